What follows belongs to an exercise in optimizing a design on an open flow for a short achievable clock period and few clock cycles; a production flow would make more cautious choices. Function was checked by simulation only, so behaviour that the tests miss may differ from the original. Order is by start time. A run may have started before the one above it ended, and the first run may already hold edits. Some runs may be left out. An edit can pass the tests and still lose a function that they never use. Power figures rest on the tool's default switching activity, not on a simulated workload.

==> flow/design.v <==
`default_nettype none
package rv_pipe_pkg;
    typedef logic [32-1:0]   word_t;
    typedef logic [5-1:0] reg_addr_t;
    typedef logic [2:0]            funct3_t;
    typedef enum logic [6:0] {
        OPC_OP     = 7'b0110011,
        OPC_OP_IMM = 7'b0010011,
        OPC_LUI    = 7'b0110111,
        OPC_AUIPC  = 7'b0010111,
        OPC_LOAD   = 7'b0000011,
        OPC_STORE  = 7'b0100011,
        OPC_BRANCH = 7'b1100011,
        OPC_JAL    = 7'b1101111
    } opcode_e;
    typedef enum logic [3:0] {
        ALU_ADD,
        ALU_SUB,
        ALU_SLL,
        ALU_SLT,
        ALU_SLTU,
        ALU_XOR,
        ALU_SRL,
        ALU_SRA,
        ALU_OR,
        ALU_AND,
        ALU_PASS_B
    } alu_op_e;
    typedef struct packed {
        logic    valid;
        logic    rd_we;
        logic    is_load;
        logic    is_store;
        logic    is_branch;
        logic    is_jal;
        logic    op_a_pc;
        logic    op_b_imm;
        alu_op_e alu_op;
    } ctrl_t;
    typedef struct packed {
        ctrl_t     ctrl;
        word_t     pc;
        word_t     rs1_val;
        word_t     rs2_val;
        reg_addr_t rs1;
        reg_addr_t rs2;
        reg_addr_t rd;
        word_t     imm;
        funct3_t   funct3;
    } id_ex_t;
    typedef struct packed {
        logic      valid;
        logic      rd_we;
        logic      is_load;
        logic      is_store;
        funct3_t   funct3;
        reg_addr_t rd;
        word_t     alu_res;
        word_t     st_data;
        word_t     pc;
    } ex_mem_t;
    typedef struct packed {
        logic      valid;
        word_t     pc;
        logic      rd_we;
        reg_addr_t rd;
        word_t     rd_data;
    } retire_t;
    typedef struct packed {
        logic  taken;
        word_t target;
    } redirect_t;
    typedef struct packed {
        logic      we;
        reg_addr_t rd;
        word_t     data;
    } wb_t;
endpackage
`default_nettype wire
`timescale 1ns/1ps
`default_nettype none
module rv_decode (
    input  wire logic                   clk_i,
    input  wire logic                   rst_ni,
    input  wire rv_pipe_pkg::word_t     imem_data_i,
    input  wire rv_pipe_pkg::redirect_t redirect_i,
    input  wire rv_pipe_pkg::wb_t       wb_i,
    output rv_pipe_pkg::word_t          imem_addr_o,
    output rv_pipe_pkg::id_ex_t         id_ex_o
);
    rv_pipe_pkg::word_t     pc_q;
    logic      ifid_vld_q;
    rv_pipe_pkg::word_t     ifid_pc_q;
    rv_pipe_pkg::word_t     ifid_insn_q;
    rv_pipe_pkg::reg_addr_t rs1;
    rv_pipe_pkg::reg_addr_t rs2;
    rv_pipe_pkg::word_t     rs1_val;
    rv_pipe_pkg::word_t     rs2_val;
    rv_pipe_pkg::word_t     imm_i;
    rv_pipe_pkg::word_t     imm_s;
    rv_pipe_pkg::word_t     imm_b;
    rv_pipe_pkg::word_t     imm_u;
    rv_pipe_pkg::word_t     imm_j;
    rv_pipe_pkg::word_t     imm;
    rv_pipe_pkg::ctrl_t     ctrl;
    logic      load_use;
    logic      stall;
    rv_pipe_pkg::id_ex_t    id_ex_q;
    rv_pipe_pkg::word_t     regs_q [2**5];
    function automatic rv_pipe_pkg::alu_op_e alu_decode(
        input rv_pipe_pkg::funct3_t funct3,
        input logic    alt,
        input logic    is_op
    );
        rv_pipe_pkg::alu_op_e op;
        case (funct3)
            3'b000:  op = (is_op && alt) ? rv_pipe_pkg::ALU_SUB : rv_pipe_pkg::ALU_ADD;
            3'b001:  op = rv_pipe_pkg::ALU_SLL;
            3'b010:  op = rv_pipe_pkg::ALU_SLT;
            3'b011:  op = rv_pipe_pkg::ALU_SLTU;
            3'b100:  op = rv_pipe_pkg::ALU_XOR;
            3'b101:  op = alt ? rv_pipe_pkg::ALU_SRA : rv_pipe_pkg::ALU_SRL;
            3'b110:  op = rv_pipe_pkg::ALU_OR;
            default: op = rv_pipe_pkg::ALU_AND;
        endcase
        alu_decode = op;
    endfunction
    function automatic rv_pipe_pkg::word_t rf_read(input rv_pipe_pkg::reg_addr_t addr);
        rv_pipe_pkg::word_t val;
        if (addr == '0) begin
            val = '0;
        end else if (wb_i.we && (wb_i.rd == addr)) begin
            val = wb_i.data;
        end else begin
            val = regs_q[addr];
        end
        rf_read = val;
    endfunction
    always_ff @(posedge clk_i or negedge rst_ni) begin
        if (!rst_ni) begin
            pc_q <= 32'h0000_0000;
        end else if (redirect_i.taken) begin
            pc_q <= redirect_i.target;
        end else if (!stall) begin
            pc_q <= pc_q + 32'd4;
        end
    end
    always_ff @(posedge clk_i or negedge rst_ni) begin
        if (!rst_ni) begin
            ifid_vld_q <= 1'b0;
        end else if (redirect_i.taken) begin
            ifid_vld_q <= 1'b0;
        end else if (!stall) begin
            ifid_vld_q <= 1'b1;
        end
    end
    always_ff @(posedge clk_i) begin
        if (!stall) begin
            ifid_pc_q   <= pc_q;
            ifid_insn_q <= imem_data_i;
        end
    end
    assign rs1 = ifid_insn_q[19:15];
    assign rs2 = ifid_insn_q[24:20];
    always_ff @(posedge clk_i) begin
        if (wb_i.we && (wb_i.rd != '0)) begin
            regs_q[wb_i.rd] <= wb_i.data;
        end
    end
    always_comb begin
        rs1_val = rf_read(rs1);
        rs2_val = rf_read(rs2);
    end
    assign imm_i = {{20{ifid_insn_q[31]}}, ifid_insn_q[31:20]};
    assign imm_s = {{20{ifid_insn_q[31]}}, ifid_insn_q[31:25], ifid_insn_q[11:7]};
    assign imm_b = {{19{ifid_insn_q[31]}}, ifid_insn_q[31], ifid_insn_q[7],
                    ifid_insn_q[30:25], ifid_insn_q[11:8], 1'b0};
    assign imm_u = {ifid_insn_q[31:12], 12'b0};
    assign imm_j = {{11{ifid_insn_q[31]}}, ifid_insn_q[31], ifid_insn_q[19:12],
                    ifid_insn_q[20], ifid_insn_q[30:21], 1'b0};
    always_comb begin
        ctrl = '0;
        imm  = '0;
        if (ifid_vld_q) begin
            ctrl.valid = 1'b1;
            case (ifid_insn_q[6:0])
                rv_pipe_pkg::OPC_OP: begin
                    ctrl.rd_we  = 1'b1;
                    ctrl.alu_op = alu_decode(ifid_insn_q[14:12], ifid_insn_q[30], 1'b1);
                end
                rv_pipe_pkg::OPC_OP_IMM: begin
                    ctrl.rd_we    = 1'b1;
                    ctrl.op_b_imm = 1'b1;
                    ctrl.alu_op   = alu_decode(ifid_insn_q[14:12], ifid_insn_q[30], 1'b0);
                    imm           = imm_i;
                end
                rv_pipe_pkg::OPC_LUI: begin
                    ctrl.rd_we    = 1'b1;
                    ctrl.op_b_imm = 1'b1;
                    ctrl.alu_op   = rv_pipe_pkg::ALU_PASS_B;
                    imm           = imm_u;
                end
                rv_pipe_pkg::OPC_AUIPC: begin
                    ctrl.rd_we    = 1'b1;
                    ctrl.op_a_pc  = 1'b1;
                    ctrl.op_b_imm = 1'b1;
                    imm           = imm_u;
                end
                rv_pipe_pkg::OPC_LOAD: begin
                    ctrl.rd_we    = 1'b1;
                    ctrl.is_load  = 1'b1;
                    ctrl.op_b_imm = 1'b1;
                    imm           = imm_i;
                end
                rv_pipe_pkg::OPC_STORE: begin
                    ctrl.is_store = 1'b1;
                    ctrl.op_b_imm = 1'b1;
                    imm           = imm_s;
                end
                rv_pipe_pkg::OPC_BRANCH: begin
                    ctrl.is_branch = 1'b1;
                    imm            = imm_b;
                end
                rv_pipe_pkg::OPC_JAL: begin
                    ctrl.rd_we  = 1'b1;
                    ctrl.is_jal = 1'b1;
                    imm         = imm_j;
                end
                default: ;
            endcase
        end
    end
    assign load_use = id_ex_q.ctrl.is_load && (id_ex_q.rd != '0) && ifid_vld_q &&
                      ((id_ex_q.rd == rs1) || (id_ex_q.rd == rs2));
    assign stall    = load_use && !redirect_i.taken;
    always_ff @(posedge clk_i or negedge rst_ni) begin
        if (!rst_ni) begin
            id_ex_q <= '0;
        end else if (redirect_i.taken || stall) begin
            id_ex_q.ctrl <= '0;
        end else begin
            id_ex_q.ctrl    <= ctrl;
            id_ex_q.pc      <= ifid_pc_q;
            id_ex_q.rs1_val <= rs1_val;
            id_ex_q.rs2_val <= rs2_val;
            id_ex_q.rs1     <= rs1;
            id_ex_q.rs2     <= rs2;
            id_ex_q.rd      <= ifid_insn_q[11:7];
            id_ex_q.imm     <= imm;
            id_ex_q.funct3  <= ifid_insn_q[14:12];
        end
    end
    assign imem_addr_o = pc_q;
    assign id_ex_o     = id_ex_q;
endmodule
`default_nettype wire
`timescale 1ns/1ps
`default_nettype none
module rv_execute (
    input  wire logic                clk_i,
    input  wire logic                rst_ni,
    input  wire rv_pipe_pkg::id_ex_t id_ex_i,
    input  wire rv_pipe_pkg::wb_t    wb_i,
    output rv_pipe_pkg::redirect_t   redirect_o,
    output rv_pipe_pkg::ex_mem_t     ex_mem_o
);
    rv_pipe_pkg::ex_mem_t    ex_mem_q;
    rv_pipe_pkg::word_t      rs1_fwd;
    rv_pipe_pkg::word_t      rs2_fwd;
    rv_pipe_pkg::word_t      op_a;
    rv_pipe_pkg::word_t      op_b;
    logic [4:0] shamt;
    rv_pipe_pkg::word_t      alu_res;
    rv_pipe_pkg::word_t      link;
    rv_pipe_pkg::word_t      target;
    logic       br_take;
    function automatic rv_pipe_pkg::word_t fwd(input rv_pipe_pkg::reg_addr_t rs, input rv_pipe_pkg::word_t id_val);
        rv_pipe_pkg::word_t val;
        if (ex_mem_q.rd_we && !ex_mem_q.is_load && (ex_mem_q.rd != '0) &&
            (ex_mem_q.rd == rs)) begin
            val = ex_mem_q.alu_res;
        end else if (wb_i.we && (wb_i.rd == rs)) begin
            val = wb_i.data;
        end else begin
            val = id_val;
        end
        fwd = val;
    endfunction
    always_comb begin
        rs1_fwd = fwd(id_ex_i.rs1, id_ex_i.rs1_val);
        rs2_fwd = fwd(id_ex_i.rs2, id_ex_i.rs2_val);
    end
    assign op_a  = id_ex_i.ctrl.op_a_pc ? id_ex_i.pc : rs1_fwd;
    assign op_b  = id_ex_i.ctrl.op_b_imm ? id_ex_i.imm : rs2_fwd;
    assign shamt = op_b[4:0];
    always_comb begin
        case (id_ex_i.ctrl.alu_op)
            rv_pipe_pkg::ALU_ADD:    alu_res = op_a + op_b;
            rv_pipe_pkg::ALU_SUB:    alu_res = op_a - op_b;
            rv_pipe_pkg::ALU_SLL:    alu_res = op_a << shamt;
            rv_pipe_pkg::ALU_SLT:    alu_res = {31'b0, $signed(op_a) < $signed(op_b)};
            rv_pipe_pkg::ALU_SLTU:   alu_res = {31'b0, op_a < op_b};
            rv_pipe_pkg::ALU_XOR:    alu_res = op_a ^ op_b;
            rv_pipe_pkg::ALU_SRL:    alu_res = op_a >> shamt;
            rv_pipe_pkg::ALU_SRA:    alu_res = $signed(op_a) >>> shamt;
            rv_pipe_pkg::ALU_OR:     alu_res = op_a | op_b;
            rv_pipe_pkg::ALU_AND:    alu_res = op_a & op_b;
            rv_pipe_pkg::ALU_PASS_B: alu_res = op_b;
            default:    alu_res = '0;
        endcase
    end
    always_comb begin
        case (id_ex_i.funct3)
            3'b000:  br_take = (rs1_fwd == rs2_fwd);
            3'b001:  br_take = (rs1_fwd != rs2_fwd);
            3'b100:  br_take = ($signed(rs1_fwd) < $signed(rs2_fwd));
            3'b101:  br_take = ($signed(rs1_fwd) >= $signed(rs2_fwd));
            3'b110:  br_take = (rs1_fwd < rs2_fwd);
            3'b111:  br_take = (rs1_fwd >= rs2_fwd);
            default: br_take = 1'b0;
        endcase
    end
    assign link   = id_ex_i.pc + 32'd4;
    assign target = id_ex_i.pc + id_ex_i.imm;
    assign redirect_o.taken  = id_ex_i.ctrl.is_jal || (id_ex_i.ctrl.is_branch && br_take);
    assign redirect_o.target = target;
    always_ff @(posedge clk_i or negedge rst_ni) begin
        if (!rst_ni) begin
            ex_mem_q <= '0;
        end else begin
            ex_mem_q.valid    <= id_ex_i.ctrl.valid;
            ex_mem_q.rd_we    <= id_ex_i.ctrl.rd_we;
            ex_mem_q.is_load  <= id_ex_i.ctrl.is_load;
            ex_mem_q.is_store <= id_ex_i.ctrl.is_store;
            ex_mem_q.funct3   <= id_ex_i.funct3;
            ex_mem_q.rd       <= id_ex_i.rd;
            ex_mem_q.alu_res  <= id_ex_i.ctrl.is_jal ? link : alu_res;
            ex_mem_q.st_data  <= rs2_fwd;
            ex_mem_q.pc       <= id_ex_i.pc;
        end
    end
    assign ex_mem_o = ex_mem_q;
endmodule
`default_nettype wire
`timescale 1ns/1ps
`default_nettype none
module rv_result (
    input  wire logic                 clk_i,
    input  wire logic                 rst_ni,
    input  wire rv_pipe_pkg::ex_mem_t ex_mem_i,
    output rv_pipe_pkg::wb_t          wb_o,
    output rv_pipe_pkg::retire_t      retire_o
);
    rv_pipe_pkg::word_t                  dmem_q [64];
    logic [6-1:0] word_idx;
    logic [1:0]             byte_off;
    logic [3:0]             byte_en;
    rv_pipe_pkg::word_t                  wr_data;
    rv_pipe_pkg::word_t                  rd_word;
    logic [7:0]             rd_byte;
    logic [15:0]            rd_half;
    rv_pipe_pkg::word_t                  ld_data;
    rv_pipe_pkg::retire_t                mem_wb_q;
    assign word_idx = ex_mem_i.alu_res[6+1:2];
    assign byte_off = ex_mem_i.alu_res[1:0];
    always_comb begin
        case (ex_mem_i.funct3[1:0])
            2'b00: begin
                byte_en = 4'b0001 << byte_off;
                wr_data = {4{ex_mem_i.st_data[7:0]}};
            end
            2'b01: begin
                byte_en = byte_off[1] ? 4'b1100 : 4'b0011;
                wr_data = {2{ex_mem_i.st_data[15:0]}};
            end
            default: begin
                byte_en = 4'b1111;
                wr_data = ex_mem_i.st_data;
            end
        endcase
    end
    always_ff @(posedge clk_i) begin
        if (ex_mem_i.is_store) begin
            for (int i = 0; i < 4; i++) begin
                if (byte_en[i]) begin
                    dmem_q[word_idx][8*i +: 8] <= wr_data[8*i +: 8];
                end
            end
        end
    end
    assign rd_word = dmem_q[word_idx];
    assign rd_byte = rd_word[8*byte_off +: 8];
    assign rd_half = byte_off[1] ? rd_word[31:16] : rd_word[15:0];
    always_comb begin
        case (ex_mem_i.funct3)
            3'b000:  ld_data = {{24{rd_byte[7]}}, rd_byte};
            3'b001:  ld_data = {{16{rd_half[15]}}, rd_half};
            3'b100:  ld_data = {24'b0, rd_byte};
            3'b101:  ld_data = {16'b0, rd_half};
            default: ld_data = rd_word;
        endcase
    end
    always_ff @(posedge clk_i or negedge rst_ni) begin
        if (!rst_ni) begin
            mem_wb_q <= '0;
        end else begin
            mem_wb_q.valid   <= ex_mem_i.valid;
            mem_wb_q.pc      <= ex_mem_i.pc;
            mem_wb_q.rd_we   <= ex_mem_i.rd_we && (ex_mem_i.rd != '0);
            mem_wb_q.rd      <= ex_mem_i.rd;
            mem_wb_q.rd_data <= ex_mem_i.is_load ? ld_data : ex_mem_i.alu_res;
        end
    end
    assign wb_o.we   = mem_wb_q.rd_we;
    assign wb_o.rd   = mem_wb_q.rd;
    assign wb_o.data = mem_wb_q.rd_data;
    assign retire_o = mem_wb_q;
endmodule
`default_nettype wire
`timescale 1ns/1ps
`default_nettype none
module rv_pipe (
    input  wire logic               clk_i,
    input  wire logic               rst_ni,
    input  wire rv_pipe_pkg::word_t imem_data_i,
    output rv_pipe_pkg::word_t      imem_addr_o,
    output logic                    insn_vld_o,
    output rv_pipe_pkg::word_t      pc_debug_o,
    output rv_pipe_pkg::retire_t    retire_o
);
    rv_pipe_pkg::id_ex_t    id_ex;
    rv_pipe_pkg::redirect_t redirect;
    rv_pipe_pkg::ex_mem_t   ex_mem;
    rv_pipe_pkg::wb_t       wb;
    rv_decode u_decode (
        .clk_i       (clk_i),
        .rst_ni      (rst_ni),
        .imem_data_i (imem_data_i),
        .redirect_i  (redirect),
        .wb_i        (wb),
        .imem_addr_o (imem_addr_o),
        .id_ex_o     (id_ex)
    );
    rv_execute u_execute (
        .clk_i      (clk_i),
        .rst_ni     (rst_ni),
        .id_ex_i    (id_ex),
        .wb_i       (wb),
        .redirect_o (redirect),
        .ex_mem_o   (ex_mem)
    );
    rv_result u_result (
        .clk_i    (clk_i),
        .rst_ni   (rst_ni),
        .ex_mem_i (ex_mem),
        .wb_o     (wb),
        .retire_o (retire_o)
    );
    assign insn_vld_o = retire_o.valid;
    assign pc_debug_o = retire_o.pc;
endmodule
`default_nettype wire
==> flow/run.sh <==
#!/bin/bash
# synth_recipe.tcl (not shown) runs the flow's synth.tcl, then flattens the netlist and writes it again
# the make line also repeats each setting of config.mk as NAME=value (left out here)
make -C /OpenROAD-flow-scripts/flow DESIGN_CONFIG=/design/flow/config.mk WORK_HOME=/design/flow/orfs CLKGATE_MAP_FILE= SYNTH_SCRIPT=/design/flow/synth_recipe.tcl finish
==> flow/config.mk <==
export PLATFORM = sky130hd
export DESIGN_NAME = rv_pipe
export DESIGN_NICKNAME = rv_pipe
export VERILOG_FILES = /design/flow/design.v
export SDC_FILE = /design/flow/constraint.sdc
export NUM_CORES = 4
export LEC_CHECK = 0
export CAP_MARGIN = 20
export CORE_MARGIN = 2
export CORE_UTILIZATION = 40
export SLEW_MARGIN = 20
==> flow/constraint.sdc <==
create_clock -name core_clock -period 8.0 [get_ports {clk_i}]
set_input_delay 1.6000 -clock core_clock [delete_from_list [all_inputs] [get_ports {clk_i}]]
set_output_delay 1.6000 -clock core_clock [all_outputs]
set_load 0.01 [all_outputs]
==> results of run 1 <==
## stage by stage
stage	instances	hold slack [ps]	cell area, um^2	util
CTS	15200	346	174000	0.455
global placement	14500	334	162000	0.423
floorplan	9682	331	153000	-
global route	15200	343	174000	0.455
detailed placement	14500	335	162000	0.424
finish	15200	344	174000	0.455
## cell usage in the layout, fill, tap and decap left out, drive strengths merged, types with 234 or more instances in the layout
cell    synthesis  layout
mux4          657     657
a22oi         615     615
a21oi         250     250
nand2         515     515
clkbuf        385     464
nor2          519     519
o21ai         296     296
mux2i         294     294
edfxtp       3136    3136
buf           337     331
a221oi        234     234
dfrtp         370     370
## power breakdown
part / switching [mW] / total (mW) / internal (mW)
combinational: 9.56 / 13.6 / 4.05
clock: 7.36 / 17.3 / 9.90
sequential: 0.995 / 22.7 / 21.7
## cell type report
class | instances | area share
well taps | 5038 | 0.0362
repair buffers | 499 | 0.0261
clock buffers | 464 | 0.0563
multi-input cells | 5293 | 0.269
clock inverters | 213 | 0.0129
diodes | 15 | 0.000216
flip-flops and latches | 3516 | 0.596
inverters | 151 | 0.00326
## how the worst min path moves through the flow
| stage | from | end | slack, ps | cells after the start |
|---|---|---|---|---|
| global placement | u_execute.ex_mem_q[8] | u_result.mem_wb_q[46] | 330 | 0 |
| floorplan | u_decode.id_ex_q[154] | u_execute.ex_mem_q[104] | 330 | 0 |
| global route | u_execute.ex_mem_q[3] | u_result.mem_wb_q[41] | 340 | 0 |
| finish | u_execute.ex_mem_q[3] | u_result.mem_wb_q[41] | 340 | 0 |
| detailed placement | u_execute.ex_mem_q[23] | u_result.mem_wb_q[61] | 330 | 0 |
| CTS | u_execute.ex_mem_q[3] | u_result.mem_wb_q[41] | 350 | 0 |
## worst max-delay path, stage by stage, from the launching register on
cell      delay, ps
dfrtp_1         530
xnor2_1         280
nand4_1         890
buf_4           520
o21ai_0         220
a31oi_2         190
ha_1            390
and4_1          250
nand4_1         180
or4_1           570
or3_1           420
or3_1           450
xor2_1          210
nor4b_2          80
a211oi_2        460
nand3_4         660
buf_12          480
o31ai_1         330
## per-layer routing
layer  track usage  part of all wire
met2         0.407              0.45
met4         0.115             0.050
met3        0.0531             0.098
met1         0.376              0.40
met5             0           0.00027
## synth_stat cells, drive strengths merged, types with 93 or more instances
cell type	number	area (um^2)
a21oi	250	1250
a221oi	234	2060
a22o	213	1870
a22oi	615	4620
a31oi	224	1420
buf	337	1630
clkbuf	385	1450
dfrtp	370	9260
edfxtp	3136	94200
ha	162	2030
inv	149	559
mux2	105	1180
mux2i	294	3060
mux4	657	14800
nand2	515	1940
nand3	168	841
nor2	519	1960
nor3	98	490
o21ai	296	1480
o31ai	106	796
xnor2	93	815
## cell families (layout without fill, tap and decap cells)
group | after synthesis | in the layout | synth area share
DFF | 3516 | 3516 | 0.676
AOI/OAI and AO/OA | 2303 | 2303 | 0.107
and+or+nand+nor | 1596 | 1596 | 0.0469
muxes | 1056 | 1056 | 0.124
buffers and inverters | 873 | 1327 | 0.0238
adders and majority gates | 165 | 165 | 0.0136
xor gates and xnor gates | 141 | 141 | 0.00806
other | 1 | 47 | 0.0000245
## flip-flops by register name (all words and copies together), names as in the netlist, named ones only
register,flops
u_decode.ifid_insn_q,32
u_decode.ifid_pc_q,32
u_decode.id_ex_q,158
u_decode.regs_q,1024
u_decode.pc_q,32
u_result.dmem_q,2048
u_execute.ex_mem_q,108
u_result.mem_wb_q,71
u_decode.ifid_vld_q,1
==> results_dict.tcl, run 1 <==
set metrics [dict create \
    gp_congestion 0.964 \
    period_share 0.920 \
    status "no timing/DRC/antenna violations" \
    cts-htree-levels 5 \
    drc 0 \
    postRouteAntennaNets 0 \
    clockBufferDepth 4 \
    drtPass1Iterations 8 \
    cts_resized 0 \
    synth-async-reset-ratio 0.105 \
    power_density_nw_per_um2 308 \
    track_usage 0.268 \
    ys_seq_elements 3516 \
    yosysWarnings 3 \
    placementRows 227 \
    synth_edf_count 3136 \
    layout-drive-gt1-share 0.175 \
    die_y_um 623 \
    grt_pass1_wl_um 741000 \
    post_cts_buffers 0 \
    cp.required_ps 8800 \
    power_mw 53.5 \
    grt_setup_unrepaired "no" \
    critPathLaunch "u_result.mem_wb_q[35]" \
    min_path_type "reg2reg" \
    avgSynthCellArea_um2 15.9 \
    port_buffers 169 \
    syn_to_final_growth_pct 13.4 \
    drt_iter0_markers 13200 \
    cts_tree "done" \
    fin_crit_ps 7360 \
    worst_slew_pin_slew_ps 1260 \
    cp-endpoint "u_decode.id_ex_q[87]" \
    p_leak_nw 56.5 \
    reg2reg_slack_ps 640 \
    multi_input_comb_area_um2 46800 \
    fillers 32700 \
    vias_per_cell 6.40 \
    r2r-start "u_result.mem_wb_q[35]" \
    crit_type "reg2reg" \
    antenna_found_initial 26 \
    arrival_ps 8150 \
    finalWorstSetupSlack_ps 642 \
    cts_buffers 367 \
    pin_count 170 \
    slew_violations 0 \
    fp.coreArea_um2 382000 \
    clock_sinks 3516 \
    postCtsHoldBufs 0 \
    grt_max_degree 168 \
    synth_cell_type_count 96 \
    wl_per_cell_um 35.2 \
    finalHoldViolations 0 \
    syn_area_um2 153000 \
    crit_path_end_kind "register" \
    clock_latency_ps 990 \
    r2r-end "u_decode.id_ex_q[87]" \
    finalSetupTns_ps 0 \
    grt-ovfl-total 0 \
    seq_area_um2 104000 \
    relSlewSlack 0.150 \
    finalSetupViolCount 0 \
    fin_skew_ps 95.6 \
    grt_pass1_vias 94000 \
    cts_root_buf "clkbuf_16" \
    dp_slack_ps 886 \
    max_cap_viol_count 0 \
    cp-start-kind "register" \
    ys_seq_area_frac 0.676 \
    dieWidth_um 623 \
    start_util 0.401 \
    max_freq_mhz 136 \
    cp_max_fo 128 \
    place_hpwl_um 338000 \
    via_count 97300 \
    ff2ff_path_depth 17 \
    peakVddDrop_uv 239 \
    syn_inst 9651 \
    synth_flop_cell "edfxtp_1" \
    clk_pin_slew_ps 60 \
    die_area_um2 388000 \
    layout.nets 10000 \
    routed_wl_um 535000 \
]
Testbench counts, summed over its fixed seeds: cycles 26,897.
==> run 2, diff against run 1 <==
==> flow/design.v (replaced) <==
`default_nettype none
package rv_pipe_pkg;
    typedef logic [32-1:0]   word_t;
    typedef logic [5-1:0] reg_addr_t;
    typedef logic [2:0]            funct3_t;
    typedef enum logic [6:0] {
        OPC_OP     = 7'b0110011,
        OPC_OP_IMM = 7'b0010011,
        OPC_LUI    = 7'b0110111,
        OPC_AUIPC  = 7'b0010111,
        OPC_LOAD   = 7'b0000011,
        OPC_STORE  = 7'b0100011,
        OPC_BRANCH = 7'b1100011,
        OPC_JAL    = 7'b1101111
    } opcode_e;
    typedef enum logic [3:0] {
        ALU_ADD,
        ALU_SUB,
        ALU_SLL,
        ALU_SLT,
        ALU_SLTU,
        ALU_XOR,
        ALU_SRL,
        ALU_SRA,
        ALU_OR,
        ALU_AND,
        ALU_PASS_B
    } alu_op_e;
    typedef struct packed {
        logic    valid;
        logic    rd_we;
        logic    is_load;
        logic    is_store;
        logic    is_branch;
        logic    is_jal;
        logic    op_a_pc;
        logic    op_b_imm;
        alu_op_e alu_op;
    } ctrl_t;
    typedef struct packed {
        ctrl_t     ctrl;
        word_t     pc;
        word_t     rs1_val;
        word_t     rs2_val;
        reg_addr_t rs1;
        reg_addr_t rs2;
        reg_addr_t rd;
        word_t     imm;
        funct3_t   funct3;
    } id_ex_t;
    typedef struct packed {
        logic      valid;
        logic      rd_we;
        logic      is_load;
        logic      is_store;
        funct3_t   funct3;
        reg_addr_t rd;
        word_t     alu_res;
        word_t     st_data;
        word_t     pc;
    } ex_mem_t;
    typedef struct packed {
        logic      valid;
        word_t     pc;
        logic      rd_we;
        reg_addr_t rd;
        word_t     rd_data;
    } retire_t;
    typedef struct packed {
        logic  taken;
        word_t target;
    } redirect_t;
    typedef struct packed {
        logic      we;
        reg_addr_t rd;
        word_t     data;
    } wb_t;
endpackage
`default_nettype wire
`timescale 1ns/1ps
`default_nettype none
module rv_pipe (
    input  wire logic        clk_i,
    input  wire logic        rst_ni,
    input  wire logic [31:0] imem_data_i,
    output logic [31:0]      imem_addr_o,
    output logic             insn_vld_o,
    output logic [31:0]      pc_debug_o,
    output logic [70:0]      retire_o
);
    localparam int BTB_N  = 32;
    localparam int BTB_IW = 5;
    function automatic logic [31:0] ks_add(input logic [31:0] a, input logic [31:0] b,
                                           input logic cin);
        logic [31:0] p;
        logic [31:0] g;
        logic [31:0] pp;
        logic [31:0] gg;
        p  = a ^ b;
        g  = a & b;
        gg = g;
        pp = p;
        gg[0] = g[0] | (p[0] & cin);
        for (int d = 1; d < 32; d = d * 2) begin
            for (int i = 31; i >= d; i--) begin
                gg[i] = gg[i] | (pp[i] & gg[i-d]);
                pp[i] = pp[i] & pp[i-d];
            end
        end
        ks_add = p ^ {gg[30:0], cin};
    endfunction
    function automatic logic [1:0] cmp31(input logic [30:0] a, input logic [30:0] b);
        logic [31:0] lt;
        logic [31:0] eq;
        lt = {1'b0, ~a & b};
        eq = {1'b1, ~(a ^ b)};
        for (int d = 1; d < 32; d = d * 2) begin
            for (int i = 0; i + d < 32; i = i + 2 * d) begin
                lt[i] = lt[i+d] | (eq[i+d] & lt[i]);
                eq[i] = eq[i+d] & eq[i];
            end
        end
        cmp31 = {lt[0], eq[0]};
    endfunction
    logic [31:0] pc_q;
    logic [31:0] pcn_q;
    logic [31:0] pc_next;
    logic        d_vld_q;
    logic [31:0] d_pc_q;
    logic [31:0] d_ir_q;
    logic        d_hit_q;
    logic [7:0]  d_cls_q;
    logic        e_vld_q;
    logic [31:0] e_pc_q;
    logic        e_rd_we_q;
    logic [4:0]  e_rd_q;
    logic [31:0] e_a_q;
    logic [31:0] e_b_q;
    logic [31:0] e_st_q;
    logic        e_sel_add_q;
    logic        e_sel_sub_q;
    logic        e_sel_slt_q;
    logic        e_sel_sltu_q;
    logic        e_sel_xor_q;
    logic        e_sel_or_q;
    logic        e_sel_and_q;
    logic        e_sel_sll_q;
    logic        e_sel_sr_q;
    logic        e_sra_q;
    logic        e_sel_cst_q;
    logic        e_sel_ld_q;
    logic [31:0] e_cst_q;
    logic        e_is_br_q;
    logic        e_is_jal_q;
    logic [2:0]  e_f3_q;
    logic        e_pred_q;
    logic        e_hit_q;
    logic        e_br_vld_q;
    logic        e_c_eq_q;
    logic        e_c_lt_q;
    logic        e_c_ltu_q;
    logic        e_c_inv_q;
    logic        e_br_k_q;
    logic [31:0] e_fix_q;
    logic [31:0] e_tgt_q;
    logic [31:0] e_link_q;
    logic        e_is_st_q;
    logic [7:0]  e_addr_q;
    logic        w_vld_q;
    logic [31:0] w_pc_q;
    logic        w_rd_we_q;
    logic [4:0]  w_rd_q;
    logic [31:0] w_data_q;
    logic [31:0] regs_q [32];
    logic [31:0] dmem_q [64];
    logic             btb_vld_q [BTB_N];
    logic [26:0]      btb_tag_q [BTB_N];
    logic [31:0]      btb_tgt_q [BTB_N];
    logic             bu_jal_q;
    logic             bu_br_q;
    logic             bu_hit_q;
    logic             bu_cond_q;
    logic             bu_inv_cond_q;
    logic             bu_take;
    logic             bu_we;
    logic             bu_inv;
    logic [BTB_IW-1:0] bu_idx_q;
    logic [26:0]      bu_tag_q;
    logic [31:0]      bu_tgt_q;
    logic [26:0] f_tag;
    logic        f_hit;
    logic [31:0] f_btb_tgt;
    assign f_tag = {pc_q[31:7], pc_q[1:0]};
    always_comb begin
        f_hit     = 1'b0;
        f_btb_tgt = '0;
        for (int i = 0; i < BTB_N; i++) begin
            if (btb_vld_q[i] && (btb_tag_q[i] == f_tag) && (pc_q[6:2] == BTB_IW'(i))) begin
                f_hit     = 1'b1;
                f_btb_tgt = f_btb_tgt | btb_tgt_q[i];
            end
        end
    end
    logic [6:0]  d_opc;
    logic [2:0]  d_f3;
    logic [4:0]  d_rs1;
    logic [4:0]  d_rs2;
    logic [4:0]  d_rd;
    logic        d_is_op;
    logic        d_is_opi;
    logic        d_is_lui;
    logic        d_is_auipc;
    logic        d_is_ld;
    logic        d_is_st;
    logic        d_is_br;
    logic        d_is_jal;
    logic        d_rd_we;
    logic [31:0] d_imm_i;
    logic [31:0] d_imm_s;
    logic [31:0] d_imm_b;
    logic [31:0] d_imm_u;
    logic [31:0] d_imm_j;
    logic [31:0] d_tgt;
    logic [31:0] d_link;
    logic [31:0] d_rs1_val;
    logic [31:0] d_rs2_val;
    logic [7:0]  d_addr_imm;
    logic [7:0]  d_addr;
    logic        d_static_taken;
    logic        d_redirect;
    logic        d_stall;
    logic        d_fwd_a;
    logic        d_fwd_b;
    logic        e_writes;
    assign d_opc = d_ir_q[6:0];
    assign d_f3  = d_ir_q[14:12];
    assign d_rs1 = d_ir_q[19:15];
    assign d_rs2 = d_ir_q[24:20];
    assign d_rd  = d_ir_q[11:7];
    assign d_is_op    = d_cls_q[0];
    assign d_is_opi   = d_cls_q[1];
    assign d_is_lui   = d_cls_q[2];
    assign d_is_auipc = d_cls_q[3];
    assign d_is_ld    = d_cls_q[4];
    assign d_is_st    = d_cls_q[5];
    assign d_is_br    = d_cls_q[6];
    assign d_is_jal   = d_cls_q[7];
    assign d_rd_we    = (d_is_op || d_is_opi || d_is_lui || d_is_auipc || d_is_ld || d_is_jal) &&
                        (d_rd != 5'd0);
    assign d_imm_i = {{20{d_ir_q[31]}}, d_ir_q[31:20]};
    assign d_imm_s = {{20{d_ir_q[31]}}, d_ir_q[31:25], d_ir_q[11:7]};
    assign d_imm_b = {{19{d_ir_q[31]}}, d_ir_q[31], d_ir_q[7], d_ir_q[30:25], d_ir_q[11:8], 1'b0};
    assign d_imm_u = {d_ir_q[31:12], 12'b0};
    assign d_imm_j = {{11{d_ir_q[31]}}, d_ir_q[31], d_ir_q[19:12], d_ir_q[20], d_ir_q[30:21], 1'b0};
    logic [31:0] d_tgt_j;
    logic [31:0] d_tgt_b;
    logic [31:0] d_auipc;
    assign d_tgt_j = d_pc_q + d_imm_j;
    assign d_tgt_b = d_pc_q + d_imm_b;
    assign d_auipc = d_pc_q + d_imm_u;
    assign d_tgt   = d_is_jal ? d_tgt_j : d_tgt_b;
    assign d_link  = d_pc_q + 32'd4;
    function automatic logic [31:0] rf_read(input logic [4:0] a);
        logic [31:0] v;
        if (a == 5'd0) begin
            v = '0;
        end else if (w_rd_we_q && (w_rd_q == a)) begin
            v = w_data_q;
        end else begin
            v = regs_q[a];
        end
        rf_read = v;
    endfunction
    assign d_rs1_val = rf_read(d_rs1);
    assign d_rs2_val = rf_read(d_rs2);
    assign d_addr_imm = d_is_st ? {d_ir_q[27:25], d_ir_q[11:7]} : d_ir_q[27:20];
    assign d_addr     = d_rs1_val[7:0] + d_addr_imm;
    assign d_static_taken = d_is_jal || (d_is_br && d_ir_q[31] && (d_f3[2:1] != 2'b01));
    assign d_redirect     = d_vld_q && d_static_taken && !d_hit_q;
    assign e_writes = e_vld_q && e_rd_we_q;
    assign d_stall = d_vld_q && (d_is_ld || d_is_st) && e_writes && (e_rd_q == d_rs1);
    assign d_fwd_a  = e_writes && (e_rd_q == d_rs1);
    assign d_fwd_b  = e_writes && (e_rd_q == d_rs2);
    logic [31:0] ea;
    logic [31:0] eb;
    logic [31:0] e_sum;
    logic [32:0] e_diff;
    logic        e_lt;
    logic        e_ltu;
    logic        e_eq;
    logic [31:0] e_sll;
    logic [31:0] e_sr;
    logic [31:0] e_ld_word;
    logic [7:0]  e_ld_byte;
    logic [15:0] e_ld_half;
    logic [31:0] e_ld;
    logic [31:0] e_res;
    logic        e_take;
    logic        e_mispred;
    logic [31:0] e_fix_pc;
    logic [3:0]  e_be;
    logic [31:0] e_wdata;
    assign ea = e_a_q;
    assign eb = e_b_q;
    logic [31:0] e_sd;
    assign e_sd = e_st_q;
    logic [1:0]  e_cmp_lo;
    logic        e_same_sign;
    logic        e_cond;
    assign e_sum  = ks_add(ea, eb, 1'b0);
    assign e_diff = {1'b0, ks_add(ea, ~eb, 1'b1)};
    assign e_cmp_lo    = cmp31(ea[30:0], eb[30:0]);
    assign e_same_sign = !(ea[31] ^ eb[31]);
    assign e_ltu  = (!ea[31] && eb[31]) || (e_same_sign && e_cmp_lo[1]);
    assign e_lt   = (ea[31] && !eb[31]) || (e_same_sign && e_cmp_lo[1]);
    assign e_eq   = e_same_sign && e_cmp_lo[0];
    assign e_sll  = ea << eb[4:0];
    assign e_sr   = 32'($signed({e_sra_q & ea[31], ea}) >>> eb[4:0]);
    assign e_ld_word = dmem_q[e_addr_q[7:2]];
    assign e_ld_byte = e_ld_word[8*e_addr_q[1:0] +: 8];
    assign e_ld_half = e_addr_q[1] ? e_ld_word[31:16] : e_ld_word[15:0];
    always_comb begin
        case (e_f3_q)
            3'b000:  e_ld = {{24{e_ld_byte[7]}}, e_ld_byte};
            3'b001:  e_ld = {{16{e_ld_half[15]}}, e_ld_half};
            3'b100:  e_ld = {24'b0, e_ld_byte};
            3'b101:  e_ld = {16'b0, e_ld_half};
            default: e_ld = e_ld_word;
        endcase
    end
    assign e_res = ({32{e_sel_add_q}}  & e_sum) |
                   ({32{e_sel_sub_q}}  & e_diff[31:0]) |
                   ({32{e_sel_slt_q}}  & {31'b0, e_lt}) |
                   ({32{e_sel_sltu_q}} & {31'b0, e_ltu}) |
                   ({32{e_sel_xor_q}}  & (ea ^ eb)) |
                   ({32{e_sel_or_q}}   & (ea | eb)) |
                   ({32{e_sel_and_q}}  & (ea & eb)) |
                   ({32{e_sel_sll_q}}  & e_sll) |
                   ({32{e_sel_sr_q}}   & e_sr) |
                   ({32{e_sel_cst_q}}  & e_cst_q) |
                   ({32{e_sel_ld_q}}   & e_ld);
    assign e_cond    = (e_c_eq_q && e_eq) || (e_c_lt_q && e_lt) || (e_c_ltu_q && e_ltu);
    assign e_take    = e_cond ^ e_c_inv_q;
    assign e_mispred = e_br_vld_q && (e_cond ^ e_br_k_q);
    assign e_fix_pc  = e_fix_q;
    always_comb begin
        case (e_f3_q[1:0])
            2'b00: begin
                e_be    = 4'b0001 << e_addr_q[1:0];
                e_wdata = {4{e_sd[7:0]}};
            end
            2'b01: begin
                e_be    = e_addr_q[1] ? 4'b1100 : 4'b0011;
                e_wdata = {2{e_sd[15:0]}};
            end
            default: begin
                e_be    = 4'b1111;
                e_wdata = e_sd;
            end
        endcase
    end
    always_ff @(posedge clk_i) begin
        if (e_vld_q && e_is_st_q) begin
            for (int i = 0; i < 4; i++) begin
                if (e_be[i]) begin
                    dmem_q[e_addr_q[7:2]][8*i +: 8] <= e_wdata[8*i +: 8];
                end
            end
        end
    end
    always_comb begin
        if (e_mispred) begin
            pc_next = e_fix_pc;
        end else if (d_redirect) begin
            pc_next = d_tgt;
        end else if (d_stall) begin
            pc_next = pc_q;
        end else begin
            pc_next = f_hit ? f_btb_tgt : (pc_q + 32'd4);
        end
    end
    always_ff @(posedge clk_i or negedge rst_ni) begin
        if (!rst_ni) begin
            pc_q  <= 32'h0000_0000;
            pcn_q <= 32'hffff_ffff;
        end else begin
            pc_q  <= pc_next;
            pcn_q <= ~pc_next;
        end
    end
    always_ff @(posedge clk_i or negedge rst_ni) begin
        if (!rst_ni) begin
            d_vld_q <= 1'b0;
        end else if (e_mispred || d_redirect) begin
            d_vld_q <= 1'b0;
        end else if (!d_stall) begin
            d_vld_q <= 1'b1;
        end
    end
    always_ff @(posedge clk_i) begin
        if (!d_stall) begin
            d_pc_q <= pc_q;
            d_ir_q <= imem_data_i;
            d_hit_q <= f_hit;
            d_cls_q <= {imem_data_i[6:0] == 7'b1101111,
                        imem_data_i[6:0] == 7'b1100011,
                        imem_data_i[6:0] == 7'b0100011,
                        imem_data_i[6:0] == 7'b0000011,
                        imem_data_i[6:0] == 7'b0010111,
                        imem_data_i[6:0] == 7'b0110111,
                        imem_data_i[6:0] == 7'b0010011,
                        imem_data_i[6:0] == 7'b0110011};
        end
    end
    always_ff @(posedge clk_i or negedge rst_ni) begin
        if (!rst_ni) begin
            e_vld_q    <= 1'b0;
            e_br_vld_q <= 1'b0;
        end else begin
            e_vld_q    <= d_vld_q && !e_mispred && !d_stall;
            e_br_vld_q <= d_vld_q && !e_mispred && !d_stall && d_is_br;
        end
    end
    always_ff @(posedge clk_i) begin
        e_pc_q       <= d_pc_q;
        e_rd_we_q    <= d_rd_we;
        e_rd_q       <= d_rd;
        e_a_q        <= d_fwd_a ? e_res : d_rs1_val;
        e_b_q        <= d_is_opi ? d_imm_i : (d_fwd_b ? e_res : d_rs2_val);
        e_st_q       <= d_fwd_b ? e_res : d_rs2_val;
        e_sel_add_q  <= (d_is_op && d_f3 == 3'b000 && !d_ir_q[30]) || (d_is_opi && d_f3 == 3'b000);
        e_sel_sub_q  <= d_is_op && d_f3 == 3'b000 && d_ir_q[30];
        e_sel_slt_q  <= (d_is_op || d_is_opi) && d_f3 == 3'b010;
        e_sel_sltu_q <= (d_is_op || d_is_opi) && d_f3 == 3'b011;
        e_sel_xor_q  <= (d_is_op || d_is_opi) && d_f3 == 3'b100;
        e_sel_or_q   <= (d_is_op || d_is_opi) && d_f3 == 3'b110;
        e_sel_and_q  <= (d_is_op || d_is_opi) && d_f3 == 3'b111;
        e_sel_sll_q  <= (d_is_op || d_is_opi) && d_f3 == 3'b001;
        e_sel_sr_q   <= (d_is_op || d_is_opi) && d_f3 == 3'b101;
        e_sra_q      <= d_ir_q[30];
        e_sel_cst_q  <= d_is_lui || d_is_auipc || d_is_jal;
        e_sel_ld_q   <= d_is_ld;
        e_cst_q      <= d_is_lui ? d_imm_u : (d_is_auipc ? d_auipc : d_link);
        e_is_br_q    <= d_is_br;
        e_is_jal_q   <= d_is_jal;
        e_f3_q       <= d_f3;
        e_pred_q     <= d_hit_q || d_static_taken;
        e_hit_q      <= d_hit_q;
        e_c_eq_q     <= d_f3[2:1] == 2'b00;
        e_c_lt_q     <= d_f3[2:1] == 2'b10;
        e_c_ltu_q    <= d_f3[2:1] == 2'b11;
        e_c_inv_q    <= d_f3[0] && (d_f3[2:1] != 2'b01);
        e_br_k_q     <= (d_f3[0] && (d_f3[2:1] != 2'b01)) ^ (d_hit_q || d_static_taken);
        e_fix_q      <= (d_hit_q || d_static_taken) ? d_link : d_tgt;
        e_tgt_q      <= d_tgt;
        e_link_q     <= d_link;
        e_is_st_q    <= d_is_st;
        e_addr_q     <= d_addr;
    end
    always_ff @(posedge clk_i or negedge rst_ni) begin
        if (!rst_ni) begin
            w_vld_q   <= 1'b0;
            w_rd_we_q <= 1'b0;
        end else begin
            w_vld_q   <= e_vld_q;
            w_rd_we_q <= e_vld_q && e_rd_we_q;
        end
    end
    always_ff @(posedge clk_i) begin
        w_pc_q    <= e_pc_q;
        w_rd_q    <= e_rd_q;
        w_data_q  <= e_res;
    end
    always_ff @(posedge clk_i) begin
        if (w_rd_we_q) begin
            regs_q[w_rd_q] <= w_data_q;
        end
    end
    always_ff @(posedge clk_i or negedge rst_ni) begin
        if (!rst_ni) begin
            bu_jal_q <= 1'b0;
            bu_br_q  <= 1'b0;
        end else begin
            bu_jal_q <= e_vld_q && e_is_jal_q && !e_hit_q;
            bu_br_q  <= e_br_vld_q;
        end
    end
    always_ff @(posedge clk_i) begin
        bu_hit_q      <= e_hit_q;
        bu_cond_q     <= e_cond;
        bu_inv_cond_q <= e_c_inv_q;
        bu_idx_q <= e_pc_q[6:2];
        bu_tag_q <= {e_pc_q[31:7], e_pc_q[1:0]};
        bu_tgt_q <= e_tgt_q;
    end
    assign bu_take = bu_cond_q ^ bu_inv_cond_q;
    assign bu_we   = bu_jal_q || (bu_br_q && bu_take && !bu_hit_q);
    assign bu_inv  = bu_br_q && !bu_take && bu_hit_q;
    always_ff @(posedge clk_i or negedge rst_ni) begin
        if (!rst_ni) begin
            for (int i = 0; i < BTB_N; i++) begin
                btb_vld_q[i] <= 1'b0;
            end
        end else begin
            for (int i = 0; i < BTB_N; i++) begin
                if ((bu_we || bu_inv) && (bu_idx_q == BTB_IW'(i))) begin
                    btb_vld_q[i] <= bu_we;
                end
            end
        end
    end
    always_ff @(posedge clk_i) begin
        for (int i = 0; i < BTB_N; i++) begin
            if (bu_we && (bu_idx_q == BTB_IW'(i))) begin
                btb_tag_q[i] <= bu_tag_q;
                btb_tgt_q[i] <= bu_tgt_q;
            end
        end
    end
    logic        r_vld_q;
    logic [31:0] r_pc_q;
    logic        r_rd_we_q;
    logic [4:0]  r_rd_q;
    logic [31:0] r_data_q;
    always_ff @(posedge clk_i or negedge rst_ni) begin
        if (!rst_ni) begin
            r_vld_q <= 1'b0;
        end else begin
            r_vld_q <= w_vld_q;
        end
    end
    always_ff @(posedge clk_i) begin
        r_pc_q    <= w_pc_q;
        r_rd_we_q <= w_rd_we_q;
        r_rd_q    <= w_rd_q;
        r_data_q  <= w_data_q;
    end
    assign imem_addr_o = ~pcn_q;
    assign retire_o    = {r_vld_q, r_pc_q, r_rd_we_q, r_rd_q, r_data_q};
    assign insn_vld_o  = r_vld_q;
    assign pc_debug_o  = r_pc_q;
endmodule
`default_nettype wire
--- a/flow/config.mk
+++ b/flow/config.mk
@@ -5,7 +5,10 @@
 export SDC_FILE = /design/flow/constraint.sdc
 export NUM_CORES = 4
 export LEC_CHECK = 0
+export ABC_CLOCK_PERIOD_IN_PS = 2500
 export CAP_MARGIN = 20
 export CORE_MARGIN = 2
 export CORE_UTILIZATION = 40
+export SETUP_SLACK_MARGIN = 5.0
 export SLEW_MARGIN = 20
+export TNS_END_PERCENT = 100
==> run 2 against run 1 <==
Net effect:
- die area grew 53%
- global-route usage up 3.5 points
- largest power group unchanged
- worst setup slack gained 3100 ps
- wire length is 74% higher
- combinational power increased by 110%
- synthesized cell count increased by 49%
- fmax rose by 72%
- largest cell class unchanged
- highest routed layer unchanged
- final cell count grew 59%
==> results_dict.tcl, run 2 <==
set metrics [dict create \
    cp.buffers_inverters 3 \
    start_util 0.401 \
    vias_per_cell 6.50 \
    routed_wl_um 933000 \
    critPathMaxStageDelay_ps 800 \
    layout_commonest_cell "edfxtp_1" \
    postRouteAntennaNets 0 \
    fp.coreArea_um2 585000 \
    pin_count 170 \
    arrival_ps 5180 \
    drc 0 \
    wl_met2_um 398000 \
    critPathLaunch "e_addr_q[4]" \
    worst_slew_pin_slew_ps 1240 \
    min_from "e_tgt_q[15]" \
    p_leak_nw 95.5 \
    synth_edf_count 4994 \
    cts_tree "done" \
    clockBufferDepth 4 \
    synth_top_cells_by_area "edfxtp_1 64%, mux4_2 8.2%, dfxtp_1 3.8%, xnor2_1 3.1%, mux2i_1 1.4%" \
    port_buffers 169 \
    dieWidth_um 770 \
    grt_pass1_wl_um 1250000 \
    layout-drive-gt1-share 0.330 \
    ys_seq_elements 5540 \
    synth_area_leader_cell "edfxtp_1" \
    grt_max_degree 97 \
    synth.most_common_cell "edfxtp_1" \
    r2r-start "e_addr_q[4]" \
    fillers 47900 \
    power_density_nw_per_um2 320 \
    grt_setup_unrepaired "yes" \
    slew_violations 0 \
    syn_area_um2 235000 \
    synth_common_cells "4994 x edfxtp_1, 858 x mux4_2, 833 x xnor2_1" \
    place_area_um2 247000 \
    antenna_found_initial 57 \
    via_count 157000 \
    final_cell_mix "4994 x edfxtp_1, 897 x buf_4, 858 x mux4_2" \
    relSlewSlack 0.171 \
    route.met3.wl_um 131000 \
    max_cap_viol_count 0 \
    max_freq_mhz 234 \
    die_area_um2 593000 \
    cp_cell_sequence "buf_6, buf_12, buf_16, mux2_4, a221o_1, a22oi_2, o2bb2ai_4, nor4_4, a2111oi_4, o311a_4, or3_4, a221oi_4, o22ai_1" \
    clock_sinks 5540 \
    synth_flop_cell "edfxtp_1" \
    die_y_um 770 \
    fin_skew_ps 111 \
    grt-ovfl-total 0 \
    cp_max_fo 7 \
    syn_to_final_growth_pct 23.8 \
    top_layer "met5" \
    cts_root_buf "clkbuf_16" \
    cp.required_ps 8910 \
    drtPass1Iterations 7 \
    cp-start-kind "register" \
    peakVddDrop_uv 287 \
    fin_crit_ps 4270 \
    synth_cell_type_count 114 \
    grt_pass1_vias 148000 \
    avgSynthCellArea_um2 16.3 \
    status "no timing/DRC/antenna violations" \
    wl_per_cell_um 38.6 \
    place_hpwl_um 517000 \
    crit_type "reg2reg" \
    track_usage 0.303 \
    clock_latency_ps 1160 \
    crit_path_end_kind "register" \
    syn_inst 14400 \
    yosysTopAreaCellShare 0.639 \
    finalSetupViolCount 0 \
    yosysWarnings 4 \
    gp_congestion 1.00 \
    min_path_type "reg2reg" \
    drt_iter0_markers 25900 \
    finalHoldViolations 0 \
    synth-async-reset-ratio 0.0188 \
    cts_buffers 587 \
    cts-htree-levels 6 \
    crit_slowest_cell "nor4_4" \
    clk_pin_slew_ps 60 \
    layout.nets 16100 \
    design_area_um2 290000 \
    finalSetupTns_ps 0 \
    crit_family "compound AO/OA/AOI/OAI gates" \
    largest_reg_flops 2048 \
    ys_seq_area_frac 0.688 \
    period_share 0.534 \
    wl_met1_um 338000 \
    placementRows 281 \
]
-- run 2: changes by cell type in the layout (fill, tap and decap cells not counted), moves of 245 or more --
cell and change:
a22oi_1 -365, buf_4 +595, buf_6 +338, dfrtp_1 -315, dfxtp_1 +245, edfxtp_1 +1858
nand4_1 +339, nor2_4 +261, xnor2_1 +672
-- run 2: through the flow --
stage                     utilization  hold WS [ps]  power (mW)  worst slack, ps  instances
after floorplan                     -           310        47.5             4090      14400
after global placement          0.422           310        56.9             2140      21900
after detailed placement        0.422           312        57.0             2150      21900
after CTS                       0.488           323        90.2             3940      23900
after global routing            0.496           323        94.1             3840      24100
final                           0.496           317        92.8             3730      24100
-- run 2: timing repair --
item | in CTS | in global routing
gates cloned | 117 | 13
setup buffers | 818 | 208
pin swaps | 422 | 308
gates resized for setup | 2750 | 526
hold buffers | 0 | 0
setup endpoints to repair | 3472 | 2147
-- run 2: final cells by class --
class	instances	area (um^2)	area share
Timing Repair Buffer	1738	21100	0.0726
Inverter	284	1200	0.00413
Clock inverter	301	2840	0.00978
Sequential cell	5540	162000	0.558
Tap cell	7782	9740	0.0335
Clock buffer	764	15900	0.0546
Antenna cell	39	97.6	0.000336
Timing Repair inverter	6	57.6	0.000198
Multi-Input combinational cell	7690	77500	0.267
-- run 2: cell families (layout without fill, tap and decap cells) --
family | count (synthesis) | count (layout) | synth area share
compound gates | 2382 | 2382 | 0.0742
flops | 5540 | 5540 | 0.688
mux | 1400 | 1400 | 0.107
buf+inv | 1213 | 3093 | 0.0249
xor+xnor | 979 | 979 | 0.0366
simple gates | 2701 | 2732 | 0.0587
other cells | 0 | 39 | 0
fa+ha+maj | 197 | 197 | 0.0107
-- run 2: power breakdown --
group	switching, mW	leakage [nW]	total [mW]	internal (mW)
Combinational	17.9	36.1	29.0	11.1
Sequential	2.43	50.3	36.9	34.5
Clock	11.8	9.11	27.0	15.1
Total	32.1	95.5	92.8	60.7
-- run 2: final timing paths --
kind	cells after the start	slack [ps]	to
setup reg to reg	13	3730	e_st_q[31]
max in group asynchronous	2	6050	async pin
hold / removal	0	320	bu_tgt_q[15]
min in group asynchronous	1	510	r_vld_q
setup / recovery	13	3730	e_st_q[31]
hold reg to reg	0	320	bu_tgt_q[15]
-- run 2: worst reg2reg max path: stages (launching register included) --
cell	delay, ps
dfxtp_4	410
buf_6	120
buf_12	140
buf_16	160
mux2_4	320
a221o_1	310
a22oi_2	270
o2bb2ai_4	120
nor4_4	800
a2111oi_4	130
o311a_4	450
or3_4	370
a221oi_4	260
o22ai_1	150
-- run 2: routing by layer --
metal	vias to the layer above	global-route usage
met5	-	0.000162
met4	38	0.164
met3	2815	0.0941
met2	12500	0.443
met1	80600	0.404
li1	60900	-
Testbench counts for the RTL of run 2, summed over its fixed seeds: cycles 21,292.
==> run 3, diff against run 2 <==
--- a/flow/design.v
+++ b/flow/design.v
@@ -88,8 +88,8 @@
     output logic [31:0]      pc_debug_o,
     output logic [70:0]      retire_o
 );
-    localparam int BTB_N  = 32;
-    localparam int BTB_IW = 5;
+    localparam int BTB_N  = 16;
+    localparam int BTB_IW = 4;
     function automatic logic [31:0] ks_add(input logic [31:0] a, input logic [31:0] b,
                                            input logic cin);
         logic [31:0] p;
@@ -109,6 +109,25 @@
         end
         ks_add = p ^ {gg[30:0], cin};
     endfunction
+    function automatic logic [63:0] sum_dec(input logic [5:0] a, input logic [5:0] b,
+                                            input logic cin);
+        logic [63:0] oh;
+        logic        m;
+        logic        c;
+        for (int k = 0; k < 64; k++) begin
+            m = 1'b1;
+            for (int i = 0; i < 6; i++) begin
+                if (i == 0) begin
+                    c = cin;
+                end else begin
+                    c = (a[i-1] & b[i-1]) | ((a[i-1] | b[i-1]) & !k[i-1]);
+                end
+                m = m & ((a[i] ^ b[i] ^ k[i]) == c);
+            end
+            oh[k] = m;
+        end
+        sum_dec = oh;
+    endfunction
     function automatic logic [1:0] cmp31(input logic [30:0] a, input logic [30:0] b);
         logic [31:0] lt;
         logic [31:0] eq;
@@ -130,12 +149,22 @@
     logic [31:0] d_ir_q;
     logic        d_hit_q;
     logic [7:0]  d_cls_q;
+    logic [31:0] d_rs1_oh_q;
+    logic [31:0] d_rs2_oh_q;
+    logic        d_byp1_q;
+    logic        d_byp2_q;
+    logic        d_fwd1_q;
+    logic        d_fwd2_q;
     logic        e_vld_q;
     logic [31:0] e_pc_q;
     logic        e_rd_we_q;
     logic [4:0]  e_rd_q;
     logic [31:0] e_a_q;
     logic [31:0] e_b_q;
+    logic [31:0] e_an_q;
+    logic [31:0] e_bn_q;
+    logic [31:0] e_s_q;
+    logic [4:0]  e_sh_q;
     logic [31:0] e_st_q;
     logic        e_sel_add_q;
     logic        e_sel_sub_q;
@@ -148,7 +177,6 @@
     logic        e_sel_sr_q;
     logic        e_sra_q;
     logic        e_sel_cst_q;
-    logic        e_sel_ld_q;
     logic [31:0] e_cst_q;
     logic        e_is_br_q;
     logic        e_is_jal_q;
@@ -166,6 +194,15 @@
     logic [31:0] e_link_q;
     logic        e_is_st_q;
     logic [7:0]  e_addr_q;
+    logic [63:0] e_wsel_q;       
+    logic [63:0] e_swsel_q;      
+    logic [3:0]  e_ls0_q;        
+    logic        e_ls1_l1_q;     
+    logic        e_ls1_l3_q;     
+    logic        e_ls2_q;        
+    logic [3:0]  e_lsg_q;        
+    logic        e_lfill1_q;     
+    logic        e_lfill2_q;     
     logic        w_vld_q;
     logic [31:0] w_pc_q;
     logic        w_rd_we_q;
@@ -174,9 +211,8 @@
     logic [31:0] regs_q [32];
     logic [31:0] dmem_q [64];
     logic             btb_vld_q [BTB_N];
-    logic [26:0]      btb_tag_q [BTB_N];
+    logic [27:0]      btb_tag_q [BTB_N];
     logic [31:0]      btb_tgt_q [BTB_N];
-    logic             bu_jal_q;
     logic             bu_br_q;
     logic             bu_hit_q;
     logic             bu_cond_q;
@@ -185,22 +221,41 @@
     logic             bu_we;
     logic             bu_inv;
     logic [BTB_IW-1:0] bu_idx_q;
-    logic [26:0]      bu_tag_q;
+    logic [27:0]      bu_tag_q;
     logic [31:0]      bu_tgt_q;
-    logic [26:0] f_tag;
+    logic [27:0] f_tag;
     logic        f_hit;
     logic [31:0] f_btb_tgt;
-    assign f_tag = {pc_q[31:7], pc_q[1:0]};
+    assign f_tag = {pc_q[31:6], pc_q[1:0]};
     always_comb begin
         f_hit     = 1'b0;
         f_btb_tgt = '0;
         for (int i = 0; i < BTB_N; i++) begin
-            if (btb_vld_q[i] && (btb_tag_q[i] == f_tag) && (pc_q[6:2] == BTB_IW'(i))) begin
+            if (btb_vld_q[i] && (btb_tag_q[i] == f_tag) && (pc_q[5:2] == BTB_IW'(i))) begin
                 f_hit     = 1'b1;
                 f_btb_tgt = f_btb_tgt | btb_tgt_q[i];
             end
         end
     end
+    logic        f_is_jal;
+    logic        f_is_br;
+    logic        f_static;
+    logic [31:0] f_imm_j;
+    logic [31:0] f_imm_b;
+    logic [31:0] f_tgt_j;
+    logic [31:0] f_tgt_b;
+    logic [31:0] f_tgt;
+    assign f_is_jal = (imem_data_i[6:0] == 7'b1101111);
+    assign f_is_br  = (imem_data_i[6:0] == 7'b1100011);
+    assign f_static = f_is_jal ||
+                      (f_is_br && imem_data_i[31] && (imem_data_i[14:13] != 2'b01));
+    assign f_imm_j  = {{11{imem_data_i[31]}}, imem_data_i[31], imem_data_i[19:12],
+                       imem_data_i[20], imem_data_i[30:21], 1'b0};
+    assign f_imm_b  = {{19{imem_data_i[31]}}, imem_data_i[31], imem_data_i[7],
+                       imem_data_i[30:25], imem_data_i[11:8], 1'b0};
+    assign f_tgt_j  = pc_q + f_imm_j;
+    assign f_tgt_b  = pc_q + f_imm_b;
+    assign f_tgt    = ({32{f_is_jal}} & f_tgt_j) | ({32{!f_is_jal}} & f_tgt_b);
     logic [6:0]  d_opc;
     logic [2:0]  d_f3;
     logic [4:0]  d_rs1;
@@ -260,27 +315,55 @@
     assign d_auipc = d_pc_q + d_imm_u;
     assign d_tgt   = d_is_jal ? d_tgt_j : d_tgt_b;
     assign d_link  = d_pc_q + 32'd4;
-    function automatic logic [31:0] rf_read(input logic [4:0] a);
+    function automatic logic [31:0] rf_read(input logic byp, input logic [31:0] oh);
         logic [31:0] v;
-        if (a == 5'd0) begin
-            v = '0;
-        end else if (w_rd_we_q && (w_rd_q == a)) begin
+        v = '0;
+        for (int i = 1; i < 32; i++) begin
+            v = v | ({32{oh[i]}} & regs_q[i]);
+        end
+        if (byp) begin
             v = w_data_q;
-        end else begin
-            v = regs_q[a];
         end
         rf_read = v;
     endfunction
-    assign d_rs1_val = rf_read(d_rs1);
-    assign d_rs2_val = rf_read(d_rs2);
+    assign d_rs1_val = rf_read(d_byp1_q, d_rs1_oh_q);
+    assign d_rs2_val = rf_read(d_byp2_q, d_rs2_oh_q);
     assign d_addr_imm = d_is_st ? {d_ir_q[27:25], d_ir_q[11:7]} : d_ir_q[27:20];
     assign d_addr     = d_rs1_val[7:0] + d_addr_imm;
+    logic        d_addr_c2;
+    logic [63:0] d_wsel;
+    assign d_addr_c2 = (d_rs1_val[1] & d_addr_imm[1]) |
+                       ((d_rs1_val[1] ^ d_addr_imm[1]) & d_rs1_val[0] & d_addr_imm[0]);
+    assign d_wsel    = sum_dec(d_rs1_val[7:2], d_addr_imm[7:2], d_addr_c2);
     assign d_static_taken = d_is_jal || (d_is_br && d_ir_q[31] && (d_f3[2:1] != 2'b01));
-    assign d_redirect     = d_vld_q && d_static_taken && !d_hit_q;
+    assign d_redirect     = 1'b0;
     assign e_writes = e_vld_q && e_rd_we_q;
     assign d_stall = d_vld_q && (d_is_ld || d_is_st) && e_writes && (e_rd_q == d_rs1);
-    assign d_fwd_a  = e_writes && (e_rd_q == d_rs1);
-    assign d_fwd_b  = e_writes && (e_rd_q == d_rs2);
+    assign d_fwd_a  = d_fwd1_q;
+    assign d_fwd_b  = d_fwd2_q;
+    logic [4:0] x_rs1;
+    logic [4:0] x_rs2;
+    assign x_rs1 = d_stall ? d_rs1 : imem_data_i[19:15];
+    assign x_rs2 = d_stall ? d_rs2 : imem_data_i[24:20];
+    always_ff @(posedge clk_i) begin
+        d_byp1_q <= e_writes && (e_rd_q == x_rs1);
+        d_byp2_q <= e_writes && (e_rd_q == x_rs2);
+        d_fwd1_q <= !d_stall && d_vld_q && d_rd_we && (d_rd == imem_data_i[19:15]);
+        d_fwd2_q <= !d_stall && d_vld_q && d_rd_we && (d_rd == imem_data_i[24:20]);
+    end
+    logic [31:0] e_res;
+    logic [31:0] d_op_a;
+    logic        d_ld_word;
+    logic        d_ld_half;
+    logic        d_ld_sgn;
+    assign d_ld_word = d_f3[1];
+    assign d_ld_half = !d_f3[1] && d_f3[0];
+    assign d_ld_sgn  = !d_f3[2];
+    logic        d_is_shift;
+    assign d_is_shift = (d_is_op || d_is_opi) && (d_f3[1:0] == 2'b01);
+    logic [31:0] d_op_b;
+    assign d_op_a = d_fwd_a ? e_res : d_rs1_val;
+    assign d_op_b = d_is_opi ? d_imm_i : (d_fwd_b ? e_res : d_rs2_val);
     logic [31:0] ea;
     logic [31:0] eb;
     logic [31:0] e_sum;
@@ -291,17 +374,22 @@
     logic [31:0] e_sll;
     logic [31:0] e_sr;
     logic [31:0] e_ld_word;
-    logic [7:0]  e_ld_byte;
-    logic [15:0] e_ld_half;
     logic [31:0] e_ld;
-    logic [31:0] e_res;
     logic        e_take;
     logic        e_mispred;
     logic [31:0] e_fix_pc;
     logic [3:0]  e_be;
     logic [31:0] e_wdata;
-    assign ea = e_a_q;
-    assign eb = e_b_q;
+    logic [31:0] ec_a;
+    logic [31:0] ec_b;
+    logic [31:0] es_a;
+    logic [4:0]  es_sh;
+    assign ea    = e_a_q;
+    assign eb    = e_b_q;
+    assign ec_a  = ~e_an_q;
+    assign ec_b  = ~e_bn_q;
+    assign es_a  = e_s_q;
+    assign es_sh = e_sh_q;
     logic [31:0] e_sd;
     assign e_sd = e_st_q;
     logic [1:0]  e_cmp_lo;
@@ -309,36 +397,37 @@
     logic        e_cond;
     assign e_sum  = ks_add(ea, eb, 1'b0);
     assign e_diff = {1'b0, ks_add(ea, ~eb, 1'b1)};
-    assign e_cmp_lo    = cmp31(ea[30:0], eb[30:0]);
-    assign e_same_sign = !(ea[31] ^ eb[31]);
-    assign e_ltu  = (!ea[31] && eb[31]) || (e_same_sign && e_cmp_lo[1]);
-    assign e_lt   = (ea[31] && !eb[31]) || (e_same_sign && e_cmp_lo[1]);
+    assign e_cmp_lo    = cmp31(ec_a[30:0], ec_b[30:0]);
+    assign e_same_sign = !(ec_a[31] ^ ec_b[31]);
+    assign e_ltu  = (!ec_a[31] && ec_b[31]) || (e_same_sign && e_cmp_lo[1]);
+    assign e_lt   = (ec_a[31] && !ec_b[31]) || (e_same_sign && e_cmp_lo[1]);
     assign e_eq   = e_same_sign && e_cmp_lo[0];
-    assign e_sll  = ea << eb[4:0];
-    assign e_sr   = 32'($signed({e_sra_q & ea[31], ea}) >>> eb[4:0]);
-    assign e_ld_word = dmem_q[e_addr_q[7:2]];
-    assign e_ld_byte = e_ld_word[8*e_addr_q[1:0] +: 8];
-    assign e_ld_half = e_addr_q[1] ? e_ld_word[31:16] : e_ld_word[15:0];
+    assign e_sll  = es_a << es_sh;
+    assign e_sr   = 32'($signed({e_sra_q & es_a[31], es_a}) >>> es_sh);
     always_comb begin
-        case (e_f3_q)
-            3'b000:  e_ld = {{24{e_ld_byte[7]}}, e_ld_byte};
-            3'b001:  e_ld = {{16{e_ld_half[15]}}, e_ld_half};
-            3'b100:  e_ld = {24'b0, e_ld_byte};
-            3'b101:  e_ld = {16'b0, e_ld_half};
-            default: e_ld = e_ld_word;
-        endcase
+        e_ld_word = '0;
+        for (int k = 0; k < 64; k++) begin
+            e_ld_word = e_ld_word | ({32{e_wsel_q[k]}} & dmem_q[k]);
+        end
     end
+    logic e_ld_sign;
+    assign e_ld_sign  = |(e_lsg_q & {e_ld_word[31], e_ld_word[23], e_ld_word[15], e_ld_word[7]});
+    assign e_ld[7:0]  = ({8{e_ls0_q[0]}} & e_ld_word[7:0])   | ({8{e_ls0_q[1]}} & e_ld_word[15:8]) |
+                        ({8{e_ls0_q[2]}} & e_ld_word[23:16]) | ({8{e_ls0_q[3]}} & e_ld_word[31:24]);
+    assign e_ld[15:8] = ({8{e_ls1_l1_q}} & e_ld_word[15:8]) | ({8{e_ls1_l3_q}} & e_ld_word[31:24]) |
+                        {8{e_lfill1_q & e_ld_sign}};
+    assign e_ld[31:16] = ({16{e_ls2_q}} & e_ld_word[31:16]) | {16{e_lfill2_q & e_ld_sign}};
     assign e_res = ({32{e_sel_add_q}}  & e_sum) |
                    ({32{e_sel_sub_q}}  & e_diff[31:0]) |
                    ({32{e_sel_slt_q}}  & {31'b0, e_lt}) |
                    ({32{e_sel_sltu_q}} & {31'b0, e_ltu}) |
-                   ({32{e_sel_xor_q}}  & (ea ^ eb)) |
-                   ({32{e_sel_or_q}}   & (ea | eb)) |
-                   ({32{e_sel_and_q}}  & (ea & eb)) |
+                   ({32{e_sel_xor_q}}  & (ec_a ^ ec_b)) |
+                   ({32{e_sel_or_q}}   & (ec_a | ec_b)) |
+                   ({32{e_sel_and_q}}  & (ec_a & ec_b)) |
                    ({32{e_sel_sll_q}}  & e_sll) |
                    ({32{e_sel_sr_q}}   & e_sr) |
                    ({32{e_sel_cst_q}}  & e_cst_q) |
-                   ({32{e_sel_ld_q}}   & e_ld);
+                   e_ld;
     assign e_cond    = (e_c_eq_q && e_eq) || (e_c_lt_q && e_lt) || (e_c_ltu_q && e_ltu);
     assign e_take    = e_cond ^ e_c_inv_q;
     assign e_mispred = e_br_vld_q && (e_cond ^ e_br_k_q);
@@ -360,10 +449,12 @@
         endcase
     end
     always_ff @(posedge clk_i) begin
-        if (e_vld_q && e_is_st_q) begin
-            for (int i = 0; i < 4; i++) begin
-                if (e_be[i]) begin
-                    dmem_q[e_addr_q[7:2]][8*i +: 8] <= e_wdata[8*i +: 8];
+        for (int k = 0; k < 64; k++) begin
+            if (e_vld_q && e_swsel_q[k]) begin
+                for (int i = 0; i < 4; i++) begin
+                    if (e_be[i]) begin
+                        dmem_q[k][8*i +: 8] <= e_wdata[8*i +: 8];
+                    end
                 end
             end
         end
@@ -376,7 +467,7 @@
         end else if (d_stall) begin
             pc_next = pc_q;
         end else begin
-            pc_next = f_hit ? f_btb_tgt : (pc_q + 32'd4);
+            pc_next = f_static ? f_tgt : (f_hit ? f_btb_tgt : (pc_q + 32'd4));
         end
     end
     always_ff @(posedge clk_i or negedge rst_ni) begin
@@ -402,6 +493,8 @@
             d_pc_q <= pc_q;
             d_ir_q <= imem_data_i;
             d_hit_q <= f_hit;
+            d_rs1_oh_q <= (32'd1 << imem_data_i[19:15]) & ~32'd1;
+            d_rs2_oh_q <= (32'd1 << imem_data_i[24:20]) & ~32'd1;
             d_cls_q <= {imem_data_i[6:0] == 7'b1101111,
                         imem_data_i[6:0] == 7'b1100011,
                         imem_data_i[6:0] == 7'b0100011,
@@ -425,8 +518,12 @@
         e_pc_q       <= d_pc_q;
         e_rd_we_q    <= d_rd_we;
         e_rd_q       <= d_rd;
-        e_a_q        <= d_fwd_a ? e_res : d_rs1_val;
-        e_b_q        <= d_is_opi ? d_imm_i : (d_fwd_b ? e_res : d_rs2_val);
+        e_a_q        <= d_op_a;
+        e_b_q        <= d_op_b;
+        e_an_q       <= ~d_op_a;
+        e_bn_q       <= ~d_op_b;
+        e_s_q        <= d_is_shift ? d_op_a : 32'd0;
+        e_sh_q       <= d_is_shift ? d_op_b[4:0] : 5'd0;
         e_st_q       <= d_fwd_b ? e_res : d_rs2_val;
         e_sel_add_q  <= (d_is_op && d_f3 == 3'b000 && !d_ir_q[30]) || (d_is_opi && d_f3 == 3'b000);
         e_sel_sub_q  <= d_is_op && d_f3 == 3'b000 && d_ir_q[30];
@@ -439,7 +536,6 @@
         e_sel_sr_q   <= (d_is_op || d_is_opi) && d_f3 == 3'b101;
         e_sra_q      <= d_ir_q[30];
         e_sel_cst_q  <= d_is_lui || d_is_auipc || d_is_jal;
-        e_sel_ld_q   <= d_is_ld;
         e_cst_q      <= d_is_lui ? d_imm_u : (d_is_auipc ? d_auipc : d_link);
         e_is_br_q    <= d_is_br;
         e_is_jal_q   <= d_is_jal;
@@ -456,6 +552,19 @@
         e_link_q     <= d_link;
         e_is_st_q    <= d_is_st;
         e_addr_q     <= d_addr;
+        e_wsel_q     <= d_is_ld ? d_wsel : 64'd0;
+        e_swsel_q    <= d_is_st ? d_wsel : 64'd0;
+        e_ls0_q      <= d_ld_word ? 4'b0001 :
+                        d_ld_half ? (d_addr[1] ? 4'b0100 : 4'b0001) :
+                        (4'b0001 << d_addr[1:0]);
+        e_ls1_l1_q   <= d_ld_word || (d_ld_half && !d_addr[1]);
+        e_ls1_l3_q   <= d_ld_half && d_addr[1];
+        e_ls2_q      <= d_ld_word;
+        e_lsg_q      <= d_ld_word || !d_ld_sgn ? 4'b0000 :
+                        d_ld_half ? (d_addr[1] ? 4'b1000 : 4'b0010) :
+                        (4'b0001 << d_addr[1:0]);
+        e_lfill1_q   <= d_ld_sgn && !d_ld_word && !d_ld_half;
+        e_lfill2_q   <= d_ld_sgn && !d_ld_word;
     end
     always_ff @(posedge clk_i or negedge rst_ni) begin
         if (!rst_ni) begin
@@ -478,10 +587,8 @@
     end
     always_ff @(posedge clk_i or negedge rst_ni) begin
         if (!rst_ni) begin
-            bu_jal_q <= 1'b0;
             bu_br_q  <= 1'b0;
         end else begin
-            bu_jal_q <= e_vld_q && e_is_jal_q && !e_hit_q;
             bu_br_q  <= e_br_vld_q;
         end
     end
@@ -489,12 +596,12 @@
         bu_hit_q      <= e_hit_q;
         bu_cond_q     <= e_cond;
         bu_inv_cond_q <= e_c_inv_q;
-        bu_idx_q <= e_pc_q[6:2];
-        bu_tag_q <= {e_pc_q[31:7], e_pc_q[1:0]};
+        bu_idx_q <= e_pc_q[5:2];
+        bu_tag_q <= {e_pc_q[31:6], e_pc_q[1:0]};
         bu_tgt_q <= e_tgt_q;
     end
     assign bu_take = bu_cond_q ^ bu_inv_cond_q;
-    assign bu_we   = bu_jal_q || (bu_br_q && bu_take && !bu_hit_q);
+    assign bu_we   = bu_br_q && bu_take && !bu_hit_q;
     assign bu_inv  = bu_br_q && !bu_take && bu_hit_q;
     always_ff @(posedge clk_i or negedge rst_ni) begin
         if (!rst_ni) begin
==> run 3 against run 2 <==
Net effect:
- highest routed layer unchanged
- still clean on timing, DRC and antenna
- critical path type unchanged
- clock power fell by about 10%
- critical endpoint is now e_b_q[27]
- worst hold slack got worse by 1.1 ps
- worst setup slack better by 220 ps
==> results_dict.tcl, run 3 <==
set metrics [dict create \
    yosysWarnings 5 \
    cp.buffers_inverters 2 \
    grt_max_degree 69 \
    cp-start-kind "register" \
    grt-ovfl-total 0 \
    syn_area_um2 195000 \
    dp_slack_ps 2110 \
    cts_buffers 519 \
    final_cell_mix "4112 x edfxtp_1, 863 x a22o_1, 855 x buf_4" \
    place_area_um2 207000 \
    cp_max_fo 17 \
    track_usage 0.349 \
    critPathMaxStageDelay_ps 700 \
    fin_crit_ps 4050 \
    arrival_ps 5050 \
    placedCellCount 19400 \
    yosysTopAreaCellShare 0.634 \
    wl_per_cell_um 42.1 \
    cts-htree-levels 6 \
    start_util 0.401 \
    finalHoldViolations 0 \
    grt_pass1_wl_um 1180000 \
    vias_per_cell 6.94 \
    clk_pin_slew_ps 60 \
    min_path_type "reg2reg" \
    worst_slew_pin_slew_ps 1300 \
    die_y_um 702 \
    layout_commonest_cell "edfxtp_1" \
    grt_pass1_vias 136000 \
    synth_common_cells "4112 x edfxtp_1, 912 x a221oi_1, 874 x nor2_1" \
    clock_latency_ps 1150 \
    pin_count 170 \
    drc 0 \
    grt_setup_unrepaired "yes" \
    finalWorstSetupSlack_ps 3950 \
    fp.coreArea_um2 485000 \
    port_buffers 169 \
    dieWidth_um 702 \
    crit_type "reg2reg" \
    gp_congestion 0.983 \
    synth.most_common_cell "edfxtp_1" \
    synth_flop_cell "edfxtp_1" \
    finalSetupViolCount 0 \
    hold_ws_ps 316 \
    max_cap_viol_count 0 \
    avgSynthCellArea_um2 15.0 \
    layout.nets 14600 \
    synth-async-reset-ratio 0.0179 \
    crit_path_end_kind "register" \
    cp_cell_sequence "buf_4, a22o_1, a221oi_1, nand4_1, or4_4, a22o_4, o21ai_4, buf_6, and4b_2, o211a_1, o211ai_1, a21o_1, o21a_1" \
    drtPass1Iterations 13 \
    syn_to_final_growth_pct 25.7 \
    layout-drive-gt1-share 0.277 \
    postRouteAntennaNets 0 \
    clockBufferDepth 4 \
    place_hpwl_um 514000 \
    synth_top_cells_by_area "edfxtp_1 63%, dfxtp_1 6.8%, a221oi_1 4.1%, a22o_1 3.9%, xnor2_1 2.5%" \
    power_density_nw_per_um2 286 \
    peakVddDrop_uv 277 \
    routed_wl_um 893000 \
    status "no timing/DRC/antenna violations" \
    relSlewSlack 0.131 \
    synth_area_leader_cell "edfxtp_1" \
    cts_root_buf "clkbuf_16" \
    design_area_um2 245000 \
    via_count 147000 \
    largest_reg_flops 2048 \
    clock_sinks 4865 \
    finalSetupTns_ps 0 \
    p_leak_nw 83.5 \
    crit_slowest_cell "or4_4" \
    antenna_found_initial 65 \
    period_share 0.507 \
    cp.required_ps 9000 \
    placementRows 256 \
    final_cells 21200 \
    die_area_um2 492000 \
    cts_tree "done" \
    postCtsHoldBufs 0 \
    ys_seq_elements 4865 \
    crit_family "compound AO/OA/AOI/OAI gates" \
    syn_inst 13000 \
    final_util 0.504 \
    drt_iter0_markers 29300 \
    fin_skew_ps 94.6 \
    power_mw 70.0 \
    synth_cell_type_count 103 \
    max_freq_mhz 247 \
    slew_violations 0 \
    ys_seq_area_frac 0.714 \
    synth_edf_count 4112 \
]
run 3: cell count changes in the layout (fill, tap and decap cells not counted), moves of 153 or more:
cell and change:
a221oi_1 +427, a22o_1 +718, a22oi_1 +199, dfxtp_1 +235
edfxtp_1 -882, mux2i_1 -210, mux4_2 -795, nand2_1 -166
nor2_1 +243, nor2_4 -153, xnor2_1 -329
run 3: cells by family (layout without fill, tap and decap cells):
family / after synthesis / in the layout / synth area share
adder cells (fa/ha/maj): 274 / 274 / 0.0178
flip-flops: 4865 / 4865 / 0.714
AND/OR/NAND/NOR: 2466 / 2475 / 0.0630
XOR/XNOR: 617 / 617 / 0.0278
AO/OA/AOI/OAI: 3425 / 3425 / 0.138
other: 0 / 37 / 0
buffers and inverters: 1083 / 2832 / 0.0227
multiplexers: 228 / 228 / 0.0161
run 3: routing by layer:
metal  share of wire  up-vias  GRT usage  routed length (um)
met2            0.41    14800      0.500              369000
met1            0.33    73400      0.433              299000
li1                -    55100          -                   -
met5         0.00035        -    0.00176                 317
met4           0.091       40      0.243               80900
met3            0.16     3926      0.136              144000
run 3: layout make-up:
type                    count  area (um^2)
fillers                 39900       241000
flip-flops and latches   4865       140000
multi-input cells        7019        61200
repair buffers           1586        17700
clock buffers             694        14300
well taps                6450         8070
clock inverters           236         2420
inverters                 315         1280
diodes                     37         92.6
repair inverters            1         8.76
run 3: timing repair:
action / in CTS / in global routing
setup buffers: 657 / 152
pin swaps: 519 / 257
gates cloned: 50 / 5
setup endpoints to repair: 1668 / 1234
gates resized for setup: 2786 / 541
run 3: worst paths after layout:
path                         startpoint         end  slack, ps  cells after the start
setup / recovery           e_wsel_q[18]   e_b_q[27]       3950                     13
hold / removal               e_pc_q[20]  w_pc_q[20]        320                      0
setup reg to reg           e_wsel_q[18]   e_b_q[27]       3950                     13
hold reg to reg              e_pc_q[20]  w_pc_q[20]        320                      0
max in group asynchronous        rst_ni     pc_q[9]       6130                      2
min in group asynchronous        rst_ni   w_rd_we_q        540                      1
run 3: worst register-to-register path, cell delays in order (launching register included):
cell	delay, ps
dfxtp_4	360
buf_4	280
a22o_1	320
a221oi_1	260
nand4_1	180
or4_4	700
a22o_4	320
o21ai_4	250
buf_6	150
and4b_2	280
o211a_1	150
o211ai_1	240
a21o_1	300
o21a_1	180
run 3: where the power goes:
group | leakage, nW | internal (mW) | switching [mW] | total (mW)
clock network | 8.17 | 13.8 | 10.4 | 24.2
logic | 31.3 | 5.15 | 8.34 | 13.5
registers | 44.1 | 30.0 | 2.29 | 32.3
total | 83.5 | 49.0 | 21.1 | 70.0
Testbench counts for the RTL of run 3, summed over its fixed seeds: cycles 20,926.

## port drivers added, routing unchanged
The results above use ideal ports. As a check the final layouts listed here were re-extracted and re-timed, cells and wires unchanged. Step 1 assumes that a clkbuf_16 drives the clock port and a buf_2 every other input. Step 2 moves the port delays by t, midway between the first and last clock arrival at a register: inputs arrive t later, outputs are due t later. That takes back most of the time a late clock gives input paths. a / b / c = no drivers / after step 1 / after step 2; a / b = the first two.
run	shift t [ns]	setup WS [ns]	hold slack, ns	worst setup path after step 2	clock arrival spread, ns
run 1	1.032	0.642 / 0.642 / 0.642	0.344 / 0.344 / 0.344	register to register	0.121 / 0.121
run 2	1.230	3.725 / 3.725 / 3.725	0.317 / 0.317 / 0.317	register to register	0.113 / 0.113
run 3	1.231	3.946 / 3.946 / 2.875	0.316 / 0.316 / 0.316	input to register	0.098 / 0.098
After both steps setup and hold are still met in every run listed. For run 3, which loses most, drivers alone change the setup slack by 0.000 ns; drivers and shift together by -1.071 ns.
